Background: an optimization exercise with open tools, aiming at small area, a short achievable clock period and few clock cycles per item. Do not read the settings as production practice. Only simulation tests tie the RTL to the original design; equivalence was not proved. Order is by start time. A run may have started before the one above it ended, and the first run may already hold edits. The series may have gaps, and a smaller design here may also do less where the tests do not look. No activity file was given, so power comes from the tool's default toggle rates.

`design/flow/design.v`:
```
module foreign_pfx_decoder #(
  parameter int unsigned WIN_BYTES = 8,
  parameter int unsigned TBL_WORDS = 16
) (
  input  logic                   clk,
  input  logic                   rst,
  input  logic                   is64,
  input  logic                   in_valid,
  output logic                   in_ready,
  input  logic [8*WIN_BYTES-1:0] in_bytes,
  input  logic                   flush,
  input  logic                   tbl_we,
  input  logic [3:0]             tbl_waddr,
  input  logic [63:0]            tbl_wdata,
  output logic                   out_valid,
  input  logic                   out_ready,
  output logic [7:0]             out_opcode,
  output logic [1:0]             out_map,
  output logic [1:0]             out_rep,
  output logic                   out_lock,
  output logic                   out_asz,
  output logic [4:0]             out_rex,
  output logic [3:0]             out_len,
  output logic [7:0]             out_modrm,
  output logic [7:0]             out_sib,
  output logic [5:0]             out_flags,
  output logic                   out_err
);
  logic en;              
  logic v0, v1, v2, ov;
  logic accept;
  assign en        = !ov || out_ready;
  assign in_ready  = en;
  assign accept    = in_valid && en && !flush;
  assign out_valid = ov;
  always_ff @(posedge clk or posedge rst) begin
    if (rst) begin
      v0 <= 1'b0;
      v1 <= 1'b0;
      v2 <= 1'b0;
      ov <= 1'b0;
    end else if (flush) begin
      v0 <= 1'b0;
      v1 <= 1'b0;
      v2 <= 1'b0;
      ov <= 1'b0;
    end else if (en) begin
      v0 <= accept;
      v1 <= v0;
      v2 <= v1;
      ov <= v2;
    end
  end
  logic [7:0] pfx, e0, e1, ot, o0, o1, o2, o3, o;
  logic [8:0] run;
  logic [1:0] map;
  assign run[0] = 1'b1;
  for (genvar k = 0; k < 8; k++) begin : g_scan
    logic [7:0] b;
    assign b = in_bytes[8*k +: 8];
    assign pfx[k] = (b == 8'h66) || (b == 8'hF2) || (b == 8'hF3) || (b == 8'hF0) ||
                    (b == 8'h67) || (b == 8'h2E) || (b == 8'h36) || (b == 8'h3E) ||
                    (b == 8'h26) || (b == 8'h64) || (b == 8'h65) ||
                    (is64 && (b[7:4] == 4'h4));
    assign e0[k]    = b == 8'h0F;
    assign e1[k]    = (b == 8'h38) || (b == 8'h3A);
    assign ot[k]    = !pfx[k] && !e0[k];
    assign run[k+1] = run[k] && pfx[k];
    assign o0[k]    = run[k] && ot[k];
    if (k >= 1) begin : g_o1
      assign o1[k] = run[k-1] && e0[k-1] && !e1[k];
    end else begin : g_no1
      assign o1[k] = 1'b0;
    end
    if (k >= 2) begin : g_o2
      assign o2[k] = run[k-2] && e0[k-2] && e1[k-1];
      assign o3[k] = o2[k] && in_bytes[8*(k-1)+1];
    end else begin : g_no2
      assign o2[k] = 1'b0;
      assign o3[k] = 1'b0;
    end
    assign o[k] = o0[k] || o1[k] || o2[k];
  end
  assign map = {|o2, (|o1) || (|o3)};
  logic [63:0] r0_w;
  logic        r0_m64;
  logic [7:0]  r0_o, r0_pr;
  logic [1:0]  r0_map;
  always_ff @(posedge clk) begin
    if (en) begin
      r0_w   <= in_bytes;
      r0_m64 <= is64;
      r0_o   <= o;
      r0_pr  <= run[8:1];
      r0_map <= map;
    end
  end
  logic [7:0] rp1, rp2, rpv, lk, az, rxs, rsel, later, first;
  logic [7:0] bt [8];      
  logic [7:0] bt1 [8];     
  logic [7:0] bt2 [8];     
  logic [7:0] btp [4];     
  logic [7:0] lo1h [8];    
  logic [7:0] hi1h [8];    
  for (genvar k = 0; k < 8; k++) begin : g_sel
    logic [7:0] c;
    assign c = r0_w[8*k +: 8];
    assign rp1[k] = (c == 8'h66) || (c == 8'hF3);
    assign rp2[k] = (c == 8'hF2) || (c == 8'hF3);
    assign rpv[k] = rp1[k] || rp2[k];
    assign lk[k]  = c == 8'hF0;
    assign az[k]  = c == 8'h67;
    if (k >= 1) begin : g_rx
      assign first[k] = r0_pr[k-1] && !r0_pr[k];
      assign rxs[k]   = first[k] && r0_m64 && (r0_w[8*(k-1)+4 +: 4] == 4'h4);
    end else begin : g_nrx
      assign first[k] = 1'b0;
      assign rxs[k]   = 1'b0;
    end
    if (k < 7) begin : g_later
      assign later[k] = |(rsel[7:k+1]);
    end else begin : g_nlater
      assign later[k] = 1'b0;
    end
    for (genvar i = 0; i < 8; i++) begin : g_bits
      assign bt[i][k] = c[i];
      if (k + 1 < 8) begin : g_b1
        assign bt1[i][k] = r0_w[8*(k+1)+i];
      end else begin : g_nb1
        assign bt1[i][k] = 1'b0;
      end
      if (k + 2 < 8) begin : g_b2
        assign bt2[i][k] = r0_w[8*(k+2)+i];
      end else begin : g_nb2
        assign bt2[i][k] = 1'b0;
      end
      assign lo1h[i][k] = c[2:0] == 3'(i);
      assign hi1h[i][k] = c[5:3] == 3'(i);
    end
    for (genvar i = 0; i < 4; i++) begin : g_bp
      if (k >= 1) begin : g_p
        assign btp[i][k] = r0_w[8*(k-1)+i];
      end else begin : g_np
        assign btp[i][k] = 1'b0;
      end
    end
  end
  assign rsel = rpv & r0_pr;
  logic [7:0] d_opc_hi, d_opc_lo, d_modrm, d_sib;
  logic [1:0] d_opc_top, d_rep;
  logic [4:0] d_rex;
  logic [3:0] d_len;
  logic       d_lock, d_asz, d_err;
  for (genvar i = 0; i < 8; i++) begin : g_mux
    assign d_modrm[i]  = |(r0_o & bt1[i]);
    assign d_sib[i]    = |(r0_o & bt2[i]);
    assign d_opc_lo[i] = |(r0_o & lo1h[i]);
    assign d_opc_hi[i] = |(r0_o & hi1h[i]);
  end
  for (genvar i = 0; i < 4; i++) begin : g_rex
    assign d_rex[i] = |(rxs & btp[i]);
  end
  assign d_opc_top = {|(r0_o & bt[7]), |(r0_o & bt[6])};
  assign d_rex[4]  = |rxs;
  assign d_rep     = {|(rsel & ~later & rp2), |(rsel & ~later & rp1)};
  assign d_lock    = |(lk & r0_pr);
  assign d_asz     = |(az & r0_pr);
  assign d_len     = {|(r0_o & 8'h80), |(r0_o & 8'h78), |(r0_o & 8'h66), |(r0_o & 8'h55)};
  assign d_err     = !(|r0_o);
  logic [7:0] r1_opc_hi, r1_opc_lo, r1_modrm, r1_sib;
  logic [1:0] r1_opc_top, r1_map, r1_rep;
  logic [4:0] r1_rex;
  logic [3:0] r1_len;
  logic       r1_lock, r1_asz, r1_err;
  always_ff @(posedge clk) begin
    if (en) begin
      r1_opc_top <= d_opc_top;
      r1_opc_hi  <= d_opc_hi;
      r1_opc_lo  <= d_opc_lo;
      r1_modrm   <= d_modrm;
      r1_sib     <= d_sib;
      r1_map     <= r0_map;
      r1_rep     <= d_rep;
      r1_rex     <= d_rex;
      r1_len     <= d_len;
      r1_lock    <= d_lock;
      r1_asz     <= d_asz;
      r1_err     <= d_err;
    end
  end
  logic [63:0]          tbl_q [TBL_WORDS];
  logic [TBL_WORDS-1:0] tbl_v;
  for (genvar w = 0; w < TBL_WORDS; w++) begin : g_tbl
    always_ff @(posedge clk) begin
      if (tbl_we && (tbl_waddr == 4'(w))) tbl_q[w] <= tbl_wdata;
    end
  end
  always_ff @(posedge clk or posedge rst) begin
    if (rst)         tbl_v <= '0;
    else if (tbl_we) tbl_v[tbl_waddr] <= 1'b1;
  end
  logic [15:0] wbit;
  logic [5:0]  opc_mid;
  for (genvar w = 0; w < 16; w++) begin : g_col
    logic [7:0] grp;
    for (genvar h = 0; h < 8; h++) begin : g_grp
      assign grp[h] = |(tbl_q[w][8*h +: 8] & r1_opc_lo);
    end
    assign wbit[w] = |(grp & r1_opc_hi);
  end
  for (genvar i = 0; i < 3; i++) begin : g_enc
    logic [7:0] m;
    for (genvar v = 0; v < 8; v++) begin : g_m
      assign m[v] = 1'((v >> i) & 1);
    end
    assign opc_mid[i]   = |(r1_opc_lo & m);
    assign opc_mid[i+3] = |(r1_opc_hi & m);
  end
  logic [7:0]  r2_opcode, r2_modrm, r2_sib;
  logic [1:0]  r2_map, r2_rep;
  logic [4:0]  r2_rex;
  logic [3:0]  r2_len;
  logic        r2_lock, r2_asz, r2_err;
  logic [15:0] r2_wbit;
  always_ff @(posedge clk) begin
    if (en) begin
      r2_opcode <= {r1_opc_top, opc_mid};
      r2_modrm  <= r1_modrm;
      r2_sib    <= r1_sib;
      r2_map    <= r1_map;
      r2_rep    <= r1_rep;
      r2_rex    <= r1_rex;
      r2_len    <= r1_len;
      r2_lock   <= r1_lock;
      r2_asz    <= r1_asz;
      r2_err    <= r1_err;
      r2_wbit   <= wbit;
    end
  end
  logic [15:0] rowsel;
  logic        subreg, has_sib, rip_rel, no_base, no_index, trunc, modrm_in, sib_in;
  for (genvar w = 0; w < 16; w++) begin : g_row
    assign rowsel[w] = ({r2_map, r2_opcode[7:6]} == 4'(w)) && tbl_v[w];
  end
  assign subreg   = |(r2_wbit & rowsel);
  assign modrm_in = !r2_len[3];
  assign sib_in   = !(r2_len[3] || (r2_len[2] && r2_len[1] && r2_len[0]));
  assign has_sib  = (r2_modrm[7:6] != 2'b11) && (r2_modrm[2:0] == 3'b100);
  assign rip_rel  = (r2_modrm[7:6] == 2'b00) && (r2_modrm[2:0] == 3'b101);
  assign no_base  = has_sib && (r2_modrm[7:6] == 2'b00) && (r2_sib[2:0] == 3'b101);
  assign no_index = has_sib && (r2_sib[5:3] == 3'b100) && !r2_rex[1];
  assign trunc    = !modrm_in || (has_sib && !sib_in);
  always_ff @(posedge clk) begin
    if (en) begin
      out_opcode <= r2_opcode;
      out_map    <= r2_map;
      out_len    <= r2_len;
      out_modrm  <= r2_modrm;
      out_sib    <= r2_sib;
      out_err    <= r2_err;
      out_rep    <= r2_err ? 2'd0 : r2_rep;
      out_lock   <= r2_lock && !r2_err;
      out_asz    <= r2_asz && !r2_err;
      out_rex    <= r2_err ? 5'd0 : r2_rex;
      out_flags  <= r2_err ? 6'd0 : {subreg, has_sib, rip_rel, no_base, no_index, trunc};
    end
  end
endmodule
```
`design/flow/run.sh`:
```
#!/bin/bash
# synth_recipe.tcl (not shown) runs the flow's synth.tcl, then flattens the netlist and writes it again
# the make line also repeats each setting of config.mk as NAME=value (left out here)
make -C /OpenROAD-flow-scripts/flow DESIGN_CONFIG=/design/flow/config.mk WORK_HOME=/design/flow/orfs CLKGATE_MAP_FILE= SYNTH_SCRIPT=/design/flow/synth_recipe.tcl finish
```
`design/flow/config.mk`:
```
export PLATFORM = sky130hd
export DESIGN_NAME = foreign_pfx_decoder
export DESIGN_NICKNAME = foreign_pfx_decoder
export VERILOG_FILES = /design/flow/design.v
export SDC_FILE = /design/flow/constraint.sdc
export NUM_CORES = 4
export LEC_CHECK = 0
export ABC_CLOCK_PERIOD_IN_PS = 1500
export CAP_MARGIN = 20
export CORE_MARGIN = 2
export CORE_UTILIZATION = 40
export CTS_CLUSTER_DIAMETER = 80
export CTS_CLUSTER_SIZE = 24
export SETUP_SLACK_MARGIN = 2.6
export SLEW_MARGIN = 20
```
`design/flow/constraint.sdc`:
```
create_clock -name core_clock -period 5.0 [get_ports {clk}]
set_input_delay 1.0000 -clock core_clock [delete_from_list [all_inputs] [get_ports {clk}]]
set_output_delay 1.0000 -clock core_clock [all_outputs]
set_load 0.01 [all_outputs]
```
==> results of run 1 <==
power breakdown:
group	total [mW]	switching [mW]	internal [mW]
Clock	6.06	3.38	2.68
Combinational	2.05	1.40	0.649
Sequential	12.5	0.279	12.2
stage by stage:
step	instance area [sq um]	total power, mW	setup WS, ns	utilization [%]
2_1_floorplan	49080	13.39	1.650	-
3_3_place_gp	52990	14.57	1.400	43.65
3_5_place_dp	52980	14.58	1.362	43.64
4_1_cts	55660	20.55	2.220	45.85
5_1_grt	56220	21.12	2.492	46.31
6_report	56220	20.58	2.489	46.31
flip-flops by register name (all words and copies together) (netlist names), 16 cells and up:
register and flops:
r2_wbit 16, r0_w 64, tbl_q 1024, tbl_v 16
cell type report:
type                    instances  area [sq um]
well taps                    1625          2033
multi-input cells            1421         10390
clock buffers                  74          1788
clock inverters                18         210.2
diodes                          3         7.507
flip-flops and latches       1279         38310
fillers                     10422         65170
inverters                      27         121.4
repair buffers                331          3363
cells in the mapped netlist, drive strengths merged (6+ instances only):
master	count
edfxtp	1259
inv	27
nand2	73
and3	8
a21oi	9
o211ai	15
o22ai	23
nand2b	42
dfrtp	20
o32ai	6
nand4	169
a31oi	18
a32oi	9
a222oi	12
nand4b	6
nor2	79
buf	9
nor4b	12
nor2b	36
nor3	44
a21o	9
a31o	6
nand3	66
nor4	14
or4	19
clkbuf	176
o21ai	14
a22oi	636
nor3b	18
logic make-up after synthesis:
group,Yosys count,share of synthesized area [%]
AOI/OAI and AO/OA,800,12.40
xor gates and xnor gates,2,0.03594
adders and majority gates,5,0.1283
buffers and inverters,212,1.632
DFF,1279,78.58
muxes,3,0.06160
and+or+nand+nor,611,7.163
worst paths after layout:
path	from	to	cells after the start
max	r1_opc_lo[4]$_DFFE_PN_	r2_wbit[14]$_DFFE_PN_	6
max reg2reg	r1_opc_lo[4]$_DFFE_PN_	r2_wbit[14]$_DFFE_PN_	6
min in group asynchronous	rst	tbl_v[2]$_DFFE_PP0P_	2
min reg2reg	r2_modrm[5]$_DFFE_PN_	out_modrm[5]$_DFFE_PN_	0
min	r2_modrm[5]$_DFFE_PN_	out_modrm[5]$_DFFE_PN_	0
max in group asynchronous	rst	tbl_v[0]$_DFFE_PP0P_	2
critical path, delay by kind of cell (launching register included):
family          cells  cell delay, ns
flops               1            0.48
compound gates      2            0.52
simple gates        2            0.71
buf+inv             2            0.35
repair_timing:
| action | in CTS | in global routing |
|---|---|---|
| cloned | 5 | 5 |
| pin swaps | 41 | 45 |
| endpoints found under the setup margin | 1000 | 240 |
| gates resized for setup | 184 | 92 |
| setup buffers | 38 | 20 |
metal layers:
layer | share of wire [%] | vias to the layer above | track usage (%)
met1 | 39 | 15735 | 32.17
met5 | 0.036 | - | 0
met4 | 3.2 | 8 | 6.826
met3 | 9.7 | 251 | 4.196
li1 | - | 12576 | -
met2 | 48 | 1818 | 39.06
==> results.cfg, run 1 <==
[routing]
route.detailed.drc = 0
viasPerCell = 6.360
wire_per_inst_um = 32.28
ant_nets = 0
drtIter0Drc = 4320
vias = 30388
wl_um = 154300
drtPass1Iterations = 9

[logic_synthesis]
ys_warn_count = 8
synth_area_leaders = edfxtp_1, a22oi_1, nand4_1, clkbuf_1, dfrtp_1
synthesis.nets = 3056
syn_inst = 2912
synthFlopType = edfxtp_1
yosys.area.top_type = edfxtp_1
synth_area_sq_um = 48750
synthArstFlopShare_pct = 1.564
yosysTopAreaCellShare_pct = 77.55
syn-mean-instance-area_sq_um = 16.74
ys_types = 73
synth-edff-count = 1259
synth_seq_area_share_pct = 78.58
ys_ff_latch = 1279

[floorplanning]
initial_core_util_pct = 40.16
fp.coreArea_sq_um = 121400
ios = 187
die_area_sq_um = 124700
die_height_um = 353.1
rows = 128
dieWidth_um = 353.1

[setup_path]
crit_arrival_ns = 2.82
path_max_fanout = 37
path_class = register to register
worst_setup_path_end_kind = register
worst_ep_required_time_ns = 5.31
critPathMaxStageDelay_ns = 0.48
cpMaxStageDelayCell = edfxtp_1
crit_chain = buf_4 -> buf_12 -> a22oi_1 -> nand4_1 -> a22oi_1 -> nand4_1
r2r_slack_ns = 2.49
worstSetupStartpointType = register

[run]
max_cap_viol_count = 0

[clocking]
clockBufferDepth = 3
cts_sinks = 1279
cts_root_buffer = clkbuf_16
postCtsHoldBufs = 0
cts_htree_levels = 3
worstSkewPairLatency_ns = 0.66
clkTransAtPathRegs_ns = 0.09
cts_tree = built
cts_buffers = 68

[timing]
tightest_slew_ns = 1.216
setup_violations = 0
hold_viol = 0
slew_headroom_pct = 18.68
rsz0062_at_grt = yes
period_needed_ns = 2.511
fin_worst_skew_ns = 0.03134
fin_crit_sh_pct = 50.22
drv_slew = 0
fmax_mhz = 398.2
hold_ws_ns = 0.4234
setup_tns_ns = 0

[placement]
portBuffers = 186
dp_hpwl_um = 87750
gp_congestion = 0.9529
placed_cells = 4615

[final_layout]
layout.nets = 3272
drive_gt1_share_pct = 12.35
fin_cells = 4778
final_cell_mix = edfxtp_1, a22oi_1, nand4_1
final_common_cell = edfxtp_1
area.growth.synth_to_final_pct = 15.33

[global_routing]
grt_pass1_vias = 28546
grt_pass1_wl_um = 213200
grt_usage_pct = 23.65
antenna_found_initial = 10
grt.overflow.total = 0
grt_max_degree = 159

[power]
peakVddDrop_v = 0.0002725
power_density_nw_per_um2 = 366.0
p_leak_nw = 17.65

[outcome]
outcome = timing/DRC/antenna clean

[worst_hold_path]
hold_class = register to register
Testbench counts, summed over its fixed seeds: cycles 16,032, items 16,000.
==> run 2, diff against run 1 <==
--- a/design/flow/design.v
+++ b/design/flow/design.v
@@ -28,27 +28,31 @@
 );
   logic en;              
   logic v0, v1, v2, ov;
+  logic nov;             
   logic accept;
   assign en        = !ov || out_ready;
-  assign in_ready  = en;
+  assign in_ready  = nov || out_ready;
   assign accept    = in_valid && en && !flush;
   assign out_valid = ov;
   always_ff @(posedge clk or posedge rst) begin
     if (rst) begin
-      v0 <= 1'b0;
-      v1 <= 1'b0;
-      v2 <= 1'b0;
-      ov <= 1'b0;
+      v0  <= 1'b0;
+      v1  <= 1'b0;
+      v2  <= 1'b0;
+      ov  <= 1'b0;
+      nov <= 1'b1;
     end else if (flush) begin
-      v0 <= 1'b0;
-      v1 <= 1'b0;
-      v2 <= 1'b0;
-      ov <= 1'b0;
+      v0  <= 1'b0;
+      v1  <= 1'b0;
+      v2  <= 1'b0;
+      ov  <= 1'b0;
+      nov <= 1'b1;
     end else if (en) begin
-      v0 <= accept;
-      v1 <= v0;
-      v2 <= v1;
-      ov <= v2;
+      v0  <= accept;
+      v1  <= v0;
+      v2  <= v1;
+      ov  <= v2;
+      nov <= !v2;
     end
   end
   logic [7:0] pfx, e0, e1, ot, o0, o1, o2, o3, o;
--- a/design/flow/config.mk
+++ b/design/flow/config.mk
@@ -11,5 +11,6 @@
 export CORE_UTILIZATION = 40
 export CTS_CLUSTER_DIAMETER = 80
 export CTS_CLUSTER_SIZE = 24
+export PLACE_DENSITY = 0.75
 export SETUP_SLACK_MARGIN = 2.6
 export SLEW_MARGIN = 20
==> results.cfg, run 2 <==
[outcome]
outcome = timing/DRC/antenna clean

[global_routing]
grt.overflow.total = 0
grt_usage_pct = 22.27
antenna_found_initial = 25
grt_pass1_wl_um = 205700
grt_pass1_vias = 29128
grt_max_degree = 131

[timing]
rsz0062_at_grt = yes
drv_slew = 0
period_needed_ns = 2.525
fin_worst_skew_ns = 0.05955
slew_headroom_pct = 16.12
setup_tns_ns = 0
setup_violations = 0
hold_viol = 0
fin_crit_sh_pct = 50.50
hold_ws_ns = 0.4245
fmax_mhz = 396.1
tightest_slew_ns = 1.258

[setup_path]
crit_family = compound AO/OA/AOI/OAI gates
r2r_slack_ns = 2.48
path_max_fanout = 130
critPathMaxStageDelay_ns = 0.57
worst_ep_required_time_ns = 5.37
r2r-end = r2_wbit[12]$_DFFE_PN_
crit_chain = buf_12 -> a22oi_1 -> nand4_1 -> a22oi_1 -> nand4_1
worstSetupStartpointType = register
worst_setup_path_end_kind = register
path_class = register to register
regToRegStartpoint = r1_opc_lo[3]$_DFFE_PN_
path_buf_inv = 1
cpMaxStageDelayCell = a22oi_1
crit_arrival_ns = 2.90
reg2regPathDepth = 5

[clocking]
cts_htree_levels = 2
cts_sinks = 1280
clkTransAtPathRegs_ns = 0.10
cts_buffers = 61
cts_root_buffer = clkbuf_16
cts_tree = built
clockBufferDepth = 3
worstSkewPairLatency_ns = 0.72
postCtsHoldBufs = 0

[logic_synthesis]
synth_fa_ha_area_share_pct = 0.1281
synth_area_leaders = edfxtp_1, a22oi_1, nand4_1, clkbuf_1, dfrtp_1
synth_most_common_cell = edfxtp_1
yosys-top-cells-count = edfxtp_1, a22oi_1, clkbuf_1
synth_seq_area_share_pct = 78.52
synth_comb_area_leader = compound AO/OA/AOI/OAI gates
yosys.area.top_type = edfxtp_1
ys_ff_latch = 1280
synth-xor-area-share_pct = 0.05382
yosysTopAreaCellShare_pct = 77.44
syn_inst = 2925
synthSimpleGateAreaFrac_pct = 6.915
synthArstFlopShare_pct = 1.641
syn-mean-instance-area_sq_um = 16.69
synthFlopType = edfxtp_1
synth-compound-area-share_pct = 12.58
synthesis.nets = 3069
yosys-mux-area-fraction_pct = 0.06151
synth-edff-count = 1259
ys_warn_count = 8
ys_types = 69
synth_area_sq_um = 48820

[routing]
vias = 31141
viasPerCell = 6.520
drtIter0Drc = 5759
ant_nets = 0
drtPass1Iterations = 9
route.detailed.drc = 0
wl_um = 144900
wire_per_inst_um = 30.35

[worst_hold_path]
hold_class = register to register
holdPathStages = 0
whs_endpoint = r2_rex[0]$_DFFE_PN_
worstHoldStart = r1_rex[0]$_DFFE_PN_

[final_layout]
area.growth.synth_to_final_pct = 14.18
final_common_cell = edfxtp_1
drive_gt1_share_pct = 10.38
largest_register_ff_count = 1024
largestRegisters = tbl_q: 1024 flops, r0_w: 64 flops
fillers = 10181
final_cell_mix = edfxtp_1, a22oi_1, nand4_1
largest_register = tbl_q
layout.nets = 3270

[floorplanning]
ios = 187
rows = 128
initial_core_util_pct = 40.21
dieWidth_um = 353.4
die_area_sq_um = 124900
fp.coreArea_sq_um = 121400
die_height_um = 353.4

[placement]
portBuffers = 186
gp_congestion = 0.9677
dp_hpwl_um = 85270

[power]
power_density_nw_per_um2 = 357.1
peakVddDrop_v = 0.0003295
p_leak_nw = 17.49
total_power_mw = 19.90

[run]
max_cap_viol_count = 0
-- run 2: cells by family after synthesis --
kind of cell / after synthesis
AOI/OAI and AO/OA: 819
xor gates and xnor gates: 3
adders and majority gates: 5
buffers and inverters: 226
DFF: 1280
muxes: 3
and+or+nand+nor: 589
-- run 2: worst max path at each step --
stage / cells after the start / slack, ns / start / to
3_5_place_dp: 8 / 1.29 / is64 / r0_o[6]$_DFFE_PN_
5_1_grt: 2 / 2.55 / nov$_DFFE_PP1P_ / in_ready
4_1_cts: 3 / 2.40 / out_ready / in_ready
2_1_floorplan: 4 / 1.64 / tbl_waddr[1] / tbl_q[0][0]$_DFFE_PP_
6_report: 5 / 2.48 / r1_opc_lo[3]$_DFFE_PN_ / r2_wbit[12]$_DFFE_PN_
3_3_place_gp: 8 / 1.34 / is64 / r0_o[6]$_DFFE_PN_
-- run 2: power by group --
| part | internal, mW | leakage (nW) | total [mW] | switching (mW) |
|---|---|---|---|---|
| logic | 0.612 | 4.57 | 1.92 | 1.31 |
| clock network | 2.31 | 0.843 | 5.51 | 3.20 |
| registers | 12.2 | 12.1 | 12.5 | 0.278 |
| total | 15.1 | 17.5 | 19.9 | 4.79 |
-- run 2: metrics by stage --
step | instances | cell area (sq um) | worst slack, ns | utilization [%]
after floorplan | 2925 | 49150 | 1.635 | -
after global placement | 4623 | 53090 | 1.338 | 43.74
after detailed placement | 4623 | 53080 | 1.289 | 43.73
after CTS | 4745 | 55400 | 2.398 | 45.64
after global routing | 4773 | 55730 | 2.549 | 45.91
final | 4776 | 55740 | 2.475 | 45.92
-- run 2: layout make-up --
class	count	area, sq um	area share (%)
Sequential cell	1280	38330	68.77
Multi-Input combinational cell	1421	10220	18.34
Timing Repair Buffer	327	3229	5.794
Tap cell	1625	2033	3.648
Clock buffer	70	1560	2.799
Clock inverter	9	186.4	0.3345
Inverter	35	151.4	0.2716
Antenna cell	9	22.52	0.04040
-- run 2: repair_timing --
action,4_1_cts,5_1_grt
resized for setup,163,63
gates cloned,2,2
endpoints found under the setup margin,1081,696
pin swaps,18,16
setup buffers,41,20
hold endpoints to repair,0,0
-- run 2: metal layers --
metal  track usage, %  up-vias  wire (um)
met2            35.05     2630      66580
met1            30.27    15495      52060
met3            5.256      404      19910
met4            8.102       28       6208
li1                 -    12584          -
met5                0        -        173
Testbench counts for the RTL of run 2, summed over its fixed seeds: cycles 16,032, items 16,000.
==> run 3, diff against run 2 <==
--- a/design/flow/design.v
+++ b/design/flow/design.v
@@ -55,9 +55,8 @@
       nov <= !v2;
     end
   end
-  logic [7:0] pfx, e0, e1, ot, o0, o1, o2, o3, o;
+  logic [7:0] pfx, e0, e1, ot, o0, o1, o2, o;
   logic [8:0] run;
-  logic [1:0] map;
   assign run[0] = 1'b1;
   for (genvar k = 0; k < 8; k++) begin : g_scan
     logic [7:0] b;
@@ -78,28 +77,23 @@
     end
     if (k >= 2) begin : g_o2
       assign o2[k] = run[k-2] && e0[k-2] && e1[k-1];
-      assign o3[k] = o2[k] && in_bytes[8*(k-1)+1];
     end else begin : g_no2
       assign o2[k] = 1'b0;
-      assign o3[k] = 1'b0;
     end
     assign o[k] = o0[k] || o1[k] || o2[k];
   end
-  assign map = {|o2, (|o1) || (|o3)};
   logic [63:0] r0_w;
   logic        r0_m64;
   logic [7:0]  r0_o, r0_pr;
-  logic [1:0]  r0_map;
   always_ff @(posedge clk) begin
     if (en) begin
       r0_w   <= in_bytes;
       r0_m64 <= is64;
       r0_o   <= o;
       r0_pr  <= run[8:1];
-      r0_map <= map;
-    end
-  end
-  logic [7:0] rp1, rp2, rpv, lk, az, rxs, rsel, later, first;
+    end
+  end
+  logic [7:0] rp1, rp2, rpv, lk, az, rxs, rsel, later, first, esc1, esc2, esc3;
   logic [7:0] bt [8];      
   logic [7:0] bt1 [8];     
   logic [7:0] bt2 [8];     
@@ -114,11 +108,23 @@
     assign rpv[k] = rp1[k] || rp2[k];
     assign lk[k]  = c == 8'hF0;
     assign az[k]  = c == 8'h67;
+    if (k >= 1) begin : g_e1
+      assign esc1[k] = r0_o[k] && first[k-1];
+    end else begin : g_ne1
+      assign esc1[k] = 1'b0;
+    end
+    if (k >= 2) begin : g_e2
+      assign esc2[k] = r0_o[k] && first[k-2];
+      assign esc3[k] = esc2[k] && r0_w[8*(k-1)+1];
+    end else begin : g_ne2
+      assign esc2[k] = 1'b0;
+      assign esc3[k] = 1'b0;
+    end
     if (k >= 1) begin : g_rx
       assign first[k] = r0_pr[k-1] && !r0_pr[k];
       assign rxs[k]   = first[k] && r0_m64 && (r0_w[8*(k-1)+4 +: 4] == 4'h4);
     end else begin : g_nrx
-      assign first[k] = 1'b0;
+      assign first[k] = !r0_pr[0];
       assign rxs[k]   = 1'b0;
     end
     if (k < 7) begin : g_later
@@ -183,7 +189,7 @@
       r1_opc_lo  <= d_opc_lo;
       r1_modrm   <= d_modrm;
       r1_sib     <= d_sib;
-      r1_map     <= r0_map;
+      r1_map     <= {|esc2, (|esc1) || (|esc3)};
       r1_rep     <= d_rep;
       r1_rex     <= d_rex;
       r1_len     <= d_len;
==> results.cfg, run 3 <==
[logic_synthesis]
synth-edff-count = 1257
synth_most_common_cell = edfxtp_1
synthArstFlopShare_pct = 1.643
synth_area_leaders = edfxtp_1, a22oi_1, nand4_1, clkbuf_1, dfrtp_1
synthFlopType = edfxtp_1
yosysTopAreaCellShare_pct = 77.31
ys_ff_latch = 1278
syn_inst = 2928
synth_seq_area_share_pct = 78.39
ys_types = 68
yosys-top-cells-count = edfxtp_1, a22oi_1, clkbuf_1
synthesis.nets = 3072
yosys.area.top_type = edfxtp_1
synth_area_sq_um = 48820
syn-mean-instance-area_sq_um = 16.67
ys_warn_count = 8

[routing]
viasPerCell = 6.514
wire_per_inst_um = 30.69
drtIter0Drc = 5151
drtPass1Iterations = 9
vias = 31216
route.detailed.drc = 0
ant_nets = 0
wl_um = 147100

[final_layout]
largestRegisters = tbl_q: 1024 flops, r0_w: 64 flops
drive_gt1_share_pct = 12.44
final_cell_mix = edfxtp_1, a22oi_1, nand4_1
layout.nets = 3294
area.growth.synth_to_final_pct = 15.72
largest_register = tbl_q
largest_register_ff_count = 1024
fillers = 10084
final_common_cell = edfxtp_1

[setup_path]
crit_arrival_ns = 2.95
crit_chain = buf_6 -> buf_6 -> buf_6 -> a22oi_2 -> nand4_1 -> a22oi_2 -> nand4_1
critPathMaxStageDelay_ns = 0.53
worst_setup_path_end_kind = register
worst_ep_required_time_ns = 5.29
path_max_fanout = 4
worstSetupStartpointType = register
crit_family = compound AO/OA/AOI/OAI gates
cpMaxStageDelayCell = a22oi_2
critPathMostFrequentCell = buf_6
path_class = register to register
path_buf_inv = 3

[timing]
fin_crit_sh_pct = 53.25
tightest_slew_ns = 1.181
period_needed_ns = 2.662
fmax_mhz = 375.6
fin_worst_skew_ns = 0.07054
hold_viol = 0
rsz0062_at_grt = yes
slew_headroom_pct = 20.19
fin_ws_ns = 2.338
setup_violations = 0
setup_tns_ns = 0
drv_slew = 0

[global_routing]
grt.overflow.total = 0
grt_max_degree = 73
grt_pass1_vias = 29351
grt_usage_pct = 22.51
antenna_found_initial = 9
grt_pass1_wl_um = 206800

[floorplanning]
initial_core_util_pct = 40.22
die_height_um = 353.4
fp.coreArea_sq_um = 121400
ios = 187
rows = 128
die_area_sq_um = 124900
dieWidth_um = 353.4

[clocking]
cts_tree = built
cts_htree_levels = 2
cts_root_buffer = clkbuf_16
clockBufferDepth = 3
cts_buffers = 61
clkTransAtPathRegs_ns = 0.09
worstSkewPairLatency_ns = 0.72
cts_sinks = 1278

[placement]
post-place-ws_ns = 1.304
dp_hpwl_um = 84610
gp_congestion = 0.9597
portBuffers = 186

[power]
p_leak_nw = 17.77
peakVddDrop_v = 0.0003026
power_density_nw_per_um2 = 354.5

[run]
max_cap_viol_count = 0

[worst_hold_path]
hold_class = register to register

[outcome]
outcome = timing/DRC/antenna clean
==> run 3: cell types whose count changed after synthesis, moves of 6 or more <==
cell,delta
a31oi_1,-16
nor2_1,-8
nand3_1,+7
and4b_1,+6
nand2b_1,+6
nor2b_1,+6
==> run 3: through the flow <==
step | power [mW] | util [%] | area, sq um | hold slack (ns) | cells
floorplan | 13.39 | - | 49150 | 0.4003 | 2928
global placement | 14.46 | 43.72 | 53080 | 0.4013 | 4627
detailed placement | 14.49 | 43.73 | 53080 | 0.4045 | 4627
CTS | 19.89 | 46.04 | 55890 | 0.3983 | 4772
global route | 20.48 | 46.54 | 56500 | 0.4038 | 4792
finish | 20.03 | 46.54 | 56500 | 0.3932 | 4792
==> run 3: logic make-up after synthesis <==
family / count (synthesis) / share of synthesized area, %
buffers and inverters: 223 / 1.714
AND/OR/NAND/NOR: 604 / 7.125
multiplexers: 3 / 0.06151
adder cells (fa/ha/maj): 5 / 0.1281
XOR/XNOR: 2 / 0.03589
flip-flops: 1278 / 78.39
AO/OA/AOI/OAI: 813 / 12.54
==> run 3: worst paths after layout <==
kind                                        start                     to  slack, ns  cells past startpoint
setup reg to reg           r1_opc_lo[5]$_DFFE_PN_   r2_wbit[4]$_DFFE_PN_       2.34                      7
setup / recovery           r1_opc_lo[5]$_DFFE_PN_   r2_wbit[4]$_DFFE_PN_       2.34                      7
min in group asynchronous                     rst         v0$_DFFE_PP0P_       0.78                      2
max in group asynchronous                     rst  tbl_v[14]$_DFFE_PP0P_       3.67                      2
hold reg to reg               r2_sib[7]$_DFFE_PN_   out_sib[7]$_DFFE_PN_       0.39                      0
hold / removal                r2_sib[7]$_DFFE_PN_   out_sib[7]$_DFFE_PN_       0.39                      0
==> run 3: what timing repair did <==
| action | 4_1_cts | 5_1_grt |
|---|---|---|
| resized for setup | 203 | 121 |
| endpoints found under the setup margin | 1107 | 279 |
| pin swaps | 37 | 68 |
| cloned | 12 | 3 |
| setup buffers | 54 | 16 |
| hold buffers | 0 | 0 |
==> run 3: per-layer routing <==
layer / GRT usage [%] / vias up / wire length [um]
met3: 5.685 / 455 / 19170
met4: 10.15 / 14 / 7765
met1: 29.15 / 15523 / 51320
met5: 0 / - / 92
met2: 35.85 / 2605 / 68720
li1: - / 12619 / -
==> run 3: worst reg2reg max path, stage by stage (launching register included) <==
cell and delay, ns:
edfxtp_1 0.46, buf_6 0.17, buf_6 0.12, buf_6 0.13, a22oi_2 0.18, nand4_1 0.22
a22oi_2 0.53, nand4_1 0.47
==> run 3: layout make-up <==
class,count,area (sq um),area share [%]
inverters,32,140.1,0.2480
repair buffers,347,3794,6.715
clock buffers,72,1589,2.813
diodes,1,2.502,0.004429
flip-flops and latches,1278,38270,67.74
well taps,1625,2033,3.599
multi-input cells,1430,10530,18.63
clock inverters,7,137.6,0.2436
==> run 3: power by group <==
part / leakage [nW] / internal [mW] / switching [mW]
registers: 12.1 / 12.2 / 0.261
logic: 4.88 / 0.713 / 1.41
clock network: 0.834 / 2.29 / 3.18
Testbench counts for the RTL of run 3, summed over its fixed seeds: cycles 16,032, items 16,000.
==> run 4, diff against run 3 <==
--- a/design/flow/config.mk
+++ b/design/flow/config.mk
@@ -8,9 +8,9 @@
 export ABC_CLOCK_PERIOD_IN_PS = 1500
 export CAP_MARGIN = 20
 export CORE_MARGIN = 2
-export CORE_UTILIZATION = 40
+export CORE_UTILIZATION = 55
 export CTS_CLUSTER_DIAMETER = 80
 export CTS_CLUSTER_SIZE = 24
-export PLACE_DENSITY = 0.75
+export PLACE_DENSITY = 0.8
 export SETUP_SLACK_MARGIN = 2.6
 export SLEW_MARGIN = 20
==> results.cfg, run 4 <==
[routing]
route.detailed.drc = 0
wl_met1_um = 50620
ant_nets = 0
wl_um = 150600
viasPerCell = 7.341
wl_met2_um = 68510
drtPass1Iterations = 6
highest_layer = met5
dr_wl_met3_um = 22670
wire_per_inst_um = 34.64
vias = 31919
drtIter0Drc = 5609

[logic_synthesis]
synth_area_sq_um = 48820
synth_most_common_cell = edfxtp_1
synthFlopType = edfxtp_1
yosys-top-cells-count = edfxtp_1, a22oi_1, clkbuf_1
ys_types = 68
synth-edff-count = 1257
yosysTopAreaCellShare_pct = 77.31
ys_warn_count = 8
synthArstFlopShare_pct = 1.643
syn_inst = 2928
synth_area_leaders = edfxtp_1, a22oi_1, nand4_1, clkbuf_1, dfrtp_1
synthesis.nets = 3072
ys_ff_latch = 1278
yosys.area.top_type = edfxtp_1
syn-mean-instance-area_sq_um = 16.67
synth_seq_area_share_pct = 78.39

[setup_path]
crit_arrival_ns = 2.85
worstSetupStartpointType = register
worst_ep_required_time_ns = 5.30
path_max_fanout = 12
worst_setup_path_end_kind = register
path_class = register to register

[outcome]
outcome = timing/DRC/antenna clean

[global_routing]
grt.overflow.total = 0
antenna_found_initial = 8
grt_max_degree = 83
grt_pass1_wl_um = 205100
grt_usage_pct = 31.13
grt_pass1_vias = 30376

[timing]
fin_ws_ns = 2.447
setup_tns_ns = 0
slew_headroom_pct = 22.36
drv_slew = 0
hold_viol = 0
fmax_mhz = 391.7
rsz0062_at_grt = yes
fin_crit_sh_pct = 51.06
fin_worst_skew_ns = 0.06375
setup_violations = 0
tightest_slew_ns = 1.165
period_needed_ns = 2.553

[placement]
dp_hpwl_um = 82510
gp_congestion = 0.9579
post-place-ws_ns = 1.310
portBuffers = 186

[floorplanning]
die_height_um = 301.9
fp.coreArea_sq_um = 88240
dieWidth_um = 301.9
ios = 187
rows = 109
die_area_sq_um = 91160
initial_core_util_pct = 55.33

[power]
internal-power_mw = 15.09
p_leak_nw = 17.90
p_seq_share_pct = 62.4
comb_power_share_pct = 10.8
swShare_pct = 24.28
netSwitchingPower_mw = 4.839
peakVddDrop_v = 0.0003705
power_density_nw_per_um2 = 356.1
p_clk_share_pct = 26.8

[clocking]
cts_buffers = 60
cts_htree_levels = 2
clkTransAtPathRegs_ns = 0.09
cts_sinks = 1278
clockBufferDepth = 3
cts_root_buffer = clkbuf_16
postCtsHoldBufs = 0
cts_tree = built
worstSkewPairLatency_ns = 0.72

[final_layout]
post-route-util_pct = 63.43
largest_register = tbl_q
layout.nets = 3307
largest_register_ff_count = 1024
largestRegisters = tbl_q: 1024 flops, r0_w: 64 flops
area.growth.synth_to_final_pct = 14.64
final_cell_mix = edfxtp_1, a22oi_1, nand4_1
final_common_cell = edfxtp_1
drive_gt1_share_pct = 12.45
fillers = 5786

[run]
max_cap_viol_count = 0

[worst_hold_path]
hold_class = register to register
run 4: cell counts after synthesis:
No cell type changed its count.
run 4: final cells by class:
cell class | instances | area, sq um | area share [%]
Tap cell | 1165 | 1458 | 2.604
Antenna cell | 3 | 7.507 | 0.01341
Clock inverter | 9 | 127.6 | 0.2280
Multi-Input combinational cell | 1431 | 10540 | 18.83
Inverter | 32 | 140.1 | 0.2504
Sequential cell | 1278 | 38270 | 68.38
Timing Repair Buffer | 360 | 3882 | 6.937
Clock buffer | 70 | 1539 | 2.750
run 4: metrics by stage:
stage / cells / total power [mW] / cell area (sq um) / hold WS (ns)
after floorplan: 2928 / 13.39 / 49150 / 0.4003
after global placement: 4154 / 14.40 / 52440 / 0.4008
after detailed placement: 4154 / 14.46 / 52450 / 0.4045
after CTS: 4292 / 19.64 / 54910 / 0.4237
after global routing: 4345 / 20.32 / 55960 / 0.4379
final: 4348 / 19.93 / 55970 / 0.4214
run 4: logic make-up after synthesis:
logic type / after synthesis / synth area share [%]
AND/OR/NAND/NOR: 604 / 7.125
multiplexers: 3 / 0.06151
adder cells (fa/ha/maj): 5 / 0.1281
flip-flops: 1278 / 78.39
XOR/XNOR: 2 / 0.03589
buffers and inverters: 223 / 1.714
AO/OA/AOI/OAI: 813 / 12.54
run 4: critical path, stage by stage (launching register included):
cell	delay (ns)
edfxtp_1	0.43
buf_6	0.16
buf_6	0.14
buf_12	0.18
a22oi_2	0.18
nand4_1	0.29
a22oi_2	0.42
nand4_1	0.37
run 4: power groups by stage:
stage | registers, mW | clock network (mW) | logic (mW)
finish | 12.4 | 5.34 | 2.16
global route | 12.5 | 5.68 | 2.19
CTS | 12.4 | 5.33 | 1.89
detailed placement | 12.7 | 0 | 1.76
global placement | 12.7 | 0 | 1.72
floorplan | 12.5 | 0 | 0.851
run 4: repair_timing:
item                                    in CTS  in global routing
resized for setup                          131                134
gates cloned                                11                 14
setup buffers                               48                 38
endpoints found under the setup margin    1032                253
pin swaps                                   25                 55
run 4: worst paths after layout:
| kind | to | cells past startpoint | startpoint | slack (ns) |
|---|---|---|---|---|
| hold reg to reg | r2_asz$_DFFE_PN_ | 0 | r1_asz$_DFFE_PN_ | 0.42 |
| hold / removal | r2_asz$_DFFE_PN_ | 0 | r1_asz$_DFFE_PN_ | 0.42 |
| setup reg to reg | r2_wbit[8]$_DFFE_PN_ | 7 | r1_opc_lo[0]$_DFFE_PN_ | 2.45 |
| min in group asynchronous | ov$_DFFE_PP0P_ | 2 | rst | 0.77 |
| setup / recovery | r2_wbit[8]$_DFFE_PN_ | 7 | r1_opc_lo[0]$_DFFE_PN_ | 2.45 |
| max in group asynchronous | tbl_v[15]$_DFFE_PP0P_ | 2 | rst | 3.74 |
run 4: per-layer routing:
layer  vias up  GRT usage [%]
li1      12661              -
met1     15701          42.43
met2      3017          48.30
met3       534          6.565
met4         6          15.30
met5         -              0
==> run 5, diff against run 4 <==
--- a/design/flow/design.v
+++ b/design/flow/design.v
@@ -55,8 +55,9 @@
       nov <= !v2;
     end
   end
-  logic [7:0] pfx, e0, e1, ot, o0, o1, o2, o;
+  logic [7:0] pfx, e0, e1, ot, o0, o1, o2, o3, o;
   logic [8:0] run;
+  logic [1:0] map;
   assign run[0] = 1'b1;
   for (genvar k = 0; k < 8; k++) begin : g_scan
     logic [7:0] b;
@@ -77,29 +78,34 @@
     end
     if (k >= 2) begin : g_o2
       assign o2[k] = run[k-2] && e0[k-2] && e1[k-1];
+      assign o3[k] = o2[k] && in_bytes[8*(k-1)+1];
     end else begin : g_no2
       assign o2[k] = 1'b0;
+      assign o3[k] = 1'b0;
     end
     assign o[k] = o0[k] || o1[k] || o2[k];
   end
+  assign map = {|o2, (|o1) || (|o3)};
   logic [63:0] r0_w;
   logic        r0_m64;
   logic [7:0]  r0_o, r0_pr;
+  logic [1:0]  r0_map;
   always_ff @(posedge clk) begin
     if (en) begin
       r0_w   <= in_bytes;
       r0_m64 <= is64;
       r0_o   <= o;
       r0_pr  <= run[8:1];
-    end
-  end
-  logic [7:0] rp1, rp2, rpv, lk, az, rxs, rsel, later, first, esc1, esc2, esc3;
+      r0_map <= map;
+    end
+  end
+  logic [7:0] rp1, rp2, rpv, lk, az, rxs, first, lr1, lr2;
   logic [7:0] bt [8];      
   logic [7:0] bt1 [8];     
   logic [7:0] bt2 [8];     
   logic [7:0] btp [4];     
-  logic [7:0] lo1h [8];    
-  logic [7:0] hi1h [8];    
+  logic [7:0] lo1h [16];   
+  logic [7:0] hi1h [4];    
   for (genvar k = 0; k < 8; k++) begin : g_sel
     logic [7:0] c;
     assign c = r0_w[8*k +: 8];
@@ -108,29 +114,29 @@
     assign rpv[k] = rp1[k] || rp2[k];
     assign lk[k]  = c == 8'hF0;
     assign az[k]  = c == 8'h67;
-    if (k >= 1) begin : g_e1
-      assign esc1[k] = r0_o[k] && first[k-1];
-    end else begin : g_ne1
-      assign esc1[k] = 1'b0;
-    end
-    if (k >= 2) begin : g_e2
-      assign esc2[k] = r0_o[k] && first[k-2];
-      assign esc3[k] = esc2[k] && r0_w[8*(k-1)+1];
-    end else begin : g_ne2
-      assign esc2[k] = 1'b0;
-      assign esc3[k] = 1'b0;
-    end
     if (k >= 1) begin : g_rx
       assign first[k] = r0_pr[k-1] && !r0_pr[k];
       assign rxs[k]   = first[k] && r0_m64 && (r0_w[8*(k-1)+4 +: 4] == 4'h4);
     end else begin : g_nrx
-      assign first[k] = !r0_pr[0];
+      assign first[k] = 1'b0;
       assign rxs[k]   = 1'b0;
     end
-    if (k < 7) begin : g_later
-      assign later[k] = |(rsel[7:k+1]);
-    end else begin : g_nlater
-      assign later[k] = 1'b0;
+    if (k >= 1) begin : g_lr
+      logic [7:0] lastj;
+      for (genvar j = 0; j < 8; j++) begin : g_j
+        if (j < k - 1) begin : g_lt
+          assign lastj[j] = rpv[j] && !(|rpv[k-1:j+1]);
+        end else if (j == k - 1) begin : g_eq
+          assign lastj[j] = rpv[j];
+        end else begin : g_gt
+          assign lastj[j] = 1'b0;
+        end
+      end
+      assign lr1[k] = |(lastj & rp1);
+      assign lr2[k] = |(lastj & rp2);
+    end else begin : g_nlr
+      assign lr1[k] = 1'b0;
+      assign lr2[k] = 1'b0;
     end
     for (genvar i = 0; i < 8; i++) begin : g_bits
       assign bt[i][k] = c[i];
@@ -144,8 +150,12 @@
       end else begin : g_nb2
         assign bt2[i][k] = 1'b0;
       end
-      assign lo1h[i][k] = c[2:0] == 3'(i);
-      assign hi1h[i][k] = c[5:3] == 3'(i);
+    end
+    for (genvar i = 0; i < 16; i++) begin : g_lo
+      assign lo1h[i][k] = c[3:0] == 4'(i);
+    end
+    for (genvar i = 0; i < 4; i++) begin : g_hi
+      assign hi1h[i][k] = c[5:4] == 2'(i);
     end
     for (genvar i = 0; i < 4; i++) begin : g_bp
       if (k >= 1) begin : g_p
@@ -155,8 +165,9 @@
       end
     end
   end
-  assign rsel = rpv & r0_pr;
-  logic [7:0] d_opc_hi, d_opc_lo, d_modrm, d_sib;
+  logic [15:0] d_opc_lo;
+  logic [3:0] d_opc_hi;
+  logic [7:0] d_modrm, d_sib;
   logic [1:0] d_opc_top, d_rep;
   logic [4:0] d_rex;
   logic [3:0] d_len;
@@ -164,7 +175,11 @@
   for (genvar i = 0; i < 8; i++) begin : g_mux
     assign d_modrm[i]  = |(r0_o & bt1[i]);
     assign d_sib[i]    = |(r0_o & bt2[i]);
+  end
+  for (genvar i = 0; i < 16; i++) begin : g_mlo
     assign d_opc_lo[i] = |(r0_o & lo1h[i]);
+  end
+  for (genvar i = 0; i < 4; i++) begin : g_mhi
     assign d_opc_hi[i] = |(r0_o & hi1h[i]);
   end
   for (genvar i = 0; i < 4; i++) begin : g_rex
@@ -172,12 +187,14 @@
   end
   assign d_opc_top = {|(r0_o & bt[7]), |(r0_o & bt[6])};
   assign d_rex[4]  = |rxs;
-  assign d_rep     = {|(rsel & ~later & rp2), |(rsel & ~later & rp1)};
+  assign d_rep     = {|(first & lr2), |(first & lr1)};
   assign d_lock    = |(lk & r0_pr);
   assign d_asz     = |(az & r0_pr);
   assign d_len     = {|(r0_o & 8'h80), |(r0_o & 8'h78), |(r0_o & 8'h66), |(r0_o & 8'h55)};
   assign d_err     = !(|r0_o);
-  logic [7:0] r1_opc_hi, r1_opc_lo, r1_modrm, r1_sib;
+  logic [15:0] r1_opc_lo;
+  logic [3:0] r1_opc_hi;
+  logic [7:0] r1_modrm, r1_sib;
   logic [1:0] r1_opc_top, r1_map, r1_rep;
   logic [4:0] r1_rex;
   logic [3:0] r1_len;
@@ -189,7 +206,7 @@
       r1_opc_lo  <= d_opc_lo;
       r1_modrm   <= d_modrm;
       r1_sib     <= d_sib;
-      r1_map     <= {|esc2, (|esc1) || (|esc3)};
+      r1_map     <= r0_map;
       r1_rep     <= d_rep;
       r1_rex     <= d_rex;
       r1_len     <= d_len;
@@ -212,20 +229,21 @@
   logic [15:0] wbit;
   logic [5:0]  opc_mid;
   for (genvar w = 0; w < 16; w++) begin : g_col
-    logic [7:0] grp;
-    for (genvar h = 0; h < 8; h++) begin : g_grp
-      assign grp[h] = |(tbl_q[w][8*h +: 8] & r1_opc_lo);
+    logic [3:0] grp;
+    for (genvar h = 0; h < 4; h++) begin : g_grp
+      assign grp[h] = |(tbl_q[w][16*h +: 16] & r1_opc_lo);
     end
     assign wbit[w] = |(grp & r1_opc_hi);
   end
-  for (genvar i = 0; i < 3; i++) begin : g_enc
-    logic [7:0] m;
-    for (genvar v = 0; v < 8; v++) begin : g_m
+  for (genvar i = 0; i < 4; i++) begin : g_enc
+    logic [15:0] m;
+    for (genvar v = 0; v < 16; v++) begin : g_m
       assign m[v] = 1'((v >> i) & 1);
     end
-    assign opc_mid[i]   = |(r1_opc_lo & m);
-    assign opc_mid[i+3] = |(r1_opc_hi & m);
-  end
+    assign opc_mid[i] = |(r1_opc_lo & m);
+  end
+  assign opc_mid[4] = r1_opc_hi[1] || r1_opc_hi[3];
+  assign opc_mid[5] = r1_opc_hi[2] || r1_opc_hi[3];
   logic [7:0]  r2_opcode, r2_modrm, r2_sib;
   logic [1:0]  r2_map, r2_rep;
   logic [4:0]  r2_rex;
==> results.cfg, run 5 <==
[setup_path]
worst_setup_path_end_kind = register
crit_family = compound AO/OA/AOI/OAI gates
cpMaxStageDelayCell = edfxtp_1
worstSetupStartpointType = register
path_class = register to register
crit_arrival_ns = 2.89
crit_chain = buf_12 -> buf_4 -> a22o_1 -> a221oi_1 -> nand3_1 -> o21ai_1 -> nand4_1
path_buf_inv = 2
worst_ep_required_time_ns = 5.28
path_max_fanout = 8
critPathMaxStageDelay_ns = 0.53

[logic_synthesis]
ys_types = 89
synthesis.nets = 3100
syn_inst = 2956
synthArstFlopShare_pct = 1.636
synth_area_leaders = edfxtp_1, a22oi_1, a221oi_1, a22o_1, nand3_1
synthFlopType = edfxtp_1
ys_ff_latch = 1284
yosysTopAreaCellShare_pct = 76.89
synth-edff-count = 1263
synth_seq_area_share_pct = 77.96
syn-mean-instance-area_sq_um = 16.69
synth_most_common_cell = edfxtp_1
ys_warn_count = 8
synth_area_sq_um = 49330
yosys-top-cells-count = edfxtp_1, a22oi_1, clkbuf_1
yosys.area.top_type = edfxtp_1

[routing]
ant_nets = 0
wl_um = 166800
route.detailed.drc = 0
drtPass1Iterations = 8
viasPerCell = 7.614
drtIter0Drc = 6988
vias = 33991
wire_per_inst_um = 37.38

[timing]
setup_tns_ns = 0
hold_viol = 0
rsz0062_at_grt = yes
fmax_mhz = 383.1
slew_headroom_pct = 17.56
hold_ws_ns = 0.4239
tightest_slew_ns = 1.233
fin_ws_ns = 2.390
fin_crit_sh_pct = 52.20
fin_worst_skew_ns = 0.06406
setup_violations = 0
drv_slew = 0
period_needed_ns = 2.610

[power]
comb_power_share_pct = 9.8
peakVddDrop_v = 0.0003725
internal-power_mw = 15.50
power_density_nw_per_um2 = 357.7
total_power_mw = 20.47
p_clk_share_pct = 29.2
p_seq_share_pct = 61.0
swShare_pct = 24.29
p_leak_nw = 18.88
netSwitchingPower_mw = 4.972

[final_layout]
design_area_sq_um = 57240
drive_gt1_share_pct = 15.30
area.growth.synth_to_final_pct = 16.04
largest_register = tbl_q
fillers = 5747
largestRegisters = tbl_q: 1024 flops, r0_w: 64 flops
final_cell_mix = edfxtp_1, a22oi_1, buf_4
largest_register_ff_count = 1024
final_common_cell = edfxtp_1
layout.nets = 3422

[clocking]
cts_root_buffer = clkbuf_16
clkTransAtPathRegs_ns = 0.09
clockBufferDepth = 3
cts_htree_levels = 3
cts_sinks = 1284
worstSkewPairLatency_ns = 0.68
cts_tree = built
cts_buffers = 66

[placement]
placed_area_sq_um = 52760
post-place-ws_ns = 1.305
dp_hpwl_um = 84880
portBuffers = 186
gp_congestion = 0.9328

[floorplanning]
dieWidth_um = 303.5
die_height_um = 303.5
die_area_sq_um = 92090
ios = 187
fp.coreArea_sq_um = 88650
initial_core_util_pct = 55.64
rows = 109

[global_routing]
grt.overflow.total = 0
grt_max_degree = 100
grt_usage_pct = 34.25
antenna_found_initial = 8
grt_pass1_vias = 31979
grt_pass1_wl_um = 223700

[outcome]
outcome = timing/DRC/antenna clean

[run]
max_cap_viol_count = 0

[worst_hold_path]
hold_class = register to register
## run 5: cell count changes after synthesis, sizes merged, moves of 11 or more
cell / delta
nand4: -85
a22o: +106
a32oi: -11
clkbuf: -36
nor3: -11
a221oi: +111
o22ai: +29
o21ai: +52
nand3: +75
a22oi: -277
nor2b: -22
nand3b: +17
buf: +31
## run 5: per-stage QoR
| step | instances | util (%) |
|---|---|---|
| final | 4464 | 64.57 |
| after detailed placement | 4190 | 59.52 |
| after global placement | 4190 | 59.52 |
| after global routing | 4460 | 64.56 |
| after floorplan | 2956 | - |
| after CTS | 4395 | 63.41 |
## run 5: final timing paths
check                                         from                       to  slack, ns  cells after the start
max                        r1_opc_lo[13]$_DFFE_PN_     r2_wbit[9]$_DFFE_PN_       2.39                      7
min                         r2_opcode[1]$_DFFE_PN_  out_opcode[1]$_DFFE_PN_       0.42                      0
max reg2reg                r1_opc_lo[13]$_DFFE_PN_     r2_wbit[9]$_DFFE_PN_       2.39                      7
min reg2reg                 r2_opcode[1]$_DFFE_PN_  out_opcode[1]$_DFFE_PN_       0.42                      0
max in group asynchronous                      rst     tbl_v[6]$_DFFE_PP0P_       3.60                      2
min in group asynchronous                      rst           v1$_DFFE_PP0P_       0.85                      2
## run 5: routing by layer
metal | global-route usage, % | vias to the layer above | part of all wire, %
met5 | 0 | - | 0.040
met3 | 9.324 | 712 | 16
met2 | 51.69 | 3809 | 44
li1 | - | 12956 | -
met1 | 45.75 | 16504 | 33
met4 | 18.51 | 10 | 6.8
## run 5: area by class of cell
class,count,area [sq um],share of cell area (%)
multi-input cells,1488,11130,19.44
diodes,4,10.01,0.01749
clock inverters,16,265.3,0.4634
flip-flops and latches,1284,38450,67.18
inverters,25,103.9,0.1814
clock buffers,69,1684,2.942
repair buffers,413,4134,7.222
well taps,1165,1458,2.547
## run 5: kinds of logic (layout without fill, tap and decap cells)
kind of cell	count (synthesis)	after routing	synth area share [%]
AOI/OAI and AO/OA	821	821	12.76
xor gates and xnor gates	2	2	0.03552
adders and majority gates	5	5	0.1268
buffers and inverters	211	523	1.621
DFF	1284	1284	77.96
muxes	4	4	0.08117
other	0	4	0
and+or+nand+nor	629	656	7.417
## run 5: power groups by stage
stage               clock (mW)  combinational (mW)  sequential [mW]
floorplan                    0               0.724             12.6
global route              6.27                2.02             12.5
finish                    5.98                2.01             12.5
detailed placement           0                1.56             12.8
global placement             0                1.52             12.7
CTS                       5.94                1.77             12.5
## run 5: repair_timing
item,4_1_cts,5_1_grt
pin swaps,44,52
resized for setup,256,113
setup buffers,92,51
hold buffers,0,0
gates cloned,28,12
setup endpoints to repair,1060,609
Testbench counts for the RTL of run 5, summed over its fixed seeds: cycles 16,032, items 16,000.
==> run 6, diff against run 5 <==
==> design/flow/design.v: back to that of run 2 <==
--- a/design/flow/config.mk
+++ b/design/flow/config.mk
@@ -8,9 +8,9 @@
 export ABC_CLOCK_PERIOD_IN_PS = 1500
 export CAP_MARGIN = 20
 export CORE_MARGIN = 2
-export CORE_UTILIZATION = 55
+export CORE_UTILIZATION = 50
 export CTS_CLUSTER_DIAMETER = 80
 export CTS_CLUSTER_SIZE = 24
-export PLACE_DENSITY = 0.8
-export SETUP_SLACK_MARGIN = 2.6
+export PLACE_DENSITY = 0.7
+export SETUP_SLACK_MARGIN = 2.65
 export SLEW_MARGIN = 20
==> results.cfg, run 6 <==
[power]
p_leak_nw = 17.56
peakVddDrop_v = 0.0002815
internal-power_mw = 15.18
swShare_pct = 24.38
power_density_nw_per_um2 = 360.0
total_power_mw = 20.07
comb_power_share_pct = 10.6
p_clk_share_pct = 27.3
p_seq_share_pct = 62.0
netSwitchingPower_mw = 4.894

[final_layout]
largest_register_ff_count = 1024
largestRegisters = tbl_q: 1024 flops, r0_w: 64 flops
area.growth.synth_to_final_pct = 14.23
largest_register = tbl_q
drive_gt1_share_pct = 13.16
final_cell_mix = edfxtp_1, a22oi_1, nand4_1
final_common_cell = edfxtp_1
layout.nets = 3273

[setup_path]
crit_family = simple AND/OR/NAND/NOR gates
cpMaxStageDelayCell = nand4_1
path_max_fanout = 7
crit_chain = buf_8 -> buf_16 -> a22oi_2 -> nand4_1 -> a22oi_1 -> nand4_1
critPathMostFrequentCell = nand4_1
path_buf_inv = 2
crit_arrival_ns = 2.85
worstSetupStartpointType = register
critPathMaxStageDelay_ns = 0.49
worst_setup_path_end_kind = register
worst_ep_required_time_ns = 5.37
path_class = register to register

[routing]
wl_um = 153000
viasPerCell = 7.078
drtIter0Drc = 5704
route.detailed.drc = 0
drtPass1Iterations = 9
vias = 31305
wire_per_inst_um = 34.59
ant_nets = 0

[timing]
slew_headroom_pct = 20.39
fin_worst_skew_ns = 0.03277
fin_crit_sh_pct = 49.68
setup_violations = 0
period_needed_ns = 2.484
fmax_mhz = 402.6
rsz0062_at_grt = yes
hold_viol = 0
setup_tns_ns = 0
tightest_slew_ns = 1.190
hold_ws_ns = 0.4145
drv_slew = 0

[logic_synthesis]
syn-mean-instance-area_sq_um = 16.69
synthesis.nets = 3069
yosys-top-cells-count = edfxtp_1, a22oi_1, clkbuf_1
synth-edff-count = 1259
yosys.area.top_type = edfxtp_1
synthFlopType = edfxtp_1
ys_warn_count = 8
yosysTopAreaCellShare_pct = 77.44
synth_seq_area_share_pct = 78.52
synth_area_leaders = edfxtp_1, a22oi_1, nand4_1, clkbuf_1, dfrtp_1
synth_most_common_cell = edfxtp_1
synth_area_sq_um = 48820
ys_ff_latch = 1280
synthArstFlopShare_pct = 1.641
ys_types = 69
syn_inst = 2925

[global_routing]
grt_busiest_layer = met2
antenna_found_initial = 6
grt_max_degree = 114
grt_pass1_wl_um = 212600
grtUsageMet1_pct = 41.48
gr-usage-met2_pct = 45.30
grt_pass1_vias = 29550
grt_usage_pct = 29.71
grt.overflow.total = 0
use_met3_pct = 7.377

[floorplanning]
ios = 187
die_area_sq_um = 100200
initial_core_util_pct = 50.48
dieWidth_um = 316.5
die_height_um = 316.5
fp.coreArea_sq_um = 96710
rows = 114

[worst_hold_path]
hold_class = register to register

[clocking]
clockBufferDepth = 3
postCtsHoldBufs = 0
clkTransAtPathRegs_ns = 0.09
cts_buffers = 60
worstSkewPairLatency_ns = 0.70
cts_sinks = 1280
cts_root_buffer = clkbuf_16
cts_htree_levels = 2
cts_tree = built

[placement]
dp_hpwl_um = 83510
portBuffers = 186
gp_congestion = 0.9608

[run]
max_cap_viol_count = 0

[outcome]
outcome = timing/DRC/antenna clean
-- run 6: cell types whose count changed in the layout (fill, tap and decap cells not counted), sizes merged, moves of 26 or more --
| cell | delta |
|---|---|
| a221oi | -113 |
| a22o | -106 |
| a22oi | +277 |
| and2 | -30 |
| buf | -56 |
| dlygate4sd2 | -46 |
| nand3 | -82 |
| nand4 | +81 |
| o21ai | -55 |
| o22ai | -26 |
-- run 6: per-layer routing --
| layer | up-vias | wire, um |
|---|---|---|
| met4 | 4 | 6464 |
| met1 | 15700 | 55820 |
| met2 | 2631 | 69790 |
| li1 | 12608 | - |
| met3 | 362 | 20890 |
| met5 | - | 23 |
-- run 6: path summary, 6_finish.rpt --
kind	startpoint	cells past startpoint	to	slack [ns]
max in group asynchronous	rst	2	tbl_v[15]$_DFFE_PP0P_	3.73
worst min-delay path	r1_rex[3]$_DFFE_PN_	0	r2_rex[3]$_DFFE_PN_	0.41
worst max register to register	r1_opc_lo[1]$_DFFE_PN_	6	r2_wbit[4]$_DFFE_PN_	2.52
worst max-delay path	r1_opc_lo[1]$_DFFE_PN_	6	r2_wbit[4]$_DFFE_PN_	2.52
worst min register to register	r1_rex[3]$_DFFE_PN_	0	r2_rex[3]$_DFFE_PN_	0.41
min in group asynchronous	rst	2	v1$_DFFE_PP0P_	0.75
-- run 6: logic make-up after synthesis --
family / share of synthesized area [%]
flip-flops: 78.52
AO/OA/AOI/OAI: 12.58
AND/OR/NAND/NOR: 6.915
buffers and inverters: 1.738
adder cells (fa/ha/maj): 0.1281
XOR/XNOR: 0.05383
multiplexers: 0.06151
-- run 6: worst reg2reg max path, stage by stage, from the launching register on --
cell and delay [ns]:
edfxtp_1 0.46, buf_8 0.20, buf_16 0.17, a22oi_2 0.21
nand4_1 0.50, a22oi_1 0.37, nand4_1 0.26
-- run 6: power by group through the flow --
stage,registers [mW],logic (mW),clock network [mW]
after CTS,12.4,2.00,5.50
final,12.5,2.13,5.49
after detailed placement,12.7,1.81,0
after global routing,12.5,2.19,5.86
after global placement,12.7,1.79,0
after floorplan,12.6,0.849,0
-- run 6: per-stage QoR --
stage	util (%)	instance area [sq um]	setup slack [ns]	instances
floorplan	-	49150	1.635	2925
global route	57.66	55760	2.536	4422
detailed placement	54.20	52420	1.103	4251
global placement	54.21	52420	1.247	4251
finish	57.66	55770	2.516	4423
CTS	57.11	55230	2.471	4390
-- run 6: layout make-up --
type / count / area (sq um)
Inverter: 35 / 151.4
Tap cell: 1276 / 1597
Antenna cell: 1 / 2.502
Timing Repair Buffer: 331 / 3487
Clock inverter: 8 / 160.2
Fill cell: 7085 / 40940
Sequential cell: 1280 / 38330
Multi-Input combinational cell: 1421 / 10490
Clock buffer: 71 / 1543
-- run 6: repair_timing --
action                     in CTS  in global routing
setup endpoints to repair    1169                100
pin swaps                      33                 62
gates cloned                   16                  6
gates resized for setup       281                110
setup buffers                  44                 26
Testbench counts for the RTL of run 6, summed over its fixed seeds: cycles 16,032, items 16,000.
==> run 7, diff against run 6 <==
--- a/design/flow/config.mk
+++ b/design/flow/config.mk
@@ -8,9 +8,9 @@
 export ABC_CLOCK_PERIOD_IN_PS = 1500
 export CAP_MARGIN = 20
 export CORE_MARGIN = 2
-export CORE_UTILIZATION = 50
+export CORE_UTILIZATION = 45
 export CTS_CLUSTER_DIAMETER = 80
 export CTS_CLUSTER_SIZE = 24
-export PLACE_DENSITY = 0.7
+export PLACE_DENSITY = 0.65
 export SETUP_SLACK_MARGIN = 2.65
 export SLEW_MARGIN = 20
==> results.cfg, run 7 <==
[global_routing]
grt_max_degree = 96
grt_pass1_wl_um = 212500
antenna_found_initial = 4
grt.overflow.total = 0
grt_pass1_vias = 28911
grt_usage_pct = 26.57

[timing]
setup_tns_ns = 0
hold_viol = 0
fin_ws_ns = 2.552
hold_ws_ns = 0.3886
fin_crit_sh_pct = 48.95
fin_worst_skew_ns = 0.05230
slew_headroom_pct = 16.84
drv_slew = 0
setup_violations = 0
period_needed_ns = 2.448
tightest_slew_ns = 1.247
rsz0062_at_grt = yes
fmax_mhz = 408.6

[power]
p_leak_nw = 17.59
peakVddDrop_v = 0.0003014
power_density_nw_per_um2 = 359.3
total_power_mw = 20.05

[clocking]
clkTransAtPathRegs_ns = 0.09
postCtsHoldBufs = 0
cts_htree_levels = 2
worstSkewPairLatency_ns = 0.73
cts_sinks = 1280
cts_tree = built
clockBufferDepth = 3
cts_root_buffer = clkbuf_16
cts_buffers = 61

[final_layout]
fin_cells = 4549
n_antenna_cell = 0
final_common_cell = edfxtp_1
largest_register = tbl_q
layout.nets = 3274
area.growth.synth_to_final_pct = 14.30
largest_register_ff_count = 1024
fillers = 8408
drive_gt1_share_pct = 13.25
final_cell_mix = edfxtp_1, a22oi_1, nand4_1
largestRegisters = tbl_q: 1024 flops, r0_w: 64 flops

[setup_path]
critPathMaxStageDelay_ns = 0.55
worstSetupStartpointType = register
worst_setup_path_end_kind = output port
path_buf_inv = 1
worst_ep_required_time_ns = 4.00
crit_chain = or2_4 -> buf_6
crit_family = flip-flops
crit_arrival_ns = 1.45
path_max_fanout = 2
cpMaxStageDelayCell = dfstp_2
path_class = register to output port

[routing]
ant_nets = 0
viasPerCell = 6.778
drtIter0Drc = 5361
route.detailed.drc = 0
drtPass1Iterations = 8
wire_per_inst_um = 33.47
wl_um = 152200
vias = 30835

[logic_synthesis]
synth_area_sq_um = 48820
yosys.area.top_type = edfxtp_1
synth_most_common_cell = edfxtp_1
synth_area_leaders = edfxtp_1, a22oi_1, nand4_1, clkbuf_1, dfrtp_1
ys_ff_latch = 1280
syn_inst = 2925
synth-edff-count = 1259
yosysTopAreaCellShare_pct = 77.44
synthArstFlopShare_pct = 1.641
synth_seq_area_share_pct = 78.52
syn-mean-instance-area_sq_um = 16.69
yosys-top-cells-count = edfxtp_1, a22oi_1, clkbuf_1
ys_warn_count = 8
synthesis.nets = 3069
ys_types = 69
synthFlopType = edfxtp_1

[placement]
dp_hpwl_um = 88210
portBuffers = 186
post-place-ws_ns = 1.262
placed_cells = 4388
gp_congestion = 0.9825

[floorplanning]
dieWidth_um = 333.4
die_area_sq_um = 111100
initial_core_util_pct = 45.48
die_height_um = 333.4
rows = 120
ios = 187
fp.coreArea_sq_um = 107400

[outcome]
outcome = timing/DRC/antenna clean

[worst_hold_path]
hold_class = register to register

[run]
max_cap_viol_count = 0
## run 7: repair_timing
action | CTS | global route
endpoints found under the setup margin | 1110 | 234
setup buffers | 41 | 26
gates resized for setup | 344 | 96
gates cloned | 13 | 2
pin swaps | 39 | 59
## run 7: per-stage QoR
step	area [sq um]	utilization [%]
after floorplan	49150	-
after global placement	52650	49.04
after detailed placement	52660	49.06
after CTS	55370	51.58
after global routing	55800	51.98
final	55800	51.98
## run 7: kinds of logic after synthesis
logic type	Yosys count	share of synthesized area, %
buf+inv	226	1.738
compound gates	819	12.58
simple gates	589	6.915
fa+ha+maj	5	0.1281
xor+xnor	3	0.05383
flops	1280	78.52
mux	3	0.06151
## run 7: layer usage
| layer | part of all wire [%] | vias up | GRT usage, % | wire length [um] |
|---|---|---|---|---|
| li1 | - | 12605 | - | - |
| met1 | 38 | 15688 | 37.38 | 58040 |
| met2 | 47 | 2281 | 41.81 | 71100 |
| met3 | 12 | 255 | 5.192 | 17650 |
| met4 | 3.6 | 6 | 8.655 | 5412 |
| met5 | 0.027 | - | 0.2171 | 41 |
## run 7: area by class of cell
cell class	instances	area [sq um]	share of cell area, %
inverters	35	151.4	0.2713
well taps	1403	1755	3.146
clock buffers	71	1585	2.841
clock inverters	8	127.6	0.2287
multi-input cells	1421	10470	18.77
flip-flops and latches	1280	38330	68.69
repair buffers	331	3377	6.052
## run 7: worst paths after layout
kind / cells after the start / slack (ns) / endpoint / start
max: 2 / 2.55 / in_ready / nov$_DFFE_PP1P_
min: 0 / 0.39 / r2_err$_DFFE_PN_ / r1_err$_DFFE_PN_
max reg2reg: 7 / 2.59 / r2_wbit[7]$_DFFE_PN_ / r1_opc_lo[0]$_DFFE_PN_
min reg2reg: 0 / 0.39 / r2_err$_DFFE_PN_ / r1_err$_DFFE_PN_
max in group asynchronous: 2 / 3.76 / tbl_v[5]$_DFFE_PP0P_ / rst
min in group asynchronous: 2 / 0.72 / ov$_DFFE_PP0P_ / rst
## run 7: power breakdown
| part | total [mW] | switching, mW | internal (mW) |
|---|---|---|---|
| sequential | 12.5 | 0.262 | 12.2 |
| clock | 5.52 | 3.23 | 2.29 |
| combinational | 2.07 | 1.41 | 0.665 |
| total | 20.0 | 4.90 | 15.1 |
==> run 8, diff against run 7 <==
--- a/design/flow/config.mk
+++ b/design/flow/config.mk
@@ -8,9 +8,9 @@
 export ABC_CLOCK_PERIOD_IN_PS = 1500
 export CAP_MARGIN = 20
 export CORE_MARGIN = 2
-export CORE_UTILIZATION = 45
+export CORE_UTILIZATION = 50
 export CTS_CLUSTER_DIAMETER = 80
 export CTS_CLUSTER_SIZE = 24
-export PLACE_DENSITY = 0.65
-export SETUP_SLACK_MARGIN = 2.65
+export PLACE_DENSITY = 0.7
+export SETUP_SLACK_MARGIN = 2.7
 export SLEW_MARGIN = 20
==> results.cfg, run 8 <==
[setup_path]
crit_chain = buf_6 -> buf_12 -> buf_12 -> a22oi_2 -> nand4_1 -> a22oi_1 -> nand4_1
worst_setup_path_end_kind = register
path_max_fanout = 6
r2r_slack_ns = 2.43
path_class = register to register
cpMaxStageDelayCell = nand4_1
worst_ep_required_time_ns = 5.35
worstSetupStartpointType = register
crit_arrival_ns = 2.92
critPathMaxStageDelay_ns = 0.50

[floorplanning]
ios = 187
die_area_sq_um = 100200
dieWidth_um = 316.5
fp.coreArea_sq_um = 96710
initial_core_util_pct = 50.48
rows = 114
die_height_um = 316.5

[power]
internal-power_mw = 15.30
power_density_nw_per_um2 = 357.2
comb_power_share_pct = 11.7
peakVddDrop_v = 0.0002852
p_seq_share_pct = 61.2
p_clk_share_pct = 27.0
total_power_mw = 20.34
swShare_pct = 24.77
netSwitchingPower_mw = 5.038
p_leak_nw = 18.04

[global_routing]
grt_pass1_vias = 29927
grt.overflow.total = 0
antenna_found_initial = 7
grt_usage_pct = 31.14
grt_max_degree = 114
grt_pass1_wl_um = 220600

[logic_synthesis]
synth_fa_ha_area_share_pct = 0.1281
synthesis.nets = 3069
syn_inst = 2925
synth_area_sq_um = 48820
ys_types = 69
synth_comb_area_leader = compound AO/OA/AOI/OAI gates
synth_most_common_cell = edfxtp_1
yosysTopAreaCellShare_pct = 77.44
synthSimpleGateAreaFrac_pct = 6.915
ys_warn_count = 8
synthArstFlopShare_pct = 1.641
synthFlopType = edfxtp_1
yosys-mux-area-fraction_pct = 0.06151
synth_seq_area_share_pct = 78.52
yosys-top-cells-count = edfxtp_1, a22oi_1, clkbuf_1
syn-mean-instance-area_sq_um = 16.69
synth_area_leaders = edfxtp_1, a22oi_1, nand4_1, clkbuf_1, dfrtp_1
synth-edff-count = 1259
ys_ff_latch = 1280
synth-xor-area-share_pct = 0.05382
synth-compound-area-share_pct = 12.58
yosys.area.top_type = edfxtp_1

[routing]
viasPerCell = 7.165
ant_nets = 0
wl_um = 161000
drtPass1Iterations = 8
drtIter0Drc = 5766
route.detailed.drc = 0
wire_per_inst_um = 36.00
vias = 32050

[timing]
setup_tns_ns = 0
drv_slew = 0
slew_headroom_pct = 17.25
setup_violations = 0
period_needed_ns = 2.570
tightest_slew_ns = 1.237
fin_crit_sh_pct = 51.40
hold_ws_ns = 0.4192
fmax_mhz = 389.1
hold_viol = 0
fin_worst_skew_ns = 0.03381
rsz0062_at_grt = yes

[clocking]
clockBufferDepth = 3
clkTransAtPathRegs_ns = 0.10
cts_root_buffer = clkbuf_16
cts_htree_levels = 2
cts_tree = built
cts_buffers = 60
cts_sinks = 1280
worstSkewPairLatency_ns = 0.71

[final_layout]
drive_gt1_share_pct = 16.25
largestRegisters = tbl_q: 1024 flops, r0_w: 64 flops
final_cell_mix = edfxtp_1, a22oi_1, nand4_1
layout.nets = 3320
post-route-util_pct = 58.87
area.growth.synth_to_final_pct = 16.61
fillers = 6946
largest_register = tbl_q
largest_register_ff_count = 1024
final_common_cell = edfxtp_1

[placement]
gp_congestion = 0.9608
portBuffers = 186
dp_hpwl_um = 83510

[worst_hold_path]
hold_class = register to register

[outcome]
outcome = timing/DRC/antenna clean

[run]
max_cap_viol_count = 0
run 8: cell counts after synthesis:
No cell type changed its count.
run 8: worst paths after layout:
kind                                        startpoint                    end  cells after the start
worst max-delay path            r1_opc_lo[5]$_DFFE_PN_   r2_wbit[4]$_DFFE_PN_                      7
worst min-delay path               r1_rex[3]$_DFFE_PN_    r2_rex[3]$_DFFE_PN_                      0
worst max register to register  r1_opc_lo[5]$_DFFE_PN_   r2_wbit[4]$_DFFE_PN_                      7
worst min register to register     r1_rex[3]$_DFFE_PN_    r2_rex[3]$_DFFE_PN_                      0
max in group asynchronous                          rst  tbl_v[13]$_DFFE_PP0P_                      2
min in group asynchronous                          rst         v1$_DFFE_PP0P_                      2
run 8: timing repair:
action / 4_1_cts / 5_1_grt
pin swaps: 79 / 99
cloned: 37 / 7
resized for setup: 430 / 114
hold buffers: 0 / 0
setup buffers: 55 / 40
endpoints found under the setup margin: 1232 / 248
run 8: cell type report:
type | instances | area (sq um) | area share (%)
Antenna cell | 4 | 10.01 | 0.01758
Clock buffer | 71 | 1543 | 2.710
Clock inverter | 8 | 160.2 | 0.2813
Inverter | 35 | 151.4 | 0.2659
Multi-Input combinational cell | 1421 | 10760 | 18.90
Sequential cell | 1280 | 38330 | 67.33
Tap cell | 1276 | 1597 | 2.804
Timing Repair Buffer | 378 | 4378 | 7.690
run 8: layer usage:
metal | vias up | GRT usage, % | wire length (um)
met5 | - | 0 | 94
met3 | 486 | 9.130 | 24040
met4 | 6 | 13.49 | 8381
li1 | 12718 | - | -
met2 | 2902 | 47.13 | 72300
met1 | 15938 | 42.29 | 56200
run 8: logic make-up after synthesis:
| family | count (synthesis) |
|---|---|
| flip-flops | 1280 |
| AO/OA/AOI/OAI | 819 |
| AND/OR/NAND/NOR | 589 |
| buffers and inverters | 226 |
| adder cells (fa/ha/maj) | 5 |
| XOR/XNOR | 3 |
| multiplexers | 3 |
run 8: through the flow:
stage          instance area, sq um  instances  setup WS, ns
2_1_floorplan                 49150       2925         1.635
3_3_place_gp                  52420       4251         1.247
3_5_place_dp                  52420       4251         1.103
4_1_cts                       56040       4422         2.471
5_1_grt                       56920       4469         2.463
6_report                      56930       4473         2.430
run 8: worst max-delay path, delay by kind of cell, from the launching register on:
family	cells	cell delay [ns]
buffers and inverters	3	0.45
AO/OA/AOI/OAI	2	0.54
flip-flops	1	0.44
AND/OR/NAND/NOR	2	0.78
run 8: power groups by stage:
stage / registers, mW / logic (mW) / clock network, mW
finish: 12.5 / 2.38 / 5.50
floorplan: 12.6 / 0.849 / 0
global placement: 12.7 / 1.79 / 0
detailed placement: 12.7 / 1.81 / 0
CTS: 12.4 / 2.17 / 5.50
global route: 12.5 / 2.41 / 5.86
==> run 9, diff against run 8 <==
--- a/design/flow/config.mk
+++ b/design/flow/config.mk
@@ -8,9 +8,9 @@
 export ABC_CLOCK_PERIOD_IN_PS = 1500
 export CAP_MARGIN = 20
 export CORE_MARGIN = 2
-export CORE_UTILIZATION = 50
+export CORE_UTILIZATION = 40
 export CTS_CLUSTER_DIAMETER = 80
 export CTS_CLUSTER_SIZE = 24
-export PLACE_DENSITY = 0.7
-export SETUP_SLACK_MARGIN = 2.7
+export PLACE_DENSITY = 0.6
+export SETUP_SLACK_MARGIN = 2.65
 export SLEW_MARGIN = 20
==> results.cfg, run 9 <==
[outcome]
outcome = timing/DRC/antenna clean

[floorplanning]
die_area_sq_um = 124900
die_height_um = 353.4
ios = 187
rows = 128
dieWidth_um = 353.4
initial_core_util_pct = 40.21
fp.coreArea_sq_um = 121400

[global_routing]
antenna_found_initial = 3
grt.overflow.total = 0
grt_pass1_wl_um = 209200
grt_max_degree = 81
grt_usage_pct = 22.90
grt_pass1_vias = 28246

[power]
power_density_nw_per_um2 = 356.5
comb_power_share_pct = 10.5
swShare_pct = 24.54
peakVddDrop_v = 0.0003391
p_clk_share_pct = 27.7
p_leak_nw = 17.75
internal-power_mw = 15.20
netSwitchingPower_mw = 4.942
total_power_mw = 20.14
p_seq_share_pct = 61.7

[logic_synthesis]
syn_inst = 2925
synth_area_sq_um = 48820
synthArstFlopShare_pct = 1.641
ys_ff_latch = 1280
yosys.area.top_type = edfxtp_1
yosys-top-cells-count = edfxtp_1, a22oi_1, clkbuf_1
synthesis.nets = 3069
syn-mean-instance-area_sq_um = 16.69
synth-edff-count = 1259
ys_warn_count = 8
synth_seq_area_share_pct = 78.52
ys_types = 69
synth_most_common_cell = edfxtp_1
yosysTopAreaCellShare_pct = 77.44
synthFlopType = edfxtp_1
synth_area_leaders = edfxtp_1, a22oi_1, nand4_1, clkbuf_1, dfrtp_1

[final_layout]
final_cell_mix = edfxtp_1, a22oi_1, nand4_1
largest_register = tbl_q
area.growth.synth_to_final_pct = 15.73
multi_input_area_sq_um = 10510
layout.nets = 3313
design_area_sq_um = 56500
largestRegisters = tbl_q: 1024 flops, r0_w: 64 flops
fillers = 10443
regArea_sq_um = 38330
drive_gt1_share_pct = 14.51
fin_cells = 4817
final_common_cell = edfxtp_1
post-route-util_pct = 46.54
largest_register_ff_count = 1024

[clocking]
worstSkewPairLatency_ns = 0.75
clkTransAtPathRegs_ns = 0.08
cts_tree = built
cts_buffers = 61
clockBufferDepth = 3
postCtsHoldBufs = 0
cts_sinks = 1280
cts_root_buffer = clkbuf_16
cts_htree_levels = 2

[setup_path]
crit_chain = buf_2 -> or2_4 -> buf_6
path_max_fanout = 2
worst_setup_path_end_kind = output port
cpMaxStageDelayCell = or2_4
worstSetupStartpointType = input pin
path_class = input pin to output port
r2r-end = r2_wbit[9]$_DFFE_PN_
crit_cells = 3
path_buf_inv = 2
worst_ep_required_time_ns = 4.00
reg2regPathDepth = 7
crit_family = simple AND/OR/NAND/NOR gates
r2r_slack_ns = 2.57
regToRegStartpoint = r1_opc_lo[1]$_DFFE_PN_
crit_arrival_ns = 1.47
crit_end = in_ready
critPathMaxStageDelay_ns = 0.24
critPathLaunch = out_ready

[timing]
setup_tns_ns = 0
fin_ws_ns = 2.535
fmax_mhz = 405.7
period_needed_ns = 2.465
tightest_slew_ns = 1.151
hold_ws_ns = 0.4228
fin_worst_skew_ns = 0.05015
rsz0062_at_grt = yes
hold_viol = 0
setup_violations = 0
slew_headroom_pct = 23.04
drv_slew = 0
fin_crit_sh_pct = 49.30

[routing]
wire_per_inst_um = 31.24
wl_um = 150500
drtIter0Drc = 4913
drtPass1Iterations = 9
vias = 30520
route.detailed.drc = 0
ant_nets = 0
viasPerCell = 6.336

[worst_hold_path]
hold_class = register to register

[placement]
dp_hpwl_um = 87870
portBuffers = 186
placed_cells = 4626
post-place-ws_ns = 1.278
placed_area_sq_um = 53050
gp_congestion = 0.9392

[run]
max_cap_viol_count = 0
run 9: worst min path at each step:
| stage | start | endpoint | slack (ns) | depth (start not counted) |
|---|---|---|---|---|
| 3_5_place_dp | r2_opcode[0]$_DFFE_PN_ | out_opcode[0]$_DFFE_PN_ | 0.40 | 0 |
| 5_1_grt | r2_opcode[2]$_DFFE_PN_ | out_opcode[2]$_DFFE_PN_ | 0.43 | 0 |
| 2_1_floorplan | r2_modrm[3]$_DFFE_PN_ | out_modrm[3]$_DFFE_PN_ | 0.40 | 0 |
| 4_1_cts | r1_map[1]$_DFFE_PN_ | r2_map[1]$_DFFE_PN_ | 0.42 | 0 |
| 3_3_place_gp | r2_opcode[2]$_DFFE_PN_ | out_opcode[2]$_DFFE_PN_ | 0.40 | 0 |
| 6_report | r2_opcode[2]$_DFFE_PN_ | out_opcode[2]$_DFFE_PN_ | 0.42 | 0 |
run 9: layout make-up:
| class | instances | share of cell area, % |
|---|---|---|
| inverter | 35 | 0.2680 |
| clock inverter | 12 | 0.3167 |
| sequential | 1280 | 67.85 |
| tap | 1625 | 3.599 |
| multi-input combinational | 1421 | 18.60 |
| clock buffer | 72 | 2.775 |
| timing repair buffer | 370 | 6.582 |
| antenna | 2 | 0.008858 |
run 9: per-layer routing:
metal / up-vias / wire (um) / part of all wire (%) / global-route usage, %
met5: - / 33 / 0.022 / 0
met2: 1916 / 69440 / 46 / 35.43
met3: 258 / 15320 / 10 / 3.824
li1: 12671 / - / - / -
met1: 15671 / 60880 / 40 / 33.50
met4: 4 / 4793 / 3.2 / 6.502
run 9: power groups by stage:
stage | combinational, mW | sequential [mW] | clock [mW]
after global placement | 1.83 | 12.7 | 0
after CTS | 1.97 | 12.4 | 5.68
after detailed placement | 1.84 | 12.7 | 0
after global routing | 2.21 | 12.5 | 6.03
final | 2.12 | 12.4 | 5.59
after floorplan | 0.849 | 12.6 | 0
run 9: what timing repair did:
item,CTS,global route
setup buffers,52,39
pin swaps,53,65
cloned,7,7
gates resized for setup,342,114
endpoints found under the setup margin,1040,230
run 9: kinds of logic after synthesis:
| group | after synthesis | share of synthesized area, % |
|---|---|---|
| muxes | 3 | 0.06151 |
| and+or+nand+nor | 589 | 6.915 |
| adders and majority gates | 5 | 0.1281 |
| AOI/OAI and AO/OA | 819 | 12.58 |
| DFF | 1280 | 78.52 |
| buffers and inverters | 226 | 1.738 |
| xor gates and xnor gates | 3 | 0.05383 |
run 9: worst register-to-register path, delay by kind of cell, from the launching register on:
kind	cells	cell delay, ns
simple gates	2	0.51
compound gates	2	0.54
buf+inv	3	0.51
flops	1	0.51

-- what the ideal ports hide --
No port has a modelled driver above. Below, the same layouts with a new extraction and two added sets of constraints. Step 1: set_driving_cell puts a clkbuf_16 on clk and a buf_2 on each other input, an assumption about the parent block. Step 2 also shifts input and output timing later by t, the mid clock arrival at the registers, as if the neighbouring blocks saw the same clock. Slacks: ideal / step 1 / step 2; pairs: ideal / step 1.
run | t (ns) | slack for setup (ns) | clock arrival spread, ns
run 1 | 0.722 | 2.489 / 2.489 / 1.926 | 0.038 / 0.038
run 2 | 0.764 | 2.475 / 2.475 / 1.872 | 0.069 / 0.069
run 3 | 0.760 | 2.338 / 2.338 / 1.854 | 0.074 / 0.075
run 4 | 0.761 | 2.447 / 2.447 / 1.912 | 0.070 / 0.070
run 5 | 0.715 | 2.390 / 2.390 / 1.814 | 0.067 / 0.068
run 6 | 0.760 | 2.516 / 2.505 / 1.898 | 0.051 / 0.051
run 7 | 0.763 | 2.552 / 2.488 / 1.900 | 0.072 / 0.072
run 8 | 0.764 | 2.430 / 2.430 / 1.956 | 0.052 / 0.052
run 9 | 0.785 | 2.535 / 2.495 / 1.856 | 0.063 / 0.063
After both steps every run listed still meets setup and hold. The setup slack of run 9, which loses most, moves by -0.040 ns with the drivers and by -0.679 ns with both steps.
